This is an optimization exercise on Yosys and OpenROAD, whose aim is small area, not a production implementation.
The RTL was checked by simulation tests, not by an equivalence proof against the original design.
The runs stand in the order in which they began. Some may have run side by side, so a run need not build on the results above it, and the first need not be the original design.
Some runs may be left out. An edit can pass the tests and still lose a function that they never use.
Power and IR drop assume default switching activity.

### flow/run.sh
#!/bin/bash
# synth_recipe.tcl (not shown) runs the flow's synth.tcl, then flattens the netlist and writes it again
# the make line also repeats each setting of config.mk as NAME=value (left out here)
make -C /OpenROAD-flow-scripts/flow DESIGN_CONFIG=/design/flow/config.mk WORK_HOME=/design/flow/orfs CLKGATE_MAP_FILE= SYNTH_SCRIPT=/design/flow/synth_recipe.tcl finish
### flow/config.mk
export PLATFORM = sky130hd
export DESIGN_NAME = cdp_rdma_ig
export DESIGN_NICKNAME = cdp_rdma_ig
export VERILOG_FILES = /design/flow/design.v
export SDC_FILE = /design/flow/constraint.sdc
export NUM_CORES = 4
export LEC_CHECK = 0
export CAP_MARGIN = 20
export CORE_MARGIN = 2
export CORE_UTILIZATION = 40
export SETUP_SLACK_MARGIN = 0.3
export SLEW_MARGIN = 20
### flow/design.v
package cdp_rdma_cfg_pkg;
  localparam int atom_bytes_c = 32;
  localparam int atom_shift_c = $clog2(atom_bytes_c);
  localparam int w_group_c = 8;
  localparam int dim_w_c = 13;
  localparam int addr_w_c = 64;
  localparam int stride_w_c = 32;
  localparam int perf_w_c = 32;
  typedef logic [dim_w_c-1:0] dim_t;
  typedef struct packed {
    dim_t channel;
    dim_t height;
    dim_t width;
    logic [addr_w_c-1:0] base_addr;
    logic [stride_w_c-1:0] line_stride;
    logic [stride_w_c-1:0] surf_stride;
    logic dma_en;
  } cdp_rdma_cfg_t;
endpackage
package cdp_rdma_req_pkg;
  localparam int req_addr_w_c = 64;
  typedef logic [2:0] req_size_t;
  typedef struct packed {
    req_size_t size;
    logic [req_addr_w_c-1:0] addr;
  } dma_rd_req_t;
  typedef struct packed {
    logic last_c;
    logic last_h;
    logic last_w;
    req_size_t size;
  } cq_entry_t;
  typedef struct packed {
    logic last_w;
    logic last_c;
    logic last_h;
  } walk_pos_t;
endpackage
`timescale 1ns/1ps
module cdp_rdma_ig (
  input  logic                                  nvdla_core_clk,
  input  logic                                  nvdla_core_rstn,
  input  logic                                  op_en,
  input  cdp_rdma_cfg_pkg::cdp_rdma_cfg_t       cfg,
  input  logic                                  eg2ig_done,
  output logic                                  dma_req_valid,
  input  logic                                  dma_req_ready,
  output cdp_rdma_req_pkg::dma_rd_req_t         dma_req_pd,
  output logic                                  cq_valid,
  input  logic                                  cq_ready,
  output cdp_rdma_req_pkg::cq_entry_t           cq_pd,
  output logic [cdp_rdma_cfg_pkg::perf_w_c-1:0] perf_stall_d0,
  output logic [cdp_rdma_cfg_pkg::perf_w_c-1:0] perf_stall_d1
);
  logic        active;
  logic        hold;
  logic        layer_flag;
  logic        go;
  logic        layer_done;
  logic        last_c;
  logic        last_w;
  logic        last_h;
  logic [7:0]  c_cnt;
  logic [9:0]  w_cnt;
  logic [12:0] h_cnt;
  logic [9:0]  w_inc;
  logic [63:0] req_addr;
  logic [63:0] line_base;
  logic [63:0] add_a;
  logic [31:0] add_b;
  logic [63:0] sum;
  logic [31:0] stall_cnt;
  logic        stall;
  assign go         = active & dma_req_ready & cq_ready;
  assign layer_done = go & last_c & last_w & last_h;
  always_ff @(posedge nvdla_core_clk or negedge nvdla_core_rstn) begin
    if (!nvdla_core_rstn) begin
      active <= 1'b0;
      hold   <= 1'b0;
    end else begin
      active <= active ? ~layer_done : (op_en & ~hold);
      hold   <= layer_done | (hold & ~eg2ig_done);
    end
  end
  assign dma_req_valid = active & cq_ready;
  assign cq_valid      = active & dma_req_ready;
  assign last_c = (c_cnt == cfg.channel[12:5]);
  assign last_w = (w_cnt == cfg.width[12:3]);
  assign last_h = (h_cnt == cfg.height);
  assign w_inc  = w_cnt + 1'b1;
  always_ff @(posedge nvdla_core_clk) begin
    if (!active) begin
      c_cnt <= '0;
      w_cnt <= '0;
      h_cnt <= '0;
    end else if (go) begin
      c_cnt <= last_c ? 8'd0 : c_cnt + 1'b1;
      if (last_c) begin
        w_cnt <= last_w ? 10'd0 : w_inc;
        if (last_w) begin
          h_cnt <= h_cnt + 1'b1;
        end
      end
    end
  end
  always_comb begin
    if (!active) begin
      add_a = cfg.base_addr;
      add_b = '0;
    end else if (go & last_c) begin
      add_a = line_base;
      add_b = last_w ? cfg.line_stride : {14'd0, w_inc, 8'd0};
    end else begin
      add_a = req_addr;
      add_b = go ? cfg.surf_stride : 32'd0;
    end
  end
  assign sum = add_a + {32'd0, add_b};
  always_ff @(posedge nvdla_core_clk) begin
    req_addr <= sum;
    if (!active | (go & last_c & last_w)) begin
      line_base <= sum;
    end
  end
  assign stall = cfg.dma_en & active & cq_ready & ~dma_req_ready;
  always_ff @(posedge nvdla_core_clk) begin
    if (!active) begin
      stall_cnt <= '0;
    end else begin
      stall_cnt <= stall_cnt + {31'd0, stall};
    end
  end
  always_ff @(posedge nvdla_core_clk or negedge nvdla_core_rstn) begin
    if (!nvdla_core_rstn) begin
      layer_flag    <= 1'b0;
      perf_stall_d0 <= '0;
      perf_stall_d1 <= '0;
    end else if (layer_done) begin
      layer_flag <= ~layer_flag;
      if (layer_flag) begin
        perf_stall_d1 <= stall_cnt;
      end else begin
        perf_stall_d0 <= stall_cnt;
      end
    end
  end
  assign dma_req_pd = {(last_w ? cfg.width[2:0] : 3'd7), req_addr};
  assign cq_pd      = {last_c, last_h, last_w, (last_w ? cfg.width[2:0] : 3'd7)};
endmodule
### flow/constraint.sdc
create_clock -name core_clock -period 6.0 [get_ports {nvdla_core_clk}]
set_input_delay 1.2000 -clock core_clock [delete_from_list [all_inputs] [get_ports {nvdla_core_clk}]]
set_output_delay 1.2000 -clock core_clock [all_outputs]
set_load 0.01 [all_outputs]
==> results.tsv, run 1 <==
stage	metric	value	unit
run_status	status	no timing/DRC/antenna violations	
logic_synthesis	Syn Area/Cell	9.909	um^2
grt	first-pass GRT wire length	58.22	mm
setup_path	data required time of the critical path	6.28	ns
logic_synthesis	number of synthesis warnings	1	
setup_path	crit path DAT	5.67	ns
final_layout	post-layout util	55.11	%
placed_design	gpl congestion	0.8579	
logic_synthesis	Post-Syn Instances	1329	
floorplanning	Die Width	185.4	um
floorplanning	DIE AREA	0.03439	mm^2
setup_path	reg2reg setup slack	1.33	ns
drt	first drt pass iteration count	5	
drt	routed wire length	37.60	mm
drt	Remaining DRCs	0	
placed_design	dpl hpwl	27.62	mm
clock_tree	maximum root-to-sink buffer count	3	
logic_synthesis	syn_nets	1541	
hold_path	Hold Crit Depth	1	
power_and_ir_drop	VDD IR max	0.2222	mV
floorplanning	# IOs	313	
final_layout	fillcell total	2940	
clock_tree	CTS Sinks	258	
setup_path	worst-path cell chain	clkdlybuf4s50_1 -> xnor2_1 -> nand4_1 -> nor3_4 -> buf_12 -> and2_1 -> buf_4 -> a22o_1 -> ha_1 -> a21oi_1 -> o211ai_1 -> a221o_1 -> and3_1 -> a41oi_1 -> a311oi_2 -> buf_4 -> and3_1 -> buf_4 -> nand3_1 -> xnor2_1	
logic_synthesis	EDFF count, synth	64	
sta	Worst-Margin Slew	1.041	ns
setup_path	Critical Path Stages	20	
hold_path	Hold Path Class	register to register	
grt	Total GRT Usage	21.44	%
placed_design	PortBufs	307	
grt	gr ovfl total	0	
sta	fin crit share	89.84	%
clock_tree	TritonCTS clock tree	built	
clock_tree	clock buffer count from CTS	29	
sta	Fin. Hold Viols	0	
sta	Final setup viols	0	
clock_tree	H-tree levels	1	
final_layout	Net count, final	1854	
setup_path	crit end category	register	
logic_synthesis	prevailing post-synth register cell	dfxtp_1	
drt	via count	11040	
power_and_ir_drop	Clk pwr share	28.2	%
power_and_ir_drop	Net Sw Frac	32.06	%
grt	largest net degree at the start of global routing	136	
drt	routed length per placed instance	17.80	um
sta	max_slew headroom	30.62	%
setup_path	Worst R2R Start	c_cnt[5]	
setup_path	crit path kind	primary input to register	
clock_tree	clock root buffer	clkbuf_16	
setup_path	startpoint types	primary input	
drt	vias per cell	5.228	
sta	clk_skew	0.01477	ns
logic_synthesis	#FFs+latches synth	258	
power_and_ir_drop	Net Sw Power	2102	uW
setup_path	number of buffers and inverters on the critical path	5	
setup_path	Worst path slowest cell	clkdlybuf4s50_1	
grt	initial antenna violation count	5	
power_and_ir_drop	LEAKAGE	0.007195	uW
grt	vias in the first global route	10880	
setup_path	most used cell, CP	buf_4	
power_and_ir_drop	P_int	4455	uW
logic_synthesis	Mapped Area	0.01317	mm^2
final_layout	area grow syn2layout	35.81	%
setup_path	R2R depth	19	
sta	Hold WS	0.5008	ns
drt	initial DRC count	600	
clock_tree	Worst-Skew Late Latency	0.56	ns
drt	Routed Antenna Nets	0	
hold_path	Worst Hold Path EP	perf_stall_d1[16]	
logic_synthesis	asr flop ratio synth	25.97	%
clock_tree	Clock Pin Slew Worst Setup and Hold Paths	0.06	ns
sta	Final Max Tran Viols	0	
setup_path	reg2reg end	line_base[60]	
sta	minimum clock period	5.391	ns
power_and_ir_drop	Reg power frac	36.5	%
floorplanning	Row Count	66	
setup_path	CP top delay family	compound AO/OA/AOI/OAI gates	
logic_synthesis	Yosys cell types	75	
power_and_ir_drop	Power Dens Cells	366.6	mW/mm^2
sta	fmax	0.1855	GHz
power_and_ir_drop	Power, Total	6556	uW
hold_path	min-delay src	perf_stall_d1[16]	
logic_synthesis	sequential fraction of the synthesis area	46.63	%
setup_path	CP max stage delay	0.43	ns
sta	unrepaired setup endpoints after global routing	false	
final_layout	fraction of layout cells with a size suffix above 1	12.67	%
floorplanning	Initial Util	40.58	%
floorplanning	Die Y	185.4	um
flow_run	Max Cap Viol	0	
setup_path	crit-path max FO	14	
power_and_ir_drop	combinational power share	35.3	%
floorplanning	Core Area	0.03245	mm^2
## cells by family after synthesis
logic type               synth area share [%]
adder cells (fa/ha/maj)                 3.667
AND/OR/NAND/NOR                         17.68
buffers and inverters                   3.278
multiplexers                            6.090
AO/OA/AOI/OAI                           12.66
flip-flops                              46.63
XOR/XNOR                                9.995
## Yosys cell counts, types with 13 or more instances
library cell / count / area (um^2)
nor2_1: 147 / 551.8
and3_1: 25 / 156.4
xnor2_1: 83 / 727.0
clkbuf_1: 39 / 146.4
o31ai_1: 16 / 120.1
mux2_2: 65 / 732.0
dfxtp_1: 127 / 2542
a22o_1: 23 / 201.4
nor2b_1: 13 / 81.33
o21ai_0: 27 / 135.1
dfrtp_1: 67 / 1677
edfxtp_1: 64 / 1922
nand2_1: 144 / 540.5
a31oi_1: 52 / 325.3
xor2_1: 58 / 508.0
inv_1: 14 / 52.55
a21oi_1: 63 / 315.3
nand4_1: 40 / 250.2
nand3_1: 42 / 210.2
ha_1: 37 / 462.9
## layout by cell type (no fill, tap or decap), types with 48 or more instances in the layout
master and instances:
a21oi_1 63, mux2_2 65, dfxtp_1 127, nand2_1 143, buf_4 48, a31oi_1 51
clkdlybuf4s50_1 306, nor2_1 145, xnor2_1 83, dfrtp_1 66, edfxtp_1 64, xor2_1 58
## per-layer routing
layer | vias up | GRT usage (%) | wire, um
li1 | 5378 | - | -
met1 | 5301 | 28.21 | 16540
met2 | 312 | 35.82 | 17540
met3 | 49 | 4.699 | 2677
met4 | 2 | 5.206 | 824
met5 | - | 0 | 11
## flip-flops by register name (all words and copies together) (netlist names)
register	cells
hold	1
layer_flag	1
active	1
c_cnt	8
w_cnt	10
perf_stall_d1	32
perf_stall_d0	32
h_cnt	13
line_base	64
stall_cnt	32
req_addr	64
## layout make-up
| class | instances | area, um^2 | area share, % |
|---|---|---|---|
| Timing Repair Buffer | 357 | 3468 | 19.39 |
| Antenna cell | 5 | 12.51 | 0.06996 |
| Sequential cell | 258 | 6145 | 34.36 |
| Inverter | 15 | 56.30 | 0.3148 |
| Tap cell | 442 | 553.0 | 3.092 |
| Multi-Input combinational cell | 981 | 6630 | 37.07 |
| Clock inverter | 9 | 111.4 | 0.6226 |
| Clock buffer | 45 | 908.4 | 5.079 |
## repair_timing
action | CTS | global route
setup endpoints to repair | 0 | 10
gates resized for setup | 0 | 2
hold buffers | 0 | 0
setup buffers | 0 | 0
## power by group through the flow
stage	clock (uW)	combinational, uW	sequential (uW)
after global placement	0	2290	2430
after detailed placement	0	2310	2430
after floorplan	0	1260	2490
after global routing	1960	2550	2430
final	1850	2310	2390
after CTS	1890	2320	2400
## stage by stage
| stage | std cells | cell area (um^2) | TNS (ns) | setup WS (ns) |
|---|---|---|---|---|
| floorplan | 1329 | 13170 | 0 | 0.4715 |
| global placement | 2053 | 16840 | 0 | 0.005054 |
| detailed placement | 2053 | 16840 | -0.2337 | -0.04544 |
| CTS | 2107 | 17860 | 0 | 0.5470 |
| global route | 2110 | 17880 | 0 | 0.3035 |
| finish | 2112 | 17880 | 0 | 0.6095 |
## how the worst max path moves through the flow
stage | startpoint | to | slack [ns]
2_1_floorplan | cfg[167] | line_base[52] | 0.47
3_3_place_gp | cfg[167] | line_base[58] | 0.005
3_5_place_dp | cfg[167] | line_base[61] | -0.05
4_1_cts | cfg[167] | line_base[61] | 0.55
5_1_grt | cfg[167] | line_base[60] | 0.30
6_report | cfg[167] | line_base[60] | 0.61
==> inputs of run 2 (changes only) <==
--- a/flow/design.v
+++ b/flow/design.v
@@ -37,6 +37,38 @@
   } walk_pos_t;
 endpackage
 `timescale 1ns/1ps
+module cdp_rdma_addr_gen #(
+  parameter int W = 64
+) (
+  input  logic [W-1:0] a,
+  input  logic [W-1:0] b,
+  input  logic         ci,
+  output logic [W-1:0] s
+);
+  logic [W-1:0] p0;
+  logic [W-1:0] g;
+  logic [W-1:0] p;
+  always_comb begin
+    p0 = a ^ b;
+    g  = a & b;
+    p  = p0;
+    g[0] = g[0] | (p0[0] & ci);
+    for (int d = 1; d < W; d = d * 2) begin
+      for (int i = 2 * d - 1; i < W; i = i + 2 * d) begin
+        g[i] = g[i] | (p[i] & g[i-d]);
+        p[i] = p[i] & p[i-d];
+      end
+    end
+    for (int d = W / 2; d >= 1; d = d / 2) begin
+      for (int i = 3 * d - 1; i < W; i = i + 2 * d) begin
+        g[i] = g[i] | (p[i] & g[i-d]);
+        p[i] = p[i] & p[i-d];
+      end
+    end
+    s = p0 ^ {g[W-2:0], ci};
+  end
+endmodule
+`timescale 1ns/1ps
 module cdp_rdma_ig (
   input  logic                                  nvdla_core_clk,
   input  logic                                  nvdla_core_rstn,
@@ -71,6 +103,7 @@
   logic [63:0] sum;
   logic [31:0] stall_cnt;
   logic        stall;
+  logic [31:0] stall_inc;
   assign go         = active & dma_req_ready & cq_ready;
   assign layer_done = go & last_c & last_w & last_h;
   always_ff @(posedge nvdla_core_clk or negedge nvdla_core_rstn) begin
@@ -115,7 +148,12 @@
       add_b = go ? cfg.surf_stride : 32'd0;
     end
   end
-  assign sum = add_a + {32'd0, add_b};
+  cdp_rdma_addr_gen #(.W(64)) u_add (
+    .a  (add_a),
+    .b  ({32'd0, add_b}),
+    .ci (1'b0),
+    .s  (sum)
+  );
   always_ff @(posedge nvdla_core_clk) begin
     req_addr <= sum;
     if (!active | (go & last_c & last_w)) begin
@@ -123,11 +161,17 @@
     end
   end
   assign stall = cfg.dma_en & active & cq_ready & ~dma_req_ready;
+  cdp_rdma_addr_gen #(.W(32)) u_stall_inc (
+    .a  (stall_cnt),
+    .b  (32'd0),
+    .ci (stall),
+    .s  (stall_inc)
+  );
   always_ff @(posedge nvdla_core_clk) begin
     if (!active) begin
       stall_cnt <= '0;
     end else begin
-      stall_cnt <= stall_cnt + {31'd0, stall};
+      stall_cnt <= stall_inc;
     end
   end
   always_ff @(posedge nvdla_core_clk or negedge nvdla_core_rstn) begin
==> flow/flow/run.sh (new file) <==
#!/bin/bash
# Standard ORFS layout with two changes:
#  - port buffers use the smallest buffer (buf_1) instead of clkdlybuf4s50_1
#  - clock tree: larger sink clusters, clkbuf_8, no dummy loads
set -euo pipefail
bash standard.sh \
  'BUFFER_PORTS_ARGS=-buffer_cell sky130_fd_sc_hd__buf_1' \
  'CTS_ARGS=-sink_clustering_enable -repair_clock_nets -dont_use_dummy_load -sink_clustering_size 30 -sink_clustering_max_diameter 150 -buf_list sky130_fd_sc_hd__clkbuf_16' \
  finish > flow_make.log 2>&1
==> flow/standard.sh (new file) <==
#!/bin/bash
# synth_recipe.tcl (not shown) runs the flow's synth.tcl, then flattens the netlist and writes it again
# the make line also repeats each setting of config.mk as NAME=value (left out here)
make -C /OpenROAD-flow-scripts/flow DESIGN_CONFIG=/design/flow/config.mk WORK_HOME=/design/flow/orfs CLKGATE_MAP_FILE= SYNTH_SCRIPT=/design/flow/synth_recipe.tcl "${@:-finish}"
removed: flow/run.sh
==> run 2 against run 1 <==
Effect of this change:
- still clean
- synthesized area fell by 4.1%
- setup slack better by 0.026 ns
- count of clock-buffer cells in the layout fell by 33
- utilization decreased by 8.5 points
- sequential share of layout area is 7.8 points higher
- critical path depth down 3
- total power shrank 26%
- final cell count decreased by 11%
- global-route usage fell by 1.7 points
- combinational power down 32%
- non-clock buffer count shrank 18
- largest power group unchanged
==> results.tsv, run 2 <==
stage	metric	value	unit
logic_synthesis	Synth area leaders	dfxtp_1 (20%), edfxtp_1 (15%), dfrtp_1 (13%)	
final_layout	Regs by FF count	line_base x64, req_addr x64	
clock_tree	CTS Sinks	258	
run_status	status	no timing/DRC/antenna violations	
logic_synthesis	number of synthesis warnings	3	
clock_tree	clock root buffer	clkbuf_16	
sta	clk_skew	0.05367	ns
setup_path	crit path kind	primary input to register	
clock_tree	cts hold-fix bufs	0	
logic_synthesis	syn_nets	1448	
clock_tree	post-CTS resize count	0	
drt	Top Metal Used	met5	
logic_synthesis	Post-Syn Instances	1191	
drt	Routed Antenna Nets	0	
placed_design	dpl hpwl	24.42	mm
setup_path	number of buffers and inverters on the critical path	3	
setup_path	crit path DAT	5.56	ns
floorplanning	DIE AREA	0.03300	mm^2
sta	fmax	0.1864	GHz
clock_tree	TritonCTS clock tree	built	
sta	Sum Neg Setup Slack	0	ns
placed_design	dpl cells	1869	
drt	met3 wire length	1.952	mm
clock_tree	Worst-Skew Late Latency	0.49	ns
sta	fin crit share	89.41	%
placed_design	Post-Place Cell Area	0.01429	mm^2
logic_synthesis	EDFF count, synth	64	
floorplanning	Core Area	0.03131	mm^2
logic_synthesis	prevailing post-synth register cell	dfxtp_1	
setup_path	worst-path cell chain	buf_1 -> xnor2_1 -> nand4_2 -> nor3_4 -> buf_12 -> buf_4 -> mux2i_1 -> a21oi_1 -> ha_1 -> o21ai_0 -> a21o_1 -> a21oi_1 -> o2111ai_1 -> a21o_1 -> or4_4 -> nor4_1 -> ha_1	
grt	first-pass GRT wire length	52.11	mm
logic_synthesis	largest area contributor in the synthesized netlist	dfxtp_1	
logic_synthesis	Post-synth top cells	dfxtp_1 (127), nor2_1 (118), nand2_1 (117)	
power_and_ir_drop	VDD IR max	0.2078	mV
drt	first drt pass iteration count	5	
grt	vias in the first global route	9638	
setup_path	crit end category	register	
power_and_ir_drop	Power Dens Cells	333.0	mW/mm^2
clock_tree	maximum root-to-sink buffer count	3	
sta	Final setup viols	0	
drt	M1 WL	15.14	mm
hold_path	Hold Path Class	register to register	
grt	gr ovfl total	0	
logic_synthesis	sequential fraction of the synthesis area	48.64	%
placed_design	gpl congestion	0.8230	
logic_synthesis	Mapped Area	0.01263	mm^2
logic_synthesis	count leader, synth	dfxtp_1	
drt	routed length per placed instance	17.49	um
drt	Remaining DRCs	0	
sta	max_slew headroom	32.19	%
final_layout	Design Area, Final	0.01459	mm^2
grt	initial antenna violation count	5	
clock_tree	postcts setup bufs	0	
sta	minimum clock period	5.365	ns
final_layout	Finished Layout Cells	1884	
clock_tree	Clock Pin Slew Worst Setup and Hold Paths	0.11	ns
drt	vias per cell	5.187	
logic_synthesis	top-area cell type share of the netlist area	20.14	%
sta	unrepaired setup endpoints after global routing	false	
floorplanning	Die Y	181.7	um
setup_path	crit-path max FO	28	
setup_path	startpoint types	primary input	
drt	WL met2	15.29	mm
logic_synthesis	#FFs+latches synth	258	
final_layout	Multi-input gate area	0.006086	mm^2
drt	via count	9773	
power_and_ir_drop	LEAKAGE	0.006178	uW
sta	Fin. Hold Viols	0	
final_layout	Net count, final	1738	
floorplanning	Initial Util	40.32	%
setup_path	data required time of the critical path	6.20	ns
sta	Worst-Margin Slew	1.017	ns
setup_path	CP max stage delay	0.66	ns
logic_synthesis	asr flop ratio synth	25.97	%
drt	initial DRC count	481	
grt	Total GRT Usage	19.77	%
final_layout	fillcell total	3023	
sta	setup ws final	0.6354	ns
grt	largest net degree at the start of global routing	76	
drt	routed wire length	32.95	mm
setup_path	CP top delay family	simple AND/OR/NAND/NOR gates	
logic_synthesis	Syn Area/Cell	10.60	um^2
floorplanning	# IOs	313	
final_layout	area grow syn2layout	15.58	%
clock_tree	H-tree levels	1	
flow_run	Max Cap Viol	0	
floorplanning	Die Width	181.7	um
final_layout	register area	0.006145	mm^2
logic_synthesis	Yosys cell types	65	
setup_path	Worst path slowest cell	or4_4	
final_layout	commonest non-fill, non-tap cells in the layout	buf_1 (306), dfxtp_1 (127), nand2_1 (117)	
clock_tree	clock buffer count from CTS	12	
final_layout	commonest non-fill, non-tap cell in the layout	buf_1	
placed_design	PortBufs	307	
placed_design	Place WS	0.1083	ns
floorplanning	Row Count	65	
sta	Final Max Tran Viols	0	
final_layout	fraction of layout cells with a size suffix above 1	8.722	%
-- run 2: cell types whose count changed after synthesis, sizes merged, moves of 8 or more --
cell / before / now
xor2: 58 / 47
a21oi: 63 / 42
nor2b: 13 / 5
nand2: 145 / 117
and3: 25 / 12
nand4: 45 / 29
xnor2: 88 / 53
inv: 15 / 30
and2: 12 / 31
fa: 1 / 16
a21o: 7 / 16
ha: 37 / 67
nor2: 147 / 118
nand3: 42 / 15
-- run 2: where the power goes --
| group | switching (uW) | internal (uW) | total [uW] |
|---|---|---|---|
| Combinational | 960 | 605 | 1560 |
| Sequential | 178 | 2210 | 2390 |
| Clock | 543 | 364 | 907 |
-- run 2: area by class of cell --
| cell class | count | share of cell area (%) |
|---|---|---|
| sequential | 258 | 42.11 |
| timing repair buffer | 339 | 9.809 |
| tap | 402 | 3.447 |
| multi-input combinational | 838 | 41.70 |
| clock buffer | 12 | 2.058 |
| antenna | 3 | 0.05144 |
| inverter | 32 | 0.8231 |
-- run 2: cell families after synthesis --
logic type / Yosys count / synth area share (%)
muxes: 78 / 6.818
xor gates and xnor gates: 100 / 6.937
adders and majority gates: 83 / 9.176
AOI/OAI and AO/OA: 196 / 10.63
buffers and inverters: 95 / 3.359
and+or+nand+nor: 381 / 14.44
DFF: 258 / 48.64
-- run 2: worst paths after layout --
| path | start | to | slack [ns] | depth (start not counted) |
|---|---|---|---|---|
| setup / recovery | cfg[167] | line_base[62] | 0.64 | 17 |
| hold / removal | w_cnt[1] | w_cnt[1] | 0.52 | 2 |
| setup reg to reg | active | line_base[62] | 0.86 | 16 |
| hold reg to reg | w_cnt[1] | w_cnt[1] | 0.52 | 2 |
| max in group asynchronous | nvdla_core_rstn | active | 4.50 | 2 |
| min in group asynchronous | nvdla_core_rstn | perf_stall_d0[15] | 0.89 | 2 |
-- run 2: layer usage --
layer / track usage (%) / up-vias
li1: - / 4775
met1: 26.89 / 4678
met2: 33.15 / 287
met3: 3.610 / 29
met4: 3.837 / 4
met5: 0 / -
-- run 2: worst min-delay path: cells and delay by family (launching register included) --
family / cells / cell delay, ns
compound gates: 1 / 0.05
flops: 1 / 0.36
simple gates: 1 / 0.07
-- run 2: metrics by stage --
stage / total power, uW / hold slack (ns) / util (%)
after floorplan: 3447 / 0.4678 / -
after global placement: 3958 / 0.4851 / 45.62
after detailed placement: 3995 / 0.4919 / 45.62
after CTS: 4911 / 0.5159 / 46.58
after global routing: 5195 / 0.5283 / 46.58
final: 4860 / 0.5161 / 46.61
==> inputs of run 3 (changes only) <==
==> flow/flow/run.sh (replaced) <==
#!/bin/bash
# Standard ORFS layout with two changes:
#  - port buffers use the smallest buffer (buf_1) instead of clkdlybuf4s50_1
#  - clock tree: larger sink clusters, clkbuf_8, no dummy loads
set -euo pipefail
bash standard.sh \
  'BUFFER_PORTS_ARGS=-buffer_cell sky130_fd_sc_hd__buf_1' \
  'CTS_ARGS=-sink_clustering_enable -repair_clock_nets -dont_use_dummy_load -sink_clustering_size 16 -sink_clustering_max_diameter 80 -buf_list sky130_fd_sc_hd__clkbuf_8' \
  finish > flow_make.log 2>&1
==> run 3 against run 2 <==
Effect of this change:
- clock skew down 0.013 ns
- count of clock-buffer cells in the layout up 8
- die area unchanged
- largest cell class unchanged
- critical path depth unchanged
- final cell count up 0.48%
- worst hold slack worse by 0.0046 ns
- highest routed layer unchanged
- first-iteration DRC count up 2.7%
- non-clock buffer count unchanged
- global-route usage up 0.16 points
- combinational power about the same
==> results.tsv, run 3 <==
stage	metric	value	unit
sta	Final setup viols	0	
clock_tree	TritonCTS clock tree	built	
final_layout	Multi-input gate area	0.006086	mm^2
final_layout	fraction of layout cells with a size suffix above 1	9.213	%
power_and_ir_drop	VDD IR max	0.1919	mV
power_and_ir_drop	Power, Total	4805	uW
logic_synthesis	xor/xnor cell area share of the yosys netlist	6.937	%
setup_path	crit end category	register	
clock_tree	clock buffer count from CTS	20	
logic_synthesis	adder-cell share of the synthesized area	9.176	%
logic_synthesis	EDFF count, synth	64	
clock_tree	maximum root-to-sink buffer count	3	
clock_tree	cts hold-fix bufs	0	
setup_path	crit path kind	primary input to register	
setup_path	data required time of the critical path	6.25	ns
logic_synthesis	Mapped Area	0.01263	mm^2
clock_tree	H-tree levels	1	
sta	fmax	0.1889	GHz
drt	Routed Antenna Nets	0	
floorplanning	Core Area	0.03131	mm^2
logic_synthesis	prevailing post-synth register cell	dfxtp_1	
setup_path	crit-path max FO	28	
sta	max_slew headroom	31.61	%
final_layout	Regs by FF count	line_base x64, req_addr x64	
clock_tree	Clock Pin Slew Worst Setup and Hold Paths	0.09	ns
floorplanning	Die Width	181.7	um
logic_synthesis	simple-gate share of the synthesized area	14.44	%
logic_synthesis	Yosys cell types	65	
floorplanning	DIE AREA	0.03300	mm^2
setup_path	Worst R2R Start	active	
floorplanning	Initial Util	40.32	%
drt	vias per cell	5.173	
setup_path	crit path DAT	5.54	ns
logic_synthesis	largest area contributor in the synthesized netlist	dfxtp_1	
power_and_ir_drop	Power Dens Cells	329.8	mW/mm^2
final_layout	register area	0.006145	mm^2
final_layout	fillcell total	3024	
floorplanning	Row Count	65	
logic_synthesis	count leader, synth	dfxtp_1	
drt	routed length per placed instance	17.54	um
sta	Final Max Tran Viols	0	
placed_design	PortBufs	307	
drt	first drt pass iteration count	5	
logic_synthesis	top-area cell type share of the netlist area	20.14	%
clock_tree	post-CTS resize count	0	
drt	routed wire length	33.20	mm
logic_synthesis	Post-Syn Instances	1191	
setup_path	startpoint types	primary input	
logic_synthesis	Syn Area/Cell	10.60	um^2
sta	minimum clock period	5.293	ns
placed_design	dpl hpwl	24.42	mm
clock_tree	clock root buffer	clkbuf_8	
grt	Total GRT Usage	19.92	%
logic_synthesis	sequential fraction of the synthesis area	48.64	%
power_and_ir_drop	LEAKAGE	0.006174	uW
logic_synthesis	Post-synth top cells	dfxtp_1 (127), nor2_1 (118), nand2_1 (117)	
grt	vias in the first global route	9724	
logic_synthesis	asr flop ratio synth	25.97	%
logic_synthesis	Synth area leaders	dfxtp_1 (20%), edfxtp_1 (15%), dfrtp_1 (13%)	
flow_run	Max Cap Viol	0	
logic_synthesis	syn_nets	1448	
placed_design	gpl congestion	0.8230	
grt	gr ovfl total	0	
final_layout	area grow syn2layout	15.40	%
hold_path	min-delay src	perf_stall_d1[27]	
drt	Remaining DRCs	0	
logic_synthesis	#FFs+latches synth	258	
final_layout	commonest non-fill, non-tap cells in the layout	buf_1 (306), dfxtp_1 (127), nand2_1 (117)	
sta	Worst-Margin Slew	1.025	ns
sta	unrepaired setup endpoints after global routing	false	
grt	initial antenna violation count	5	
logic_synthesis	number of synthesis warnings	3	
hold_path	Hold Path Class	register to register	
clock_tree	CTS Sinks	258	
final_layout	Net count, final	1746	
sta	Fin. Hold Viols	0	
clock_tree	postcts setup bufs	0	
drt	via count	9793	
drt	initial DRC count	494	
logic_synthesis	post-synthesis mux area share	6.818	%
sta	clk_skew	0.04115	ns
setup_path	Setup crit start	cfg[167]	
floorplanning	Die Y	181.7	um
run_status	status	no timing/DRC/antenna violations	
grt	largest net degree at the start of global routing	76	
logic_synthesis	Compound-Gate Fraction of Synth Area	10.63	%
final_layout	commonest non-fill, non-tap cell in the layout	buf_1	
logic_synthesis	largest family of logic cells by synthesized area	simple AND/OR/NAND/NOR gates	
floorplanning	# IOs	313	
sta	Sum Neg Setup Slack	0	ns
clock_tree	Worst-Skew Late Latency	0.54	ns
grt	first-pass GRT wire length	52.43	mm
sta	fin crit share	88.22	%
run 3: cell types whose count changed in the layout (fill, tap and decap cells not counted):
cell       change
clkbuf_16     -12
clkbuf_8      +20
diode_2        +1
run 3: kinds of logic after synthesis:
logic type | Yosys count
adders and majority gates | 83
muxes | 78
xor gates and xnor gates | 100
AOI/OAI and AO/OA | 196
buffers and inverters | 95
and+or+nand+nor | 381
DFF | 258
run 3: area by class of cell:
type                            count  area share [%]
Inverter                           32          0.8244
Timing Repair Buffer              339           9.824
Clock buffer                       20           1.889
Multi-Input combinational cell    838           41.77
Antenna cell                        4         0.06870
Tap cell                          402           3.452
Sequential cell                   258           42.17
run 3: critical path, stage by stage:
cell and delay [ns]:
buf_1 0.09, xnor2_1 0.22, nand4_2 0.16, nor3_4 0.31, buf_12 0.23, buf_4 0.21, mux2i_1 0.19, a21oi_1 0.11
ha_1 0.35, o21ai_0 0.09, a21o_1 0.20, a21oi_1 0.24, o2111ai_1 0.28, a21o_1 0.31, or4_4 0.65, nor4_1 0.37
ha_1 0.30
run 3: path summary, 6_finish.rpt:
kind / slack, ns / end / cells past startpoint
worst min register to register: 0.51 / perf_stall_d1[27] / 1
min in group asynchronous: 0.85 / perf_stall_d0[15] / 2
worst min-delay path: 0.51 / perf_stall_d1[27] / 1
worst max register to register: 0.88 / line_base[62] / 16
worst max-delay path: 0.71 / line_base[62] / 17
max in group asynchronous: 4.54 / active / 2
run 3: metal layers:
metal  track usage (%)  wire length, um
met1             26.76            15150
met2             33.47            15490
met3             3.951             1950
met4             4.098              598
met5                 0               12
run 3: report_power, final:
| part | switching, uW | internal, uW |
|---|---|---|
| Combinational | 959 | 604 |
| Clock | 552 | 300 |
| Sequential | 179 | 2210 |
run 3: metrics by stage:
stage | utilization [%] | hold WS (ns) | instances | area [um^2] | setup WS (ns)
global route | 46.50 | 0.5250 | 1889 | 14560 | 0.4463
detailed placement | 45.62 | 0.4919 | 1869 | 14290 | 0.1083
CTS | 46.50 | 0.5152 | 1889 | 14560 | 0.6321
finish | 46.53 | 0.5115 | 1893 | 14570 | 0.7070
global placement | 45.62 | 0.4851 | 1869 | 14290 | 0.1882
floorplan | - | 0.4678 | 1191 | 12630 | 0.3227
==> inputs of run 4 (changes only) <==
--- a/flow/design.v
+++ b/flow/design.v
@@ -43,7 +43,8 @@
   input  logic [W-1:0] a,
   input  logic [W-1:0] b,
   input  logic         ci,
-  output logic [W-1:0] s
+  output logic [W-1:0] s,
+  output logic         co
 );
   logic [W-1:0] p0;
   logic [W-1:0] g;
@@ -59,13 +60,14 @@
         p[i] = p[i] & p[i-d];
       end
     end
-    for (int d = W / 2; d >= 1; d = d / 2) begin
+    for (int d = 2 ** ($clog2(W) - 1); d >= 1; d = d / 2) begin
       for (int i = 3 * d - 1; i < W; i = i + 2 * d) begin
         g[i] = g[i] | (p[i] & g[i-d]);
         p[i] = p[i] & p[i-d];
       end
     end
-    s = p0 ^ {g[W-2:0], ci};
+    s  = p0 ^ {g[W-2:0], ci};
+    co = g[W-1];
   end
 endmodule
 `timescale 1ns/1ps
@@ -84,26 +86,32 @@
   output logic [cdp_rdma_cfg_pkg::perf_w_c-1:0] perf_stall_d0,
   output logic [cdp_rdma_cfg_pkg::perf_w_c-1:0] perf_stall_d1
 );
-  logic        active;
-  logic        hold;
-  logic        layer_flag;
-  logic        go;
-  logic        layer_done;
-  logic        last_c;
-  logic        last_w;
-  logic        last_h;
-  logic [7:0]  c_cnt;
-  logic [9:0]  w_cnt;
-  logic [12:0] h_cnt;
-  logic [9:0]  w_inc;
-  logic [63:0] req_addr;
-  logic [63:0] line_base;
-  logic [63:0] add_a;
-  logic [31:0] add_b;
-  logic [63:0] sum;
-  logic [31:0] stall_cnt;
-  logic        stall;
-  logic [31:0] stall_inc;
+  localparam int lo_w = 46;
+  logic           active;
+  logic           hold;
+  logic           layer_flag;
+  logic           go;
+  logic           layer_done;
+  logic           last_c;
+  logic           last_w;
+  logic           last_h;
+  logic [7:0]     c_cnt;
+  logic [9:0]     w_cnt;
+  logic [12:0]    h_cnt;
+  logic [9:0]     w_inc;
+  logic [lo_w-1:0] req_lo;
+  logic            req_k;
+  logic [lo_w-1:0] line_lo;
+  logic            line_k;
+  logic [lo_w-1:0] add_a;
+  logic            add_k;
+  logic [31:0]     add_b;
+  logic [lo_w:0]   sum_lo;
+  logic            sum_k;
+  logic [63-lo_w:0] req_hi;
+  logic [31:0]    stall_cnt;
+  logic [31:0]    stall_inc;
+  logic           stall;
   assign go         = active & dma_req_ready & cq_ready;
   assign layer_done = go & last_c & last_w & last_h;
   always_ff @(posedge nvdla_core_clk or negedge nvdla_core_rstn) begin
@@ -138,34 +146,49 @@
   end
   always_comb begin
     if (!active) begin
-      add_a = cfg.base_addr;
+      add_a = cfg.base_addr[lo_w-1:0];
+      add_k = 1'b0;
       add_b = '0;
     end else if (go & last_c) begin
-      add_a = line_base;
+      add_a = line_lo;
+      add_k = line_k;
       add_b = last_w ? cfg.line_stride : {14'd0, w_inc, 8'd0};
     end else begin
-      add_a = req_addr;
+      add_a = req_lo;
+      add_k = req_k;
       add_b = go ? cfg.surf_stride : 32'd0;
     end
   end
-  cdp_rdma_addr_gen #(.W(64)) u_add (
+  cdp_rdma_addr_gen #(.W(lo_w)) u_add_lo (
     .a  (add_a),
-    .b  ({32'd0, add_b}),
+    .b  ({{(lo_w-32){1'b0}}, add_b}),
     .ci (1'b0),
-    .s  (sum)
+    .s  (sum_lo[lo_w-1:0]),
+    .co (sum_lo[lo_w])
   );
+  assign sum_k = add_k ^ sum_lo[lo_w];
   always_ff @(posedge nvdla_core_clk) begin
-    req_addr <= sum;
+    req_lo <= sum_lo[lo_w-1:0];
+    req_k  <= sum_k;
     if (!active | (go & last_c & last_w)) begin
-      line_base <= sum;
-    end
-  end
+      line_lo <= sum_lo[lo_w-1:0];
+      line_k  <= sum_k;
+    end
+  end
+  cdp_rdma_addr_gen #(.W(64-lo_w)) u_add_hi (
+    .a  (cfg.base_addr[63:lo_w]),
+    .b  ('0),
+    .ci (req_k),
+    .s  (req_hi),
+    .co ()
+  );
   assign stall = cfg.dma_en & active & cq_ready & ~dma_req_ready;
   cdp_rdma_addr_gen #(.W(32)) u_stall_inc (
     .a  (stall_cnt),
     .b  (32'd0),
     .ci (stall),
-    .s  (stall_inc)
+    .s  (stall_inc),
+    .co ()
   );
   always_ff @(posedge nvdla_core_clk) begin
     if (!active) begin
@@ -188,6 +211,6 @@
       end
     end
   end
-  assign dma_req_pd = {(last_w ? cfg.width[2:0] : 3'd7), req_addr};
+  assign dma_req_pd = {(last_w ? cfg.width[2:0] : 3'd7), req_hi, req_lo};
   assign cq_pd      = {last_c, last_h, last_w, (last_w ? cfg.width[2:0] : 3'd7)};
 endmodule
==> run 4 against run 3 <==
Effect of this change:
- sequential power decreased by 16%
- design area fell by 10%
- combinational power fell by 18%
- sequential share of layout area is 1.7 points lower
- largest cell class is now multi-input combinational cells
- fmax grew 1.3%
- highest routed layer unchanged
- critical path type unchanged
- register-to-register slack better by 0.27 ns
- still clean
- critical endpoint is now line_lo[22]
- die area decreased by 11%
- count of clock-buffer cells in the layout is 2 lower
- sequential cell count decreased by 34
==> results.tsv, run 4 <==
stage	metric	value	unit
drt	Remaining DRCs	0	
setup_path	Worst Setup EP	line_lo[22]	
floorplanning	Core Area	0.02763	mm^2
logic_synthesis	post-synthesis mux area share	7.513	%
power_and_ir_drop	LEAKAGE	0.005757	uW
setup_path	R2R depth	17	
sta	clk_skew	0.06506	ns
flow_run	Max Cap Viol	0	
placed_design	PortBufs	307	
hold_path	Hold Path Class	register to register	
clock_tree	postcts setup bufs	0	
floorplanning	Die Width	171.3	um
setup_path	crit path DAT	5.62	ns
grt	vias in the first global route	8428	
logic_synthesis	prevailing post-synth register cell	dfxtp_1	
sta	unrepaired setup endpoints after global routing	false	
logic_synthesis	adder-cell share of the synthesized area	10.47	%
setup_path	Worst R2R Start	c_cnt[4]	
final_layout	Regs by FF count	line_lo x46, req_lo x46	
drt	vias per cell	4.998	
grt	gr ovfl total	0	
setup_path	Worst path slowest cell	nor4_1	
logic_synthesis	#FFs+latches synth	224	
final_layout	commonest non-fill, non-tap cells in the layout	buf_1 (306), nor2_1 (114), dfxtp_1 (110)	
clock_tree	clock root buffer	clkbuf_8	
placed_design	gpl congestion	0.8939	
logic_synthesis	simple-gate share of the synthesized area	14.42	%
grt	Total GRT Usage	19.29	%
placed_design	Post-Place Cell Area	0.01283	mm^2
floorplanning	Die Y	171.3	um
grt	first-pass GRT wire length	44.57	mm
floorplanning	DIE AREA	0.02933	mm^2
grt	initial antenna violation count	3	
final_layout	Finished Layout Cells	1751	
final_layout	post-layout util	47.36	%
sta	Fin. Hold Viols	0	
drt	routed wire length	29.01	mm
final_layout	commonest non-fill, non-tap cell in the layout	buf_1	
drt	routed length per placed instance	16.57	um
final_layout	Design Area, Final	0.01309	mm^2
sta	Final Max Tran Viols	0	
logic_synthesis	Syn Area/Cell	10.48	um^2
clock_tree	CTS Sinks	224	
setup_path	CP max stage delay	0.52	ns
run_status	status	no timing/DRC/antenna violations	
logic_synthesis	sequential fraction of the synthesis area	47.27	%
logic_synthesis	Yosys cell types	51	
sta	Worst-Margin Slew	0.8682	ns
placed_design	dpl hpwl	22.18	mm
floorplanning	# IOs	313	
logic_synthesis	Post-Syn Instances	1068	
clock_tree	H-tree levels	1	
setup_path	crit end category	register	
sta	minimum clock period	5.226	ns
power_and_ir_drop	VDD IR max	0.2004	mV
clock_tree	maximum root-to-sink buffer count	3	
placed_design	Place WS	0.2321	ns
floorplanning	Initial Util	40.50	%
clock_tree	cts hold-fix bufs	0	
final_layout	Net count, final	1632	
logic_synthesis	Synth area leaders	dfxtp_1 (20%), dfrtp_1 (15%), edfxtp_1 (13%)	
setup_path	most used cell, CP	a21o_1	
setup_path	crit path kind	primary input to register	
grt	largest net degree at the start of global routing	72	
logic_synthesis	Compound-Gate Fraction of Synth Area	9.336	%
sta	fmax	0.1914	GHz
setup_path	worst-path cell chain	buf_1 -> xor2_1 -> nor4_1 -> nand3_2 -> buf_4 -> nand2_1 -> a31oi_1 -> ha_1 -> a211oi_1 -> o211ai_1 -> a21o_1 -> a2bb2oi_1 -> nand2_1 -> a21o_1 -> a21o_1 -> a31oi_1 -> fa_1 -> inv_1	
drt	first drt pass iteration count	5	
clock_tree	Worst-Skew Late Latency	0.52	ns
sta	fin crit share	87.10	%
logic_synthesis	EDFF count, synth	47	
logic_synthesis	largest family of logic cells by synthesized area	simple AND/OR/NAND/NOR gates	
logic_synthesis	syn_nets	1326	
logic_synthesis	xor/xnor cell area share of the yosys netlist	8.061	%
setup_path	Critical Path Stages	18	
sta	Final setup viols	0	
clock_tree	Clock Pin Slew Worst Setup and Hold Paths	0.10	ns
logic_synthesis	count leader, synth	nor2_1	
floorplanning	Row Count	61	
logic_synthesis	Mapped Area	0.01119	mm^2
final_layout	area grow syn2layout	16.93	%
final_layout	fraction of layout cells with a size suffix above 1	9.257	%
drt	via count	8751	
setup_path	CP top delay family	compound AO/OA/AOI/OAI gates	
setup_path	Setup crit start	cfg[165]	
clock_tree	clock buffer count from CTS	18	
drt	initial DRC count	355	
power_and_ir_drop	Power Dens Cells	308.1	mW/mm^2
logic_synthesis	asr flop ratio synth	29.91	%
logic_synthesis	Post-synth top cells	nor2_1 (116), dfxtp_1 (110), nand2_1 (102)	
sta	max_slew headroom	42.12	%
sta	Sum Neg Setup Slack	0	ns
logic_synthesis	largest area contributor in the synthesized netlist	dfxtp_1	
logic_synthesis	number of synthesis warnings	4	
drt	Routed Antenna Nets	0	
setup_path	reg2reg end	line_lo[22]	
setup_path	reg2reg setup slack	1.15	ns
setup_path	startpoint types	primary input	
sta	setup ws final	0.7740	ns
placed_design	dpl cells	1732	
setup_path	data required time of the critical path	6.39	ns
clock_tree	post-CTS resize count	0	
clock_tree	TritonCTS clock tree	built	
setup_path	number of buffers and inverters on the critical path	3	
logic_synthesis	top-area cell type share of the netlist area	19.68	%
setup_path	crit-path max FO	22	
[run 4: kinds of logic after synthesis]
kind of cell               Yosys count
and+or+nand+nor                    340
DFF                                224
AOI/OAI and AO/OA                  162
xor gates and xnor gates           103
adders and majority gates           84
buffers and inverters               79
muxes                               76
[run 4: area by class of cell]
| cell class | count | area, um^2 |
|---|---|---|
| inverter | 30 | 112.6 |
| tap | 378 | 473.0 |
| fill | 2682 | 14540 |
| clock buffer | 18 | 247.7 |
| antenna | 1 | 2.502 |
| sequential | 224 | 5294 |
| multi-input combinational | 765 | 5592 |
| timing repair buffer | 335 | 1364 |
[run 4: metal layers]
layer	GRT usage [%]	part of all wire, %	vias up
met3	4.510	7.2	37
met4	4.901	2.5	4
li1	-	-	4334
met2	32.85	47	258
met1	24.71	43	4118
met5	0	0.076	-
[run 4: worst reg2reg max path: stages, from the launching register on]
cell and delay, ns:
dfxtp_1 0.37, xor2_1 0.20, nor4_1 0.51, nand3_2 0.40, buf_4 0.37, nand2_1 0.10
a31oi_1 0.14, ha_1 0.35, a211oi_1 0.30, o211ai_1 0.15, a21o_1 0.23, a2bb2oi_1 0.32
nand2_1 0.14, a21o_1 0.20, a21o_1 0.20, a31oi_1 0.22, fa_1 0.44, inv_1 0.08
[run 4: how the worst min path moves through the flow]
| stage | cells past startpoint | slack (ns) | end | from |
|---|---|---|---|---|
| 2_1_floorplan | 1 | 0.47 | layer_flag | layer_flag |
| 3_3_place_gp | 1 | 0.49 | perf_stall_d1[25] | perf_stall_d1[25] |
| 3_5_place_dp | 1 | 0.49 | perf_stall_d1[18] | perf_stall_d1[18] |
| 4_1_cts | 2 | 0.51 | w_cnt[1] | w_cnt[1] |
| 5_1_grt | 1 | 0.53 | perf_stall_d0[18] | perf_stall_d0[18] |
| 6_report | 2 | 0.51 | w_cnt[1] | w_cnt[1] |
[run 4: stage by stage]
stage               hold slack (ns)  total power, uW
finish                       0.5112             4031
global placement             0.4853             3306
CTS                          0.5108             4084
floorplan                    0.4678             2887
detailed placement           0.4919             3330
global route                 0.5284             4331
[run 4: power breakdown]
part           internal, uW  switching, uW
sequential             1870            141
clock                   270            466
combinational           504            781
==> inputs of run 5 (changes only) <==
--- a/flow/design.v
+++ b/flow/design.v
@@ -144,21 +144,20 @@
       end
     end
   end
-  always_comb begin
-    if (!active) begin
-      add_a = cfg.base_addr[lo_w-1:0];
-      add_k = 1'b0;
-      add_b = '0;
-    end else if (go & last_c) begin
-      add_a = line_lo;
-      add_k = line_k;
-      add_b = last_w ? cfg.line_stride : {14'd0, w_inc, 8'd0};
-    end else begin
-      add_a = req_lo;
-      add_k = req_k;
-      add_b = go ? cfg.surf_stride : 32'd0;
-    end
-  end
+  logic sel_base, sel_line, sel_req, sel_ss, sel_ls, sel_w;
+  assign sel_base = ~active;
+  assign sel_line = go & last_c;
+  assign sel_req  = active & ~(go & last_c);
+  assign sel_ss   = go & ~last_c;
+  assign sel_ls   = go & last_c & last_w;
+  assign sel_w    = go & last_c & ~last_w;
+  assign add_a = ({lo_w{sel_base}} & cfg.base_addr[lo_w-1:0])
+               | ({lo_w{sel_line}} & line_lo)
+               | ({lo_w{sel_req}}  & req_lo);
+  assign add_k = (sel_line & line_k) | (sel_req & req_k);
+  assign add_b = ({32{sel_ss}} & cfg.surf_stride)
+               | ({32{sel_ls}} & cfg.line_stride)
+               | ({32{sel_w}}  & {14'd0, w_inc, 8'd0});
   cdp_rdma_addr_gen #(.W(lo_w)) u_add_lo (
     .a  (add_a),
     .b  ({{(lo_w-32){1'b0}}, add_b}),
@@ -190,8 +189,10 @@
     .s  (stall_inc),
     .co ()
   );
-  always_ff @(posedge nvdla_core_clk) begin
-    if (!active) begin
+  always_ff @(posedge nvdla_core_clk or negedge nvdla_core_rstn) begin
+    if (!nvdla_core_rstn) begin
+      stall_cnt <= '0;
+    end else if (!active) begin
       stall_cnt <= '0;
     end else begin
       stall_cnt <= stall_inc;
@@ -199,16 +200,17 @@
   end
   always_ff @(posedge nvdla_core_clk or negedge nvdla_core_rstn) begin
     if (!nvdla_core_rstn) begin
-      layer_flag    <= 1'b0;
-      perf_stall_d0 <= '0;
-      perf_stall_d1 <= '0;
+      layer_flag <= 1'b0;
     end else if (layer_done) begin
       layer_flag <= ~layer_flag;
-      if (layer_flag) begin
-        perf_stall_d1 <= stall_cnt;
-      end else begin
-        perf_stall_d0 <= stall_cnt;
-      end
+    end
+  end
+  always_ff @(posedge nvdla_core_clk) begin
+    if (!nvdla_core_rstn | (layer_done & ~layer_flag)) begin
+      perf_stall_d0 <= stall_cnt;
+    end
+    if (!nvdla_core_rstn | (layer_done & layer_flag)) begin
+      perf_stall_d1 <= stall_cnt;
     end
   end
   assign dma_req_pd = {(last_w ? cfg.width[2:0] : 3'd7), req_hi, req_lo};
--- a/flow/config.mk
+++ b/flow/config.mk
@@ -7,6 +7,6 @@
 export LEC_CHECK = 0
 export CAP_MARGIN = 20
 export CORE_MARGIN = 2
-export CORE_UTILIZATION = 40
+export CORE_UTILIZATION = 60
 export SETUP_SLACK_MARGIN = 0.3
 export SLEW_MARGIN = 20
==> run 5 against run 4 <==
Effect of this change:
- still clean
- die area is 35% lower
- global-route usage is 5.5 points higher
- synthesized area is 2.9% lower
- worst hold slack worse by 0.027 ns
- non-clock buffer count is 12 lower
- sequential cell count stayed put
- design area is 4.0% lower
- first-iteration DRC count is 13% lower
- critical path depth is 1 higher
- count of clock-buffer cells in the layout stayed put
- total power hardly changed
- clock skew is 0.0064 ns lower
- critical path type unchanged
- critical endpoint is now line_lo[41]
- largest power group unchanged
==> results.tsv, run 5 <==
stage	metric	value	unit
clock_tree	clock root buffer	clkbuf_8	
setup_path	crit path kind	primary input to register	
setup_path	startpoint types	primary input	
logic_synthesis	syn_nets	1174	
hold_path	Hold Crit Depth	0	
drt	Routed Antenna Nets	0	
logic_synthesis	Syn Area/Cell	11.87	um^2
logic_synthesis	Post-Syn Instances	916	
grt	gr ovfl total	0	
final_layout	post-layout util	70.40	%
setup_path	R2R depth	18	
drt	via count	7839	
floorplanning	Core Area	0.01784	mm^2
grt	met1 usage	32.02	%
clock_tree	Worst-Skew Late Latency	0.52	ns
drt	routed wire length	24.20	mm
hold_path	min-delay src	stall_cnt[0]	
clock_tree	post-CTS resize count	0	
clock_tree	clock buffer count from CTS	18	
power_and_ir_drop	Clk pwr share	18.0	%
power_and_ir_drop	Net Sw Power	1321	uW
placed_design	Place WS	0.3145	ns
logic_synthesis	number of synthesis warnings	4	
setup_path	crit end category	register	
power_and_ir_drop	combinational power share	30.7	%
clock_tree	maximum root-to-sink buffer count	3	
clock_tree	Clock Pin Slew Worst Setup and Hold Paths	0.09	ns
setup_path	data required time of the critical path	6.26	ns
floorplanning	Die Y	138.6	um
flow_run	Max Cap Viol	0	
final_layout	fraction of layout cells with a size suffix above 1	4.508	%
setup_path	reg2reg end	line_lo[41]	
setup_path	crit path DAT	5.42	ns
logic_synthesis	EDFF count, synth	111	
drt	Remaining DRCs	0	
logic_synthesis	Mapped Area	0.01087	mm^2
logic_synthesis	largest area contributor in the synthesized netlist	edfxtp_1	
sta	fin crit share	85.96	%
clock_tree	CTS Sinks	224	
power_and_ir_drop	Reg power frac	51.4	%
power_and_ir_drop	P_int	2711	uW
sta	fmax	0.1939	GHz
sta	Sum Neg Setup Slack	0	ns
grt	Total GRT Usage	24.76	%
final_layout	Net count, final	1480	
sta	unrepaired setup endpoints after global routing	false	
logic_synthesis	sequential fraction of the synthesis area	53.08	%
logic_synthesis	asr flop ratio synth	15.63	%
sta	Final Max Tran Viols	0	
setup_path	crit-path max FO	13	
clock_tree	postcts setup bufs	0	
drt	vias per cell	5.402	
drt	routed length per placed instance	16.68	um
sta	Final setup viols	0	
sta	max_slew headroom	39.64	%
floorplanning	Row Count	49	
setup_path	Worst R2R Start	c_cnt[0]	
final_layout	commonest non-fill, non-tap cell in the layout	buf_1	
grt	GR Layer Usage met3	5.145	%
power_and_ir_drop	VDD IR max	0.2554	mV
sta	minimum clock period	5.158	ns
grt	first-pass GRT wire length	38.72	mm
floorplanning	Initial Util	60.93	%
logic_synthesis	count leader, synth	edfxtp_1	
grt	met2 Resource Use GR	42.83	%
logic_synthesis	top-area cell type share of the netlist area	30.66	%
grt	largest net degree at the start of global routing	68	
power_and_ir_drop	LEAKAGE	0.005306	uW
sta	clk_skew	0.05863	ns
grt	vias in the first global route	7913	
placed_design	gpl congestion	0.8146	
logic_synthesis	Yosys cell types	57	
hold_path	Worst Hold Path EP	perf_stall_d0[0]	
power_and_ir_drop	Net Sw Frac	32.76	%
drt	initial DRC count	309	
final_layout	commonest non-fill, non-tap cells in the layout	buf_1 (306), edfxtp_1 (111), dfxtp_1 (78)	
logic_synthesis	#FFs+latches synth	224	
run_status	status	no timing/DRC/antenna violations	
final_layout	area grow syn2layout	15.55	%
sta	Worst-Margin Slew	0.9020	ns
power_and_ir_drop	Power Dens Cells	321.0	mW/mm^2
logic_synthesis	Post-synth top cells	edfxtp_1 (111), dfxtp_1 (78), ha_1 (68)	
grt	grt peak-use layer	met2	
final_layout	Regs by FF count	line_lo x46, req_lo x46	
floorplanning	Die Width	138.6	um
placed_design	PortBufs	307	
drt	first drt pass iteration count	5	
setup_path	reg2reg setup slack	1.20	ns
logic_synthesis	prevailing post-synth register cell	edfxtp_1	
floorplanning	# IOs	313	
sta	Fin. Hold Viols	0	
clock_tree	cts hold-fix bufs	0	
clock_tree	H-tree levels	1	
placed_design	dpl hpwl	18.24	mm
grt	initial antenna violation count	3	
clock_tree	TritonCTS clock tree	built	
logic_synthesis	Synth area leaders	edfxtp_1 (31%), dfxtp_1 (14%), dfrtp_1 (8.1%)	
sta	setup ws final	0.8422	ns
hold_path	Hold Path Class	register to register	
floorplanning	DIE AREA	0.01921	mm^2
## run 5: power by group through the flow
stage	logic [uW]	registers, uW	clock network [uW]
3_5_place_dp	1230	2100	0
4_1_cts	1240	2070	744
3_3_place_gp	1200	2100	0
5_1_grt	1380	2100	794
6_report	1240	2070	724
2_1_floorplan	742	2170	0
## run 5: how the worst max path moves through the flow
stage             start  slack (ns)  depth (start not counted)     endpoint
4_1_cts        cfg[140]        0.85                         19  line_lo[23]
3_5_place_dp   cfg[140]        0.31                         19  line_lo[23]
3_3_place_gp   cfg[140]        0.30                         19  line_lo[23]
6_report       cfg[162]        0.84                         19  line_lo[41]
2_1_floorplan  cfg[166]        0.82                         18  line_lo[23]
5_1_grt        cfg[140]        0.52                         19  line_lo[23]
## run 5: cell type report
class,count,area (um^2)
repair buffers,323,1299
flip-flops and latches,224,5772
fillers,1386,5280
diodes,2,5.005
inverters,47,176.4
well taps,229,286.5
multi-input cells,608,4775
clock buffers,18,247.7
## run 5: logic make-up after synthesis
logic type	count (synthesis)	synth area share, %
and+or+nand+nor	258	13.02
DFF	224	53.08
buffers and inverters	84	3.234
adders and majority gates	84	10.77
xor gates and xnor gates	102	8.218
muxes	5	0.4604
AOI/OAI and AO/OA	159	11.21
## run 5: worst max-delay path, cell delays in order
cell and delay (ns):
buf_1 0.09, xnor2_1 0.15, and4_1 0.26, nand2_1 0.12, inv_1 0.08, nor2_2 0.41, buf_4 0.28, nand2_1 0.06
o21ai_0 0.16, ha_1 0.35, a21oi_1 0.22, o21ai_1 0.14, a2111oi_0 0.60, o31ai_1 0.18, or2_2 0.34, and4b_1 0.25
nor3b_1 0.17, ha_1 0.22, xnor2_1 0.13
## run 5: through the flow
stage,hold WS (ns),total power (uW),std cells,cell area [um^2]
floorplan,0.4461,2916,916,10870
global placement,0.4541,3302,1431,12310
detailed placement,0.4686,3337,1431,12310
CTS,0.4903,4058,1449,12560
global route,0.5141,4270,1449,12560
finish,0.4839,4032,1451,12560
## run 5: layer usage
metal	share of wire (%)	wire length, um	vias up
li1	-	-	3883
met5	0.054	13	-
met4	2.7	646	2
met2	49	11760	233
met3	6.6	1600	38
met1	42	10180	3683
==> inputs of run 6 (changes only) <==
==> flow/flow/run.sh (replaced) <==
#!/bin/bash
# Standard ORFS layout with two changes:
#  - port buffers use the smallest buffer (buf_1) instead of clkdlybuf4s50_1
#  - clock tree: larger sink clusters, clkbuf_8, no dummy loads
set -euo pipefail
bash standard.sh \
  'BUFFER_PORTS_ARGS=-buffer_cell sky130_fd_sc_hd__buf_1' \
  'CTS_ARGS=-sink_clustering_enable -repair_clock_nets -dont_use_dummy_load -sink_clustering_size 24 -sink_clustering_max_diameter 60 -buf_list sky130_fd_sc_hd__clkbuf_16' \
  RECOVER_POWER=100 finish > flow_make.log 2>&1
==> run 6 against run 5 <==
Effect of this change:
- now fails the layout checks on capacitance limit, slew limit
- non-clock buffer count unchanged
- setup slack got worse by 0.16 ns
- final cell count about the same
- critical path depth did not move
- clock power rose by 32%
- design area rose by 0.49%
- sequential share of layout area shrank 0.22 points
- total power is 5.7% higher
- via count increased by 0.42%
- register-to-register slack got worse by 0.12 ns
- count of clock-buffer cells in the layout fell by 2
==> results.tsv, run 6 <==
stage	metric	value	unit
sta	fmax	0.1881	GHz
sta	Final Max Tran Viols	131	
run_status	status	finished with violations	
placed_design	gpl congestion	0.8146	
hold_path	Hold Path Class	register to register	
sta	Fin. Hold Viols	0	
power_and_ir_drop	VDD IR max	0.2657	mV
grt	largest net degree at the start of global routing	68	
final_layout	Finished Layout Cells	1450	
setup_path	crit end category	register	
floorplanning	Initial Util	60.93	%
grt	Total GRT Usage	25.23	%
floorplanning	Die Width	138.6	um
grt	initial antenna violation count	3	
floorplanning	# IOs	313	
run_status	reasons for failing layout checks	capacitance limit, slew limit	
logic_synthesis	top-area cell type share of the netlist area	30.66	%
floorplanning	DIE AREA	0.01921	mm^2
clock_tree	H-tree levels	1	
grt	first-pass GRT wire length	39.30	mm
drt	routed wire length	24.66	mm
final_layout	commonest non-fill, non-tap cell in the layout	buf_1	
floorplanning	Row Count	49	
sta	Final setup viols	0	
clock_tree	Worst-Skew Late Latency	0.49	ns
clock_tree	TritonCTS clock tree	built	
drt	via count	7872	
logic_synthesis	#FFs+latches synth	224	
hold_path	Hold Crit Depth	0	
logic_synthesis	Post-synth top cells	edfxtp_1 (111), dfxtp_1 (78), ha_1 (68)	
clock_tree	cts hold-fix bufs	0	
clock_tree	post-CTS resize count	0	
logic_synthesis	count leader, synth	edfxtp_1	
placed_design	PortBufs	307	
placed_design	dpl hpwl	18.24	mm
sta	Worst-Margin Slew	2.408	ns
sta	max_slew headroom	-61.59	%
logic_synthesis	syn_nets	1174	
final_layout	area grow syn2layout	16.11	%
drt	Remaining DRCs	0	
final_layout	Net count, final	1478	
logic_synthesis	Syn Area/Cell	11.87	um^2
drt	initial DRC count	351	
final_layout	fraction of layout cells with a size suffix above 1	3.038	%
setup_path	data required time of the critical path	6.21	ns
logic_synthesis	number of synthesis warnings	4	
power_and_ir_drop	Power Dens Cells	337.7	mW/mm^2
logic_synthesis	EDFF count, synth	111	
final_layout	Regs by FF count	line_lo x46, req_lo x46	
final_layout	commonest non-fill, non-tap cells in the layout	buf_1 (306), edfxtp_1 (111), dfxtp_1 (78)	
logic_synthesis	prevailing post-synth register cell	edfxtp_1	
clock_tree	maximum root-to-sink buffer count	3	
grt	vias in the first global route	7952	
sta	fin crit share	88.59	%
floorplanning	Die Y	138.6	um
setup_path	crit path DAT	5.52	ns
logic_synthesis	Yosys cell types	57	
logic_synthesis	Post-Syn Instances	916	
sta	clk_skew	0.03320	ns
drt	first drt pass iteration count	5	
drt	Routed Antenna Nets	0	
setup_path	R2R depth	18	
logic_synthesis	asr flop ratio synth	15.63	%
clock_tree	clock buffer count from CTS	16	
setup_path	crit-path max FO	23	
clock_tree	postcts setup bufs	0	
setup_path	startpoint types	primary input	
clock_tree	clock root buffer	clkbuf_16	
logic_synthesis	sequential fraction of the synthesis area	53.08	%
sta	Sum Neg Setup Slack	0	ns
setup_path	crit path kind	primary input to register	
logic_synthesis	Mapped Area	0.01087	mm^2
sta	unrepaired setup endpoints after global routing	false	
power_and_ir_drop	LEAKAGE	0.005301	uW
logic_synthesis	Synth area leaders	edfxtp_1 (31%), dfxtp_1 (14%), dfrtp_1 (8.1%)	
clock_tree	Clock Pin Slew Worst Setup and Hold Paths	0.09	ns
drt	routed length per placed instance	17.00	um
grt	gr ovfl total	0	
placed_design	dpl cells	1431	
drt	vias per cell	5.429	
sta	minimum clock period	5.316	ns
clock_tree	CTS Sinks	224	
flow_run	Max Cap Viol	4	
floorplanning	Core Area	0.01784	mm^2
logic_synthesis	largest area contributor in the synthesized netlist	edfxtp_1	
==> run 6: cell count changes in the layout (fill, tap and decap cells not counted), sizes merged <==
cell    previous run  this run
buf              322       316
clkbuf            19        23
diode              2         3
==> run 6: path summary, 6_finish.rpt <==
kind | start | to | slack [ns]
max reg2reg | w_cnt[6] | line_lo[23] | 1.08
min | stall_cnt[0] | perf_stall_d0[0] | 0.45
max in group asynchronous | nvdla_core_rstn | active | 3.29
min reg2reg | stall_cnt[0] | perf_stall_d0[0] | 0.45
max | cfg[140] | line_lo[23] | 0.68
min in group asynchronous | nvdla_core_rstn | stall_cnt[17] | 1.38
==> run 6: critical path, cell delays in order <==
cell and delay, ns:
buf_1 0.08, xor2_1 0.13, nor4_1 0.31, nand4_1 0.28, buf_12 0.24, nor2_1 0.14, buf_4 0.31, a22o_1 0.22
ha_1 0.28, a21oi_1 0.16, nor2b_1 0.07, a2111oi_0 0.54, nand2_1 0.20, a21boi_0 0.34, o21a_1 0.20, o21bai_1 0.08
a21o_1 0.19, fa_1 0.37, xor2_1 0.18
==> run 6: area by class of cell <==
class / count / area (um^2)
inverter: 47 / 176.4
multi-input combinational: 608 / 4703
clock buffer: 16 / 400.4
antenna: 3 / 7.507
fill: 1380 / 5219
tap: 229 / 286.5
sequential: 224 / 5772
timing repair buffer: 323 / 1276
==> run 6: logic make-up after synthesis <==
group                      count (synthesis)  synth area share (%)
AOI/OAI and AO/OA                        159                 11.21
DFF                                      224                 53.08
buffers and inverters                     84                 3.234
xor gates and xnor gates                 102                 8.218
adders and majority gates                 84                 10.77
muxes                                      5                0.4604
and+or+nand+nor                          258                 13.02
==> run 6: report_power, final <==
part,total [uW],internal [uW],switching (uW)
logic,1230,498,733
clock network,956,474,481
registers,2080,1940,131
==> run 6: metal layers <==
layer,global-route usage [%],routed length (um)
met2,44.42,12160
met4,6.928,607
met5,0,13
met1,31.83,10250
met3,5.249,1629
==> run 6: metrics by stage <==
step                worst slack (ns)  hold WS, ns  power [uW]  area, um^2  util (%)
detailed placement            0.3145       0.4686        3337       12310     68.99
finish                        0.6844       0.4536        4262       12620     70.75
CTS                           0.8039       0.4481        4295       12710     71.23
global route                  0.2937       0.4747        4499       12610     70.71
global placement              0.2991       0.4541        3302       12310     68.99
floorplan                     0.8181       0.4461        2916       10870         -
==> inputs of run 7 (changes only) <==
==> flow/flow/run.sh (replaced) <==
#!/bin/bash
# Standard ORFS layout with two changes:
#  - port buffers use the smallest buffer (buf_1) instead of clkdlybuf4s50_1
#  - clock tree: larger sink clusters, clkbuf_8, no dummy loads
set -euo pipefail
bash standard.sh \
  'BUFFER_PORTS_ARGS=-buffer_cell sky130_fd_sc_hd__buf_1' \
  'CTS_ARGS=-sink_clustering_enable -repair_clock_nets -dont_use_dummy_load -sink_clustering_size 20 -sink_clustering_max_diameter 60 -buf_list sky130_fd_sc_hd__clkbuf_8' \
  RECOVER_POWER=100 finish > flow_make.log 2>&1
==> run 7 against run 6 <==
Effect of this change:
- still fails the layout checks on capacitance limit, slew limit
- worst hold slack better by 0.045 ns
- global-route usage is 0.51 points lower
- largest cell class unchanged
- fmax is 2.5% lower
==> results.tsv, run 7 <==
stage	metric	value	unit
run_status	status	finished with violations	
run_status	reasons for failing layout checks	capacitance limit, slew limit	
logic_synthesis	Compound-Gate Fraction of Synth Area	11.21	%
setup_path	number of buffers and inverters on the critical path	3	
setup_path	worst-path cell chain	buf_1 -> xnor2_1 -> and4_1 -> nand2_1 -> inv_1 -> nor2_1 -> buf_4 -> nand2_1 -> o21ai_0 -> ha_1 -> a21oi_1 -> o21ai_0 -> a2111oi_0 -> o31ai_1 -> or2_2 -> and4b_1 -> nor3b_1 -> ha_1 -> xnor2_1	
clock_tree	Worst-Skew Late Latency	0.51	ns
logic_synthesis	Post-Syn Instances	916	
grt	met2 Resource Use GR	42.55	%
logic_synthesis	prevailing post-synth register cell	edfxtp_1	
drt	Remaining DRCs	0	
sta	fmax	0.1833	GHz
logic_synthesis	post-synthesis mux area share	0.4604	%
power_and_ir_drop	Power Dens Cells	321.3	mW/mm^2
final_layout	Net count, final	1479	
grt	initial antenna violation count	3	
grt	first-pass GRT wire length	38.72	mm
power_and_ir_drop	LEAKAGE	0.005240	uW
setup_path	R2R depth	18	
grt	gr ovfl total	0	
floorplanning	Die Y	138.6	um
clock_tree	Clock Pin Slew Worst Setup and Hold Paths	0.11	ns
drt	vias per cell	5.427	
logic_synthesis	Syn Area/Cell	11.87	um^2
sta	fin crit share	90.90	%
drt	routed wire length	24.19	mm
grt	met1 usage	32.16	%
final_layout	area grow syn2layout	14.68	%
floorplanning	Initial Util	60.93	%
floorplanning	Die Width	138.6	um
clock_tree	CTS Sinks	224	
sta	minimum clock period	5.454	ns
sta	Sum Neg Setup Slack	0	ns
drt	initial DRC count	338	
hold_path	Hold Path Class	register to register	
setup_path	CP top delay family	simple AND/OR/NAND/NOR gates	
final_layout	fraction of layout cells with a size suffix above 1	3.117	%
clock_tree	TritonCTS clock tree	built	
clock_tree	maximum root-to-sink buffer count	3	
sta	Hold WS	0.4990	ns
logic_synthesis	asr flop ratio synth	15.63	%
setup_path	crit end category	register	
final_layout	commonest non-fill, non-tap cells in the layout	buf_1 (306), edfxtp_1 (111), dfxtp_1 (78)	
logic_synthesis	xor/xnor cell area share of the yosys netlist	8.218	%
sta	Final Max Tran Viols	131	
drt	via count	7874	
sta	max_slew headroom	-62.79	%
sta	clk_skew	0.03961	ns
floorplanning	Core Area	0.01784	mm^2
drt	first drt pass iteration count	4	
grt	grt peak-use layer	met2	
placed_design	dpl hpwl	18.24	mm
final_layout	fillcell total	1416	
floorplanning	# IOs	313	
logic_synthesis	#FFs+latches synth	224	
logic_synthesis	Post-synth top cells	edfxtp_1 (111), dfxtp_1 (78), ha_1 (68)	
final_layout	commonest non-fill, non-tap cell in the layout	buf_1	
setup_path	crit path kind	primary input to register	
setup_path	startpoint types	primary input	
sta	Final setup viols	0	
logic_synthesis	Yosys cell types	57	
logic_synthesis	top-area cell type share of the netlist area	30.66	%
logic_synthesis	largest family of logic cells by synthesized area	simple AND/OR/NAND/NOR gates	
setup_path	crit path DAT	5.69	ns
hold_path	Hold Crit Depth	0	
setup_path	CP max stage delay	0.63	ns
flow_run	Max Cap Viol	4	
sta	unrepaired setup endpoints after global routing	false	
placed_design	gpl congestion	0.8146	
sta	Worst-Margin Slew	2.426	ns
clock_tree	post-CTS resize count	0	
logic_synthesis	largest area contributor in the synthesized netlist	edfxtp_1	
clock_tree	H-tree levels	1	
logic_synthesis	sequential fraction of the synthesis area	53.08	%
setup_path	Critical Path Stages	19	
grt	vias in the first global route	7887	
setup_path	crit-path max FO	13	
placed_design	PortBufs	307	
setup_path	Worst path slowest cell	nor2_1	
clock_tree	clock buffer count from CTS	17	
floorplanning	DIE AREA	0.01921	mm^2
grt	largest net degree at the start of global routing	68	
power_and_ir_drop	VDD IR max	0.2176	mV
clock_tree	cts hold-fix bufs	0	
drt	Routed Antenna Nets	0	
logic_synthesis	Synth area leaders	edfxtp_1 (31%), dfxtp_1 (14%), dfrtp_1 (8.1%)	
logic_synthesis	simple-gate share of the synthesized area	13.02	%
clock_tree	postcts setup bufs	0	
grt	GR Layer Usage met3	4.938	%
logic_synthesis	Mapped Area	0.01087	mm^2
logic_synthesis	syn_nets	1174	
grt	Total GRT Usage	24.72	%
logic_synthesis	count leader, synth	edfxtp_1	
clock_tree	clock root buffer	clkbuf_8	
logic_synthesis	EDFF count, synth	111	
final_layout	Regs by FF count	line_lo x46, req_lo x46	
sta	Fin. Hold Viols	0	
drt	routed length per placed instance	16.67	um
logic_synthesis	number of synthesis warnings	4	
setup_path	data required time of the critical path	6.23	ns
logic_synthesis	adder-cell share of the synthesized area	10.77	%
floorplanning	Row Count	49	
## run 7: cell families after synthesis
logic type	count (synthesis)
simple gates	258
flops	224
compound gates	159
xor+xnor	102
buf+inv	84
fa+ha+maj	84
mux	5
## run 7: metrics by stage
step | cells | power (uW) | area, um^2 | worst slack (ns) | utilization, %
finish | 1451 | 4005 | 12470 | 0.5459 | 69.87
global route | 1448 | 4247 | 12460 | 0.2420 | 69.83
CTS | 1448 | 4037 | 12540 | 0.8206 | 70.30
detailed placement | 1431 | 3337 | 12310 | 0.3145 | 68.99
global placement | 1431 | 3302 | 12310 | 0.2991 | 68.99
floorplan | 916 | 2916 | 10870 | 0.8181 | -
## run 7: cell type report
type / count / area, um^2 / area share, %
Sequential cell: 224 / 5772 / 46.30
Multi-Input combinational cell: 608 / 4713 / 37.81
Timing Repair Buffer: 323 / 1276 / 10.24
Tap cell: 229 / 286.5 / 2.299
Clock buffer: 17 / 234.0 / 1.877
Inverter: 47 / 176.4 / 1.415
Antenna cell: 3 / 7.507 / 0.06022
## run 7: final timing paths
check | slack, ns | from | endpoint
setup reg to reg | 0.89 | c_cnt[2] | line_lo[41]
max in group asynchronous | 3.36 | nvdla_core_rstn | active
hold reg to reg | 0.50 | stall_cnt[0] | perf_stall_d1[0]
setup / recovery | 0.55 | cfg[166] | line_lo[41]
hold / removal | 0.50 | stall_cnt[0] | perf_stall_d1[0]
min in group asynchronous | 1.36 | nvdla_core_rstn | stall_cnt[3]
## run 7: worst register-to-register path: cells and delay by family (launching register included)
kind	cells	cell delay, ns
AOI/OAI and AO/OA	5	1.33
xor gates and xnor gates	2	0.26
adders and majority gates	2	0.57
buffers and inverters	2	0.40
DFF	1	0.45
and+or+nand+nor	7	1.83
## run 7: where the power goes
| part | switching, uW | internal, uW | total [uW] |
|---|---|---|---|
| clock network | 443 | 257 | 700 |
| registers | 131 | 1940 | 2070 |
| logic | 733 | 498 | 1230 |
| total | 1310 | 2700 | 4000 |
## run 7: layer usage
layer  wire, um  part of all wire, %  up-vias
met3       1458                  6.0       42
met2      11740                   49      242
met5         13                0.054        -
met1      10360                   43     3702
li1           -                    -     3886
met4        624                  2.6        2
==> inputs of run 8 (changes only) <==
--- a/flow/design.v
+++ b/flow/design.v
@@ -111,6 +111,7 @@
   logic [63-lo_w:0] req_hi;
   logic [31:0]    stall_cnt;
   logic [31:0]    stall_inc;
+  logic [31:0]    stall_nxt;
   logic           stall;
   assign go         = active & dma_req_ready & cq_ready;
   assign layer_done = go & last_c & last_w & last_h;
@@ -189,14 +190,9 @@
     .s  (stall_inc),
     .co ()
   );
-  always_ff @(posedge nvdla_core_clk or negedge nvdla_core_rstn) begin
-    if (!nvdla_core_rstn) begin
-      stall_cnt <= '0;
-    end else if (!active) begin
-      stall_cnt <= '0;
-    end else begin
-      stall_cnt <= stall_inc;
-    end
+  assign stall_nxt = active ? stall_inc : 32'd0;
+  always_ff @(posedge nvdla_core_clk) begin
+    stall_cnt <= stall_nxt;
   end
   always_ff @(posedge nvdla_core_clk or negedge nvdla_core_rstn) begin
     if (!nvdla_core_rstn) begin
@@ -207,10 +203,10 @@
   end
   always_ff @(posedge nvdla_core_clk) begin
     if (!nvdla_core_rstn | (layer_done & ~layer_flag)) begin
-      perf_stall_d0 <= stall_cnt;
+      perf_stall_d0 <= stall_nxt;
     end
     if (!nvdla_core_rstn | (layer_done & layer_flag)) begin
-      perf_stall_d1 <= stall_cnt;
+      perf_stall_d1 <= stall_nxt;
     end
   end
   assign dma_req_pd = {(last_w ? cfg.width[2:0] : 3'd7), req_hi, req_lo};
==> flow/flow/run.sh (replaced) <==
#!/bin/bash
# Standard ORFS layout with two changes:
#  - port buffers use the smallest buffer (buf_1) instead of clkdlybuf4s50_1
#  - clock tree: larger sink clusters, clkbuf_8, no dummy loads
set -euo pipefail
bash standard.sh \
  'BUFFER_PORTS_ARGS=-buffer_cell sky130_fd_sc_hd__buf_1' \
  'CTS_ARGS=-sink_clustering_enable -repair_clock_nets -dont_use_dummy_load -sink_clustering_size 16 -sink_clustering_max_diameter 80 -buf_list sky130_fd_sc_hd__clkbuf_8' \
  finish > flow_make.log 2>&1
==> run 8 against run 7 <==
Effect of this change:
- now clean on timing, DRC and antenna
- global-route usage barely moved
- critical path depth decreased by 3
- critical path type unchanged
- non-clock buffer count increased by 1
- largest cell class unchanged
- utilization barely moved
- final cell count increased by 0.14%
- synthesized cell count rose by 0.87%
- fmax rose by 4.7%
- routed wire length about the same
==> results.tsv, run 8 <==
stage	metric	value	unit
run_status	status	no timing/DRC/antenna violations	
final_layout	Regs by FF count	line_lo x46, req_lo x46	
final_layout	commonest non-fill, non-tap cell in the layout	buf_1	
logic_synthesis	number of synthesis warnings	4	
power_and_ir_drop	VDD IR max	0.2379	mV
grt	largest net degree at the start of global routing	39	
clock_tree	clock root buffer	clkbuf_8	
setup_path	Worst path slowest cell	and2_1	
logic_synthesis	Post-synth top cells	edfxtp_1 (111), dfxtp_1 (110), ha_1 (68)	
final_layout	register area	0.005612	mm^2
drt	routed length per placed instance	16.65	um
logic_synthesis	largest area contributor in the synthesized netlist	edfxtp_1	
setup_path	worst-path cell chain	buf_1 -> xor2_1 -> nor4_4 -> and3_2 -> and2_1 -> buf_4 -> a22o_1 -> ha_1 -> a21oi_1 -> a21oi_1 -> o31a_1 -> a21boi_0 -> nor2_1 -> or2_2 -> fa_1 -> xor2_1	
power_and_ir_drop	Power Dens Cells	327.2	mW/mm^2
final_layout	fillcell total	1433	
setup_path	crit path DAT	5.48	ns
logic_synthesis	Post-Syn Instances	924	
grt	Total GRT Usage	24.71	%
sta	Fin. Hold Viols	0	
sta	Worst-Margin Slew	0.9483	ns
sta	Final setup viols	0	
sta	minimum clock period	5.211	ns
setup_path	CP max stage delay	0.40	ns
clock_tree	Clock Pin Slew Worst Setup and Hold Paths	0.10	ns
logic_synthesis	asr flop ratio synth	1.339	%
placed_design	gpl congestion	0.8070	
logic_synthesis	Yosys cell types	62	
floorplanning	Die Width	138.9	um
drt	vias per cell	5.449	
logic_synthesis	Syn Area/Cell	11.82	um^2
clock_tree	maximum root-to-sink buffer count	3	
logic_synthesis	#FFs+latches synth	224	
grt	first-pass GRT wire length	38.72	mm
placed_design	Place WS	0.1911	ns
sta	setup ws final	0.7892	ns
floorplanning	Row Count	49	
clock_tree	Worst-Skew Late Latency	0.52	ns
grt	vias in the first global route	8055	
sta	max_slew headroom	36.55	%
floorplanning	Initial Util	60.99	%
final_layout	area grow syn2layout	14.61	%
floorplanning	Core Area	0.01790	mm^2
final_layout	Design Area, Final	0.01251	mm^2
setup_path	number of buffers and inverters on the critical path	2	
drt	initial DRC count	325	
setup_path	data required time of the critical path	6.27	ns
clock_tree	TritonCTS clock tree	built	
sta	fmax	0.1919	GHz
clock_tree	CTS Sinks	224	
clock_tree	H-tree levels	1	
drt	via count	7918	
setup_path	startpoint types	primary input	
logic_synthesis	count leader, synth	edfxtp_1	
setup_path	crit end category	register	
sta	Sum Neg Setup Slack	0	ns
final_layout	Multi-input gate area	0.004928	mm^2
logic_synthesis	Synth area leaders	edfxtp_1 (31%), dfxtp_1 (20%), ha_1 (7.8%)	
final_layout	fraction of layout cells with a size suffix above 1	5.882	%
sta	unrepaired setup endpoints after global routing	false	
clock_tree	postcts setup bufs	0	
floorplanning	# IOs	313	
logic_synthesis	sequential fraction of the synthesis area	51.39	%
grt	gr ovfl total	0	
flow_run	Max Cap Viol	0	
grt	initial antenna violation count	0	
placed_design	Post-Place Cell Area	0.01228	mm^2
sta	clk_skew	0.04950	ns
drt	first drt pass iteration count	4	
clock_tree	cts hold-fix bufs	0	
final_layout	Net count, final	1484	
sta	Final Max Tran Viols	0	
logic_synthesis	syn_nets	1182	
floorplanning	DIE AREA	0.01929	mm^2
drt	routed wire length	24.19	mm
logic_synthesis	Mapped Area	0.01092	mm^2
hold_path	Hold Path Class	primary input to asynchronous set/reset pin	
clock_tree	clock buffer count from CTS	17	
placed_design	PortBufs	307	
logic_synthesis	EDFF count, synth	111	
sta	fin crit share	86.85	%
logic_synthesis	top-area cell type share of the netlist area	30.53	%
setup_path	CP top delay family	simple AND/OR/NAND/NOR gates	
final_layout	commonest non-fill, non-tap cells in the layout	buf_1 (307), edfxtp_1 (111), dfxtp_1 (110)	
power_and_ir_drop	LEAKAGE	0.005002	uW
floorplanning	Die Y	138.9	um
drt	Routed Antenna Nets	0	
setup_path	crit-path max FO	16	
drt	Remaining DRCs	0	
placed_design	dpl hpwl	18.31	mm
logic_synthesis	prevailing post-synth register cell	edfxtp_1	
setup_path	crit path kind	primary input to register	
clock_tree	post-CTS resize count	0	
final_layout	Ant. Diodes	0	
setup_path	reg2reg setup slack	1.21	ns
==> run 8: cell count changes after synthesis, moves of 9 or more <==
cell / previous run / this run
inv_1: 46 / 37
inv_2: 0 / 9
dfxtp_1: 78 / 110
dfrtp_1: 35 / 3
a221oi_1: 10 / 1
o21ai_0: 33 / 23
==> run 8: metal layers <==
| layer | GRT usage [%] | routed length (um) | vias to the layer above |
|---|---|---|---|
| met5 | 0 | 0 | - |
| met3 | 4.662 | 1568 | 36 |
| met2 | 44.28 | 11950 | 244 |
| li1 | - | - | 3897 |
| met1 | 31.10 | 10160 | 3741 |
| met4 | 5.954 | 504 | 0 |
==> run 8: metrics by stage <==
| stage | power (uW) | cells | hold slack, ns | util, % |
|---|---|---|---|---|
| 2_1_floorplan | 2985 | 924 | 0.4675 | - |
| 3_3_place_gp | 3379 | 1436 | 0.5023 | 68.59 |
| 3_5_place_dp | 3419 | 1436 | 0.5141 | 68.59 |
| 4_1_cts | 4123 | 1453 | 0.4895 | 69.90 |
| 5_1_grt | 4348 | 1453 | 0.5094 | 69.90 |
| 6_report | 4095 | 1453 | 0.5200 | 69.90 |
==> run 8: cell families (layout without fill, tap and decap cells) <==
kind of cell	after synthesis	in the layout	synth area share [%]
multiplexers	4	4	0.3667
XOR/XNOR	102	102	8.251
AND/OR/NAND/NOR	265	265	13.94
flip-flops	224	224	51.39
buffers and inverters	87	387	3.690
adder cells (fa/ha/maj)	84	84	10.73
AO/OA/AOI/OAI	158	158	11.64
==> run 8: where the power goes <==
group	internal [uW]	total [uW]	leakage [uW]	switching, uW
combinational	531	1300	0.00289	768
sequential	1950	2090	0.00199	140
clock	256	708	0.000122	452
==> run 8: layout make-up <==
cell class	count	share of cell area [%]
clock buffer	17	1.870
multi-input combinational	613	39.39
tap	229	2.290
inverter	46	1.380
timing repair buffer	324	10.23
sequential	224	44.85
==> run 8: path summary, 6_finish.rpt <==
path,cells after the start,endpoint,from
min in group core_clock,2,h_cnt[1],h_cnt[1]
max in group asynchronous,1,hold,nvdla_core_rstn
worst max register to register,15,line_lo[29],c_cnt[2]
worst min register to register,2,h_cnt[1],h_cnt[1]
worst max-delay path,16,line_lo[29],cfg[162]
worst min-delay path,1,layer_flag,nvdla_core_rstn
==> inputs of run 9 (changes only) <==
==> flow/flow/run.sh (replaced) <==
#!/bin/bash
# Standard ORFS layout (standard.sh) with these changes:
#  - synthesis: the standard flow's synthesis script, but abc maps with an
#    area-oriented script (flow/abc_map.script); see flow/synth.tcl
#  - port buffers use the smallest buffer (buf_1) instead of clkdlybuf4s50_1
#  - clock tree: sink clusters of up to 16 within 80 um, clkbuf_8, no dummy loads
set -euo pipefail
here=$(pwd)
export FLOW_ABC_SCRIPT=$here/flow/abc_map.script
bash standard.sh \
  "SYNTH_SCRIPT=$here/flow/synth.tcl" \
  'BUFFER_PORTS_ARGS=-buffer_cell sky130_fd_sc_hd__buf_1' \
  'CTS_ARGS=-sink_clustering_enable -repair_clock_nets -dont_use_dummy_load -sink_clustering_size 16 -sink_clustering_max_diameter 80 -buf_list sky130_fd_sc_hd__clkbuf_8' \
  finish > flow_make.log 2>&1
==> flow/flow/abc_map.script (new file) <==
&get -n
&st
&dch -f
&nf -a -R 1000
&put
buffer -c
topo
stime -c
dnsize -c
==> flow/flow/synth.tcl (new file) <==
# The standard synthesis script (synth_recipe.tcl), with one change:
# the abc call maps with flow/abc_map.script (area-oriented &nf mapping)
# instead of ORFS's abc_speed.script. Registers are untouched by abc.
proc synth {args} { yosys synth -nofsm -noshare {*}$args }
proc abc {args} {
  set i [lsearch $args -script]
  if { $i >= 0 } { lset args [expr {$i + 1}] $::env(FLOW_ABC_SCRIPT) }
  yosys abc {*}$args
}
source $::env(SCRIPTS_DIR)/synth.tcl
# left out here: clear keep_hierarchy, flatten, clean up, hide names made inside functions, write 1_2_yosys.v
==> run 9 against run 8 <==
Effect of this change:
- final cell count fell by 4.0%
- routed wire length fell by 1.6%
- register-to-register slack got worse by 0.37 ns
- sequential cell count did not move
- fmax fell by 1.9%
- first-iteration DRC count rose by 3.4%
- highest routed layer is now met5
==> results.tsv, run 9 <==
stage	metric	value	unit
grt	Total GRT Usage	25.99	%
logic_synthesis	Syn Area/Cell	11.85	um^2
final_layout	Ant. Diodes	0	
sta	Fin. Hold Viols	0	
run_status	status	no timing/DRC/antenna violations	
logic_synthesis	largest area contributor in the synthesized netlist	edfxtp_1	
drt	Remaining DRCs	0	
final_layout	area grow syn2layout	16.91	%
sta	Sum Neg Setup Slack	0	ns
sta	clk_skew	0.03035	ns
logic_synthesis	EDFF count, synth	111	
final_layout	post-layout util	72.24	%
logic_synthesis	prevailing post-synth register cell	edfxtp_1	
setup_path	CP top delay family	compound AO/OA/AOI/OAI gates	
floorplanning	Initial Util	61.79	%
grt	gr ovfl total	0	
placed_design	gpl congestion	0.8593	
power_and_ir_drop	Net Sw Power	1247	uW
final_layout	Regs by FF count	line_lo x46, req_lo x46	
placed_design	Post-Place Cell Area	0.01178	mm^2
setup_path	crit path DAT	5.57	ns
floorplanning	Row Count	47	
sta	setup ws final	0.6890	ns
sta	Final setup viols	0	
power_and_ir_drop	VDD IR max	0.3032	mV
setup_path	worst-path cell chain	buf_1 -> and2_4 -> nand2_2 -> nor3_4 -> buf_4 -> nand2b_1 -> nor3_1 -> a221o_1 -> ha_1 -> a21oi_1 -> nor2_1 -> a211oi_1 -> nor2_1 -> a2111oi_0 -> o32ai_1 -> a211oi_2 -> buf_4 -> inv_1 -> and3_1 -> ha_1 -> xor2_1	
grt	initial antenna violation count	1	
logic_synthesis	Post-Syn Instances	868	
logic_synthesis	#FFs+latches synth	224	
logic_synthesis	sequential fraction of the synthesis area	54.56	%
setup_path	number of buffers and inverters on the critical path	4	
clock_tree	clock root buffer	clkbuf_8	
setup_path	startpoint types	primary input	
final_layout	commonest non-fill, non-tap cell in the layout	buf_1	
placed_design	dpl hpwl	17.76	mm
drt	initial DRC count	336	
power_and_ir_drop	combinational power share	29.6	%
power_and_ir_drop	Power Dens Cells	323.2	mW/mm^2
power_and_ir_drop	LEAKAGE	0.004938	uW
final_layout	Design Area, Final	0.01202	mm^2
clock_tree	Clock Pin Slew Worst Setup and Hold Paths	0.10	ns
logic_synthesis	Yosys cell types	38	
drt	routed wire length	23.79	mm
power_and_ir_drop	Clk pwr share	18.3	%
grt	first-pass GRT wire length	37.43	mm
sta	unrepaired setup endpoints after global routing	false	
flow_run	Max Cap Viol	0	
sta	minimum clock period	5.311	ns
floorplanning	DIE AREA	0.01820	mm^2
hold_path	Hold Path Class	register to register	
sta	Final Max Tran Viols	0	
drt	vias per cell	5.583	
power_and_ir_drop	Reg power frac	52.2	%
logic_synthesis	Synth area leaders	edfxtp_1 (32%), dfxtp_1 (21%), ha_1 (8.3%)	
power_and_ir_drop	Net Sw Frac	32.09	%
placed_design	PortBufs	307	
grt	vias in the first global route	7747	
logic_synthesis	Mapped Area	0.01028	mm^2
final_layout	Net count, final	1435	
final_layout	commonest non-fill, non-tap cells in the layout	buf_1 (307), edfxtp_1 (111), dfxtp_1 (110)	
drt	routed length per placed instance	17.06	um
sta	Worst-Margin Slew	1.003	ns
floorplanning	# IOs	313	
floorplanning	Die Width	134.9	um
clock_tree	H-tree levels	1	
clock_tree	TritonCTS clock tree	built	
setup_path	data required time of the critical path	6.26	ns
drt	first drt pass iteration count	5	
setup_path	crit path kind	primary input to register	
setup_path	crit-path max FO	12	
logic_synthesis	top-area cell type share of the netlist area	32.41	%
clock_tree	maximum root-to-sink buffer count	3	
logic_synthesis	number of synthesis warnings	4	
sta	fmax	0.1883	GHz
logic_synthesis	Post-synth top cells	edfxtp_1 (111), dfxtp_1 (110), ha_1 (68)	
clock_tree	Worst-Skew Late Latency	0.51	ns
floorplanning	Die Y	134.9	um
power_and_ir_drop	Power, Total	3886	uW
floorplanning	Core Area	0.01664	mm^2
setup_path	crit end category	register	
logic_synthesis	count leader, synth	edfxtp_1	
drt	Routed Antenna Nets	0	
sta	fin crit share	88.52	%
clock_tree	clock buffer count from CTS	17	
logic_synthesis	syn_nets	1126	
placed_design	Place WS	0.1821	ns
drt	via count	7788	
sta	max_slew headroom	32.87	%
power_and_ir_drop	P_int	2639	uW
logic_synthesis	asr flop ratio synth	1.339	%
final_layout	fraction of layout cells with a size suffix above 1	5.957	%
grt	largest net degree at the start of global routing	37	
setup_path	Worst path slowest cell	a2111oi_0	
clock_tree	CTS Sinks	224	
setup_path	CP max stage delay	0.54	ns
## run 9: repair_timing
item | in CTS | in global routing
endpoints found under the setup margin | 0 | 3
hold buffers | 0 | 0
setup buffers | 0 | 0
resized for setup | 0 | 2
## run 9: stage by stage
step	hold slack, ns	std cells
6_report	0.4834	1395
4_1_cts	0.4845	1395
3_3_place_gp	0.4481	1378
5_1_grt	0.5086	1395
2_1_floorplan	0.4284	868
3_5_place_dp	0.4621	1378
## run 9: metal layers
metal	up-vias	global-route usage (%)	part of all wire, %
met2	305	45.52	49
li1	3794	-	-
met4	2	6.608	2.1
met5	-	0	0.055
met3	38	5.593	9.2
met1	3649	32.89	40
## run 9: final cells by class
type / count / area, um^2
clock buffer: 17 / 234.0
fill: 1287 / 4619
inverter: 47 / 176.4
multi-input combinational: 558 / 4408
sequential: 224 / 5612
tap: 220 / 275.3
timing repair buffer: 329 / 1318
## run 9: path summary, 6_finish.rpt
kind                            slack [ns]  cells after the start       startpoint          end
worst max-delay path                  0.69                     21         cq_ready  line_lo[35]
max in group asynchronous             5.13                      1  nvdla_core_rstn       active
worst min-delay path                  0.48                      1        h_cnt[12]    h_cnt[12]
min in group asynchronous             0.59                      1  nvdla_core_rstn         hold
worst min register to register        0.48                      1        h_cnt[12]    h_cnt[12]
worst max register to register        0.84                     20           active  line_lo[35]
## run 9: kinds of logic (layout without fill, tap and decap cells)
logic type	after synthesis	after routing	share of synthesized area (%)
adders and majority gates	84	84	11.39
xor gates and xnor gates	74	74	6.302
muxes	1	1	0.09734
AOI/OAI and AO/OA	179	179	12.76
and+or+nand+nor	220	220	11.53
DFF	224	224	54.56
buffers and inverters	86	393	3.358
## run 9: power by group through the flow
stage	Clock (uW)	Combinational [uW]	Sequential, uW
3_5_place_dp	0	1140	2060
6_report	709	1150	2030
2_1_floorplan	0	665	2140
4_1_cts	726	1150	2030
5_1_grt	786	1290	2050
3_3_place_gp	0	1110	2060
==> inputs of run 10 (changes only) <==
==> flow/flow/abc_map.script (replaced) <==
&get -n
&st
&dch -f
&nf -a -R 1000
&put
mfs3 -a
topo
stime -c
--- a/flow/flow/synth.tcl
+++ b/flow/flow/synth.tcl
@@ -1,5 +1,5 @@
 # The standard synthesis script (synth_recipe.tcl), with one change:
-# the abc call maps with flow/abc_map.script (area-oriented &nf mapping)
+# the abc call maps with flow/abc_map.script (area-oriented &nf mapping, then mfs3 resubstitution)
 # instead of ORFS's abc_speed.script. Registers are untouched by abc.
 proc synth {args} { yosys synth -nofsm -noshare {*}$args }
 proc abc {args} {
==> run 10 against run 9 <==
Effect of this change:
- still clean
- total power is 0.23% lower
- via count hardly changed
- synthesized area is 1.8% lower
- first-iteration DRC count is 16% higher
- routed wire length is 1.5% lower
- setup slack worse by 0.11 ns
- design area is 0.36% lower
- register-to-register slack better by 0.04 ns
- clock skew is 0.0042 ns lower
- synthesized cell count is 5.1% lower
- final cell count is 0.72% lower
- fmax is 2.0% lower
- largest power group unchanged
==> results.tsv, run 10 <==
stage	metric	value	unit
logic_synthesis	largest area contributor in the synthesized netlist	edfxtp_1	
logic_synthesis	#FFs+latches synth	224	
grt	vias in the first global route	7479	
floorplanning	Core Area	0.01652	mm^2
hold_path	Hold Path Class	register to register	
floorplanning	# IOs	313	
clock_tree	clock root buffer	clkbuf_8	
final_layout	Design Area, Final	0.01198	mm^2
placed_design	dpl hpwl	17.61	mm
setup_path	crit-path max FO	18	
drt	via count	7786	
power_and_ir_drop	combinational power share	29.6	%
floorplanning	Die Y	133.7	um
run_status	status	no timing/DRC/antenna violations	
power_and_ir_drop	Net Sw Power	1238	uW
drt	vias per cell	5.622	
setup_path	reg2reg setup slack	0.88	ns
setup_path	data required time of the critical path	6.23	ns
final_layout	Finished Layout Cells	1385	
setup_path	Worst path slowest cell	a2111oi_1	
sta	clk_skew	0.02611	ns
hold_path	Hold Crit Depth	1	
logic_synthesis	Post-synth top cells	edfxtp_1 (111), dfxtp_1 (110), and3_1 (68), ha_1 (68), xnor2_1 (46)	
setup_path	crit end category	register	
drt	Remaining DRCs	0	
power_and_ir_drop	Power Dens Cells	323.7	mW/mm^2
power_and_ir_drop	Reg power frac	52.4	%
hold_path	min-delay src	stall_cnt[31]	
clock_tree	Worst-Skew Late Latency	0.51	ns
placed_design	dpl cells	1368	
floorplanning	Row Count	47	
final_layout	Ant. Diodes	0	
clock_tree	CTS Sinks	224	
clock_tree	postcts setup bufs	0	
sta	fin crit share	90.32	%
sta	minimum clock period	5.419	ns
logic_synthesis	Synth area leaders	edfxtp_1 (33%), dfxtp_1 (22%), ha_1 (8.4%)	
floorplanning	DIE AREA	0.01789	mm^2
logic_synthesis	EDFF count, synth	111	
flow_run	Max Cap Viol	0	
placed_design	PortBufs	307	
grt	gr ovfl total	0	
grt	first-pass GRT wire length	36.42	mm
logic_synthesis	top-area cell type share of the netlist area	33.01	%
logic_synthesis	sequential fraction of the synthesis area	55.56	%
power_and_ir_drop	P_int	2639	uW
logic_synthesis	syn_nets	1082	
setup_path	Worst R2R Start	c_cnt[6]	
drt	routed wire length	23.42	mm
logic_synthesis	Yosys cell types	37	
drt	initial DRC count	390	
logic_synthesis	asr flop ratio synth	1.339	%
final_layout	commonest non-fill, non-tap cells in the layout	buf_1 (307), edfxtp_1 (111), dfxtp_1 (110)	
drt	Routed Antenna Nets	0	
grt	Total GRT Usage	25.76	%
setup_path	CP max stage delay	0.45	ns
logic_synthesis	Post-Syn Instances	824	
final_layout	commonest non-fill, non-tap cell in the layout	buf_1	
clock_tree	Clock Pin Slew Worst Setup and Hold Paths	0.10	ns
sta	setup ws final	0.5807	ns
floorplanning	Initial Util	61.11	%
final_layout	area grow syn2layout	18.62	%
setup_path	startpoint types	primary input	
sta	Worst-Margin Slew	0.6903	ns
placed_design	gpl congestion	0.8117	
clock_tree	cts hold-fix bufs	0	
placed_design	Post-Place Cell Area	0.01173	mm^2
logic_synthesis	number of synthesis warnings	4	
clock_tree	post-CTS resize count	0	
sta	max_slew headroom	53.98	%
power_and_ir_drop	Net Sw Frac	31.93	%
logic_synthesis	count leader, synth	edfxtp_1	
sta	unrepaired setup endpoints after global routing	false	
logic_synthesis	Mapped Area	0.01010	mm^2
setup_path	reg2reg end	line_lo[45]	
hold_path	Worst Hold Path EP	stall_cnt[31]	
logic_synthesis	prevailing post-synth register cell	edfxtp_1	
setup_path	worst-path cell chain	buf_1 -> xnor2_1 -> nand4_1 -> nor3_4 -> buf_4 -> nand2b_1 -> nor3_1 -> a221o_1 -> ha_1 -> a21oi_1 -> nor2_1 -> a211oi_1 -> nor2_1 -> a2111oi_1 -> o32ai_1 -> a211oi_2 -> nor4_2 -> and3_1 -> ha_1 -> xor2_1	
setup_path	number of buffers and inverters on the critical path	2	
setup_path	crit path kind	primary input to register	
power_and_ir_drop	LEAKAGE	0.004800	uW
grt	initial antenna violation count	2	
logic_synthesis	Syn Area/Cell	12.26	um^2
drt	routed length per placed instance	16.91	um
drt	first drt pass iteration count	4	
clock_tree	TritonCTS clock tree	built	
clock_tree	H-tree levels	1	
sta	Fin. Hold Viols	0	
power_and_ir_drop	VDD IR max	0.2660	mV
setup_path	CP top delay family	compound AO/OA/AOI/OAI gates	
clock_tree	maximum root-to-sink buffer count	3	
final_layout	fraction of layout cells with a size suffix above 1	4.721	%
setup_path	R2R depth	19	
power_and_ir_drop	Clk pwr share	17.9	%
final_layout	Regs by FF count	line_lo x46, req_lo x46	
setup_path	crit path DAT	5.65	ns
floorplanning	Die Width	133.7	um
sta	Final setup viols	0	
sta	fmax	0.1845	GHz
grt	largest net degree at the start of global routing	38	
placed_design	Place WS	-0.01151	ns
sta	Final Max Tran Viols	0	
clock_tree	clock buffer count from CTS	17	
final_layout	Net count, final	1425	
## run 10: cell count changes in the layout (fill, tap and decap cells not counted), moves of 13 or more
cell	change
a221oi_1	+13
and3_2	-15
and3_1	+18
a221o_1	-13
inv_1	-47
and2_0	+21
clkinv_1	+42
and2_1	-21
## run 10: cell families after synthesis
kind of cell	synth area share, %
compound gates	13.03
xor+xnor	6.505
fa+ha+maj	11.60
buf+inv	2.044
flops	55.56
mux	0.09912
simple gates	11.16
## run 10: routing by layer
metal | vias up | routed length [um] | track usage (%)
li1 | 3784 | - | -
met1 | 3654 | 9501 | 32.93
met2 | 296 | 11530 | 44.59
met3 | 50 | 1664 | 4.871
met4 | 2 | 720 | 7.979
met5 | - | 8 | 0
## run 10: through the flow
step	TNS, ns	power, uW	hold slack [ns]	utilization [%]
2_1_floorplan	0	2796	0.4338	-
3_5_place_dp	-0.01151	3200	0.4617	71.01
4_1_cts	0	3885	0.4775	72.42
6_report	0	3877	0.4791	72.49
3_3_place_gp	0	3163	0.4556	71.01
5_1_grt	0	4098	0.5088	72.49
## run 10: worst max path at each step
stage / slack (ns) / startpoint / depth (start not counted) / end
after CTS: 0.52 / cfg[166] / 20 / line_lo[45]
final: 0.58 / cfg[166] / 20 / line_lo[45]
after global placement: 0.10 / cfg[166] / 20 / line_k
after detailed placement: -0.01 / cfg[166] / 20 / line_lo[45]
after floorplan: 0.31 / cfg[162] / 19 / line_k
after global routing: 0.26 / cfg[166] / 20 / line_lo[45]
## run 10: final cells by class
cell class / instances / area [um^2]
flip-flops and latches: 224 / 5612
clock buffers: 17 / 234.0
inverters: 43 / 162.7
repair buffers: 330 / 1350
well taps: 220 / 275.3
multi-input cells: 551 / 4345
fillers: 1259 / 4546
## run 10: power by group through the flow
stage | Combinational, uW | Sequential [uW] | Clock (uW)
global route | 1280 | 2060 | 763
global placement | 1100 | 2060 | 0
finish | 1150 | 2030 | 696
floorplan | 661 | 2140 | 0
detailed placement | 1130 | 2070 | 0
CTS | 1140 | 2030 | 711
==> inputs of run 11 (changes only) <==
--- a/flow/design.v
+++ b/flow/design.v
@@ -196,17 +196,16 @@
   end
   always_ff @(posedge nvdla_core_clk or negedge nvdla_core_rstn) begin
     if (!nvdla_core_rstn) begin
-      layer_flag <= 1'b0;
+      layer_flag    <= 1'b0;
+      perf_stall_d0 <= '0;
+      perf_stall_d1 <= '0;
     end else if (layer_done) begin
       layer_flag <= ~layer_flag;
-    end
-  end
-  always_ff @(posedge nvdla_core_clk) begin
-    if (!nvdla_core_rstn | (layer_done & ~layer_flag)) begin
-      perf_stall_d0 <= stall_nxt;
-    end
-    if (!nvdla_core_rstn | (layer_done & layer_flag)) begin
-      perf_stall_d1 <= stall_nxt;
+      if (layer_flag) begin
+        perf_stall_d1 <= stall_nxt;
+      end else begin
+        perf_stall_d0 <= stall_nxt;
+      end
     end
   end
   assign dma_req_pd = {(last_w ? cfg.width[2:0] : 3'd7), req_hi, req_lo};
==> run 11 against run 10 <==
Effect of this change:
- synthesized area increased by 3.6%
- design area grew 3.2%
- sequential cell count did not move
- non-clock buffer count grew 3
- fmax grew 4.9%
- final cell count up 13%
- critical path depth decreased by 1
- die area grew 3.5%
- via count up 10%
- worst hold slack gained 0.0036 ns
- sequential share of layout area shrank 4.0 points
- global-route usage grew 0.74 points
- highest routed layer is now met4
==> results.tsv, run 11 <==
stage	metric	value	unit
clock_tree	maximum root-to-sink buffer count	3	
floorplanning	Die Y	136.0	um
logic_synthesis	#FFs+latches synth	224	
sta	unrepaired setup endpoints after global routing	false	
drt	via count	8586	
floorplanning	Core Area	0.01718	mm^2
power_and_ir_drop	LEAKAGE	0.005419	uW
sta	Final Max Tran Viols	0	
sta	clk_skew	0.03131	ns
sta	Final setup viols	0	
grt	initial antenna violation count	2	
setup_path	crit path kind	primary input to register	
placed_design	PortBufs	307	
sta	fmax	0.1935	GHz
final_layout	fillcell total	1377	
logic_synthesis	number of synthesis warnings	4	
clock_tree	post-CTS resize count	0	
clock_tree	clock buffer count from CTS	17	
setup_path	crit-path max FO	10	
sta	Worst-Margin Slew	0.8566	ns
grt	first-pass GRT wire length	39.27	mm
logic_synthesis	syn_nets	1246	
clock_tree	Worst-Skew Late Latency	0.52	ns
placed_design	dpl hpwl	18.40	mm
logic_synthesis	sequential fraction of the synthesis area	50.57	%
logic_synthesis	Yosys cell types	38	
clock_tree	TritonCTS clock tree	built	
drt	routed wire length	24.82	mm
logic_synthesis	Synth area leaders	dfxtp_1 (21%), dfrtp_1 (16%), edfxtp_1 (13%)	
drt	initial DRC count	348	
sta	fin crit share	86.12	%
grt	Total GRT Usage	26.50	%
logic_synthesis	Post-synth top cells	dfxtp_1 (110), nand2_1 (97), clkinv_1 (73)	
run_status	status	no timing/DRC/antenna violations	
flow_run	Max Cap Viol	0	
drt	first drt pass iteration count	5	
floorplanning	DIE AREA	0.01851	mm^2
floorplanning	Initial Util	60.90	%
drt	Routed Antenna Nets	0	
logic_synthesis	count leader, synth	dfxtp_1	
logic_synthesis	EDFF count, synth	47	
clock_tree	H-tree levels	1	
drt	routed length per placed instance	15.92	um
power_and_ir_drop	Power, Total	3730	uW
floorplanning	Die Width	136.0	um
grt	gr ovfl total	0	
final_layout	fraction of layout cells with a size suffix above 1	4.354	%
logic_synthesis	largest area contributor in the synthesized netlist	dfxtp_1	
final_layout	Multi-input gate area	0.004915	mm^2
drt	vias per cell	5.507	
logic_synthesis	Syn Area/Cell	10.59	um^2
setup_path	crit path DAT	5.44	ns
logic_synthesis	asr flop ratio synth	29.91	%
setup_path	crit end category	register	
final_layout	area grow syn2layout	18.19	%
drt	Remaining DRCs	0	
hold_path	Hold Path Class	register to register	
final_layout	commonest non-fill, non-tap cell in the layout	buf_1	
setup_path	startpoint types	primary input	
logic_synthesis	Post-Syn Instances	988	
final_layout	commonest non-fill, non-tap cells in the layout	buf_1 (306), dfxtp_1 (110), nand2_1 (95)	
grt	vias in the first global route	8276	
power_and_ir_drop	Power Dens Cells	301.7	mW/mm^2
clock_tree	postcts setup bufs	0	
floorplanning	Row Count	48	
setup_path	data required time of the critical path	6.27	ns
sta	max_slew headroom	42.76	%
clock_tree	CTS Sinks	224	
logic_synthesis	Mapped Area	0.01046	mm^2
logic_synthesis	prevailing post-synth register cell	dfxtp_1	
clock_tree	clock root buffer	clkbuf_8	
placed_design	gpl congestion	0.8484	
sta	Sum Neg Setup Slack	0	ns
clock_tree	Clock Pin Slew Worst Setup and Hold Paths	0.10	ns
grt	largest net degree at the start of global routing	68	
clock_tree	cts hold-fix bufs	0	
final_layout	Regs by FF count	line_lo x46, req_lo x46	
final_layout	register area	0.005291	mm^2
logic_synthesis	top-area cell type share of the netlist area	21.05	%
final_layout	Net count, final	1592	
floorplanning	# IOs	313	
sta	Fin. Hold Viols	0	
sta	minimum clock period	5.167	ns
power_and_ir_drop	VDD IR max	0.2051	mV
## run 11: critical path: stages
cell and delay [ns]:
buf_1 0.09, xnor2_1 0.15, nand4_1 0.25, nor3_4 0.30, nor2_4 0.08, buf_4 0.19
a221oi_1 0.50, clkinv_1 0.15, ha_1 0.30, nand2_1 0.04, o21a_1 0.20, nor2_1 0.12
a211oi_2 0.09, o31ai_2 0.49, a311oi_2 0.23, nor4_1 0.51, and3_1 0.25, nand3_1 0.09
xor2_1 0.19
## run 11: cell type report
class,count,share of cell area (%)
timing repair buffer,333,11.01
tap,225,2.277
inverter,73,2.226
clock buffer,17,1.893
antenna,2,0.04048
sequential,224,42.80
multi-input combinational,685,39.75
## run 11: power breakdown
group | internal [uW] | leakage [uW] | switching [uW]
clock | 257 | 0.000122 | 458
sequential | 1800 | 0.00226 | 119
combinational | 458 | 0.00304 | 640
total | 2510 | 0.00542 | 1220
## run 11: per-stage QoR
step / worst slack (ns) / util (%) / std cells / hold WS (ns) / cell area [um^2]
2_1_floorplan: 0.3337 / - / 988 / 0.4419 / 10500
3_3_place_gp: 0.1577 / 70.56 / 1540 / 0.4590 / 12120
3_5_place_dp: 0.01803 / 70.56 / 1540 / 0.4645 / 12120
4_1_cts: 0.5502 / 71.92 / 1557 / 0.4839 / 12350
5_1_grt: 0.4327 / 71.98 / 1559 / 0.5132 / 12360
6_report: 0.8331 / 71.98 / 1559 / 0.4828 / 12360
## run 11: path summary, 6_finish.rpt
| kind | start | endpoint | slack [ns] | depth (start not counted) |
|---|---|---|---|---|
| min reg2reg | perf_stall_d1[7] | perf_stall_d1[7] | 0.48 | 2 |
| max | cfg[166] | line_k | 0.83 | 19 |
| min | perf_stall_d1[7] | perf_stall_d1[7] | 0.48 | 2 |
| max reg2reg | active | line_lo[23] | 0.95 | 16 |
| min in group asynchronous | nvdla_core_rstn | perf_stall_d1[6] | 0.85 | 2 |
| max in group asynchronous | nvdla_core_rstn | active | 4.57 | 2 |
## run 11: logic make-up after synthesis
family / share of synthesized area (%)
XOR/XNOR: 7.368
AND/OR/NAND/NOR: 13.55
AO/OA/AOI/OAI: 14.26
buffers and inverters: 3.050
adder cells (fa/ha/maj): 11.20
flip-flops: 50.57
## run 11: layer usage
metal  global-route usage [%]  share of wire (%)  up-vias
met5                        0                  0        -
met1                    33.97                 42     4058
li1                         -                  -     4230
met4                    8.970                2.8        0
met3                    5.145                6.6       46
met2                    45.06                 49      252
==> inputs of run 12 (changes only) <==
--- a/flow/design.v
+++ b/flow/design.v
@@ -196,16 +196,17 @@
   end
   always_ff @(posedge nvdla_core_clk or negedge nvdla_core_rstn) begin
     if (!nvdla_core_rstn) begin
-      layer_flag    <= 1'b0;
-      perf_stall_d0 <= '0;
-      perf_stall_d1 <= '0;
+      layer_flag <= 1'b0;
     end else if (layer_done) begin
       layer_flag <= ~layer_flag;
-      if (layer_flag) begin
-        perf_stall_d1 <= stall_nxt;
-      end else begin
-        perf_stall_d0 <= stall_nxt;
-      end
+    end
+  end
+  always_ff @(posedge nvdla_core_clk) begin
+    if (!nvdla_core_rstn | (layer_done & ~layer_flag)) begin
+      perf_stall_d0 <= stall_nxt;
+    end
+    if (!nvdla_core_rstn | (layer_done & layer_flag)) begin
+      perf_stall_d1 <= stall_nxt;
     end
   end
   assign dma_req_pd = {(last_w ? cfg.width[2:0] : 3'd7), req_hi, req_lo};
--- a/flow/config.mk
+++ b/flow/config.mk
@@ -7,6 +7,6 @@
 export LEC_CHECK = 0
 export CAP_MARGIN = 20
 export CORE_MARGIN = 2
-export CORE_UTILIZATION = 60
+export CORE_UTILIZATION = 75
 export SETUP_SLACK_MARGIN = 0.3
 export SLEW_MARGIN = 20
==> run 12 against run 11 <==
Effect of this change:
- fmax decreased by 5.1%
- routed wire length increased by 5.5%
- synthesized area decreased by 3.5%
- clock power decreased by 2%
- register-to-register slack got worse by 0.13 ns
- non-clock buffer count decreased by 5
- clock skew decreased by 0.023 ns
- global-route usage increased by 8.9 points
- design area decreased by 3.9%
- first-iteration DRC count increased by 120%
- setup slack got worse by 0.28 ns
==> results.tsv, run 12 <==
stage	metric	value	unit
power_and_ir_drop	LEAKAGE	0.004783	uW
sta	clk_skew	0.008697	ns
flow_run	Max Cap Viol	0	
final_layout	fraction of layout cells with a size suffix above 1	4.729	%
power_and_ir_drop	Power Dens Cells	329.8	mW/mm^2
setup_path	startpoint types	primary input	
logic_synthesis	top-area cell type share of the netlist area	33.01	%
logic_synthesis	syn_nets	1082	
logic_synthesis	Synth area leaders	edfxtp_1 (33%), dfxtp_1 (22%), ha_1 (8.4%)	
sta	minimum clock period	5.445	ns
sta	fin crit share	90.74	%
logic_synthesis	Post-Syn Instances	824	
hold_path	Hold Path Class	register to register	
clock_tree	postcts setup bufs	0	
clock_tree	clock buffer count from CTS	17	
drt	routed length per placed instance	19.56	um
final_layout	Ant. Diodes	0	
setup_path	crit-path max FO	18	
placed_design	gpl congestion	0.8802	
floorplanning	Core Area	0.01319	mm^2
placed_design	dpl hpwl	18.65	mm
clock_tree	maximum root-to-sink buffer count	3	
logic_synthesis	Post-synth top cells	edfxtp_1 (111), dfxtp_1 (110), and3_1 (68), ha_1 (68), xnor2_1 (46)	
floorplanning	Die Y	120.0	um
placed_design	PortBufs	307	
final_layout	Design Area, Final	0.01189	mm^2
grt	initial antenna violation count	0	
drt	initial DRC count	766	
setup_path	crit path kind	primary input to register	
logic_synthesis	Mapped Area	0.01010	mm^2
logic_synthesis	asr flop ratio synth	1.339	%
run_status	status	no timing/DRC/antenna violations	
floorplanning	Row Count	42	
floorplanning	# IOs	313	
clock_tree	Clock Pin Slew Worst Setup and Hold Paths	0.10	ns
clock_tree	CTS Sinks	224	
sta	unrepaired setup endpoints after global routing	false	
logic_synthesis	#FFs+latches synth	224	
drt	first drt pass iteration count	5	
clock_tree	Worst-Skew Late Latency	0.50	ns
placed_design	Post-Place Cell Area	0.01163	mm^2
grt	Total GRT Usage	35.41	%
floorplanning	Die Width	120.0	um
grt	vias in the first global route	8012	
sta	Final setup viols	0	
logic_synthesis	Yosys cell types	37	
power_and_ir_drop	VDD IR max	0.3207	mV
drt	vias per cell	6.208	
sta	Fin. Hold Viols	0	
grt	first-pass GRT wire length	39.63	mm
final_layout	commonest non-fill, non-tap cell in the layout	buf_1	
grt	gr ovfl total	0	
final_layout	Regs by FF count	line_lo x46, req_lo x46	
sta	Sum Neg Setup Slack	0	ns
sta	fmax	0.1837	GHz
logic_synthesis	number of synthesis warnings	4	
power_and_ir_drop	Power, Total	3919	uW
final_layout	commonest non-fill, non-tap cells in the layout	buf_1 (307), edfxtp_1 (111), dfxtp_1 (110)	
clock_tree	H-tree levels	1	
final_layout	Net count, final	1423	
drt	via count	8312	
floorplanning	DIE AREA	0.01441	mm^2
final_layout	area grow syn2layout	17.69	%
setup_path	crit path DAT	5.69	ns
drt	Routed Antenna Nets	0	
clock_tree	clock root buffer	clkbuf_8	
drt	Remaining DRCs	0	
clock_tree	TritonCTS clock tree	built	
drt	routed wire length	26.19	mm
logic_synthesis	count leader, synth	edfxtp_1	
floorplanning	Initial Util	76.56	%
sta	Worst-Margin Slew	0.7850	ns
final_layout	post-layout util	90.11	%
setup_path	crit end category	register	
grt	largest net degree at the start of global routing	33	
logic_synthesis	prevailing post-synth register cell	edfxtp_1	
logic_synthesis	largest area contributor in the synthesized netlist	edfxtp_1	
logic_synthesis	sequential fraction of the synthesis area	55.56	%
sta	Hold WS	0.4904	ns
clock_tree	cts hold-fix bufs	0	
sta	Final Max Tran Viols	0	
sta	max_slew headroom	47.67	%
setup_path	data required time of the critical path	6.24	ns
logic_synthesis	Syn Area/Cell	12.26	um^2
logic_synthesis	EDFF count, synth	111	
-- run 12: cell count changes after synthesis, moves of 21 or more --
cell and change:
a21oi_1 -21, nand2_1 -68, edfxtp_1 +64, nor2_1 -33
clkinv_1 -30, dfrtp_1 -64
-- run 12: power by group --
part	leakage, uW	internal, uW	switching, uW
Clock	0.000122	257	447
Combinational	0.00268	477	692
Sequential	0.00198	1900	142
-- run 12: metal layers --
layer	GRT usage [%]	wire length, um
met1	41.93	9072
met2	62.61	13390
met3	5.751	2401
met4	17.43	1329
met5	0	0
-- run 12: through the flow --
step                instances  setup slack (ns)
floorplan                 824            0.3106
finish                   1339            0.5555
CTS                      1339            0.4002
detailed placement       1322          -0.09967
global route             1339            0.1940
global placement         1322           0.07668
-- run 12: timing repair --
action	CTS	global route
hold endpoints to repair	0	0
gates resized for setup	0	5
endpoints found under the setup margin	0	20
-- run 12: worst paths after layout --
kind | startpoint | end | slack [ns] | cells past startpoint
setup / recovery | cfg[166] | line_lo[45] | 0.56 | 20
setup reg to reg | active | perf_stall_d0[31] | 0.82 | 22
hold reg to reg | h_cnt[12] | h_cnt[12] | 0.49 | 1
hold / removal | h_cnt[12] | h_cnt[12] | 0.49 | 1
max in group asynchronous | nvdla_core_rstn | active | 5.19 | 1
min in group asynchronous | nvdla_core_rstn | hold | 0.55 | 1
-- run 12: cells by family after synthesis --
| family | Yosys count | share of synthesized area [%] |
|---|---|---|
| buffers and inverters | 49 | 2.044 |
| AOI/OAI and AO/OA | 182 | 13.03 |
| and+or+nand+nor | 209 | 11.16 |
| adders and majority gates | 84 | 11.60 |
| xor gates and xnor gates | 75 | 6.505 |
| DFF | 224 | 55.56 |
| muxes | 1 | 0.09912 |
-- run 12: cell type report --
| cell class | instances | area, um^2 |
|---|---|---|
| Timing Repair Buffer | 328 | 1310 |
| Fill cell | 601 | 1305 |
| Tap cell | 176 | 220.2 |
| Multi-Input combinational cell | 551 | 4347 |
| Clock buffer | 17 | 234.0 |
| Sequential cell | 224 | 5612 |
| Inverter | 43 | 162.7 |
-- run 12: worst max-delay path, cell delays in order --
cell and delay, ns:
buf_1 0.08, xnor2_1 0.14, nand4_1 0.27, nor3_4 0.32, buf_4 0.30, nand2b_2 0.19, nor3_1 0.30, a221o_1 0.17
ha_1 0.27, a21oi_1 0.18, nor2_1 0.05, a211oi_1 0.41, nor2_1 0.12, a2111oi_1 0.45, o32ai_1 0.16, a211oi_2 0.36
nor4_2 0.12, and3_1 0.23, ha_1 0.19, xor2_1 0.17

[separate check: timing with driven ports]
The results above use ideal ports. As a check the final layouts listed here were re-extracted and re-timed, cells and wires unchanged.
Step 1 sets driving cells, clkbuf_16 on the clock port and buf_2 on the other inputs (assumed; they add their load-dependent delay and slew).
Step 2, shift: input delay + t, output delay - t, t = (earliest + latest rising clock arrival at the registers) / 2. This alone moves slack from input paths to output paths.
Slacks: ideal ports / drivers / drivers and shift; pairs: ideal ports / drivers.
run	t, ns	setup WS [ns]	hold slack, ns	slew at the worst register clock pin (ns)
run 1	0.603	0.609 / 0.610 / 0.007	0.501 / 0.501 / 0.501	0.06 / 0.06
run 2	0.515	0.635 / 0.628 / 0.113	0.516 / 0.516 / 0.516	0.12 / 0.12
run 3	0.562	0.707 / 0.696 / 0.133	0.512 / 0.512 / 0.512	0.11 / 0.11
run 4	0.528	0.774 / 0.793 / 0.266	0.511 / 0.511 / 0.511	0.10 / 0.10
run 5	0.530	0.842 / 0.845 / 0.315	0.484 / 0.484 / 0.484	0.11 / 0.11
run 6	0.514	0.684 / 0.707 / 0.193	0.454 / 0.454 / 0.454	0.09 / 0.09
run 7	0.525	0.546 / 0.548 / 0.023	0.499 / 0.499 / 0.499	0.12 / 0.12
run 8	0.538	0.789 / 0.807 / 0.269	0.520 / 0.524 / 0.524	0.11 / 0.11
run 9	0.534	0.689 / 0.704 / 0.170	0.483 / 0.483 / 0.483	0.11 / 0.11
run 10	0.537	0.581 / 0.602 / 0.065	0.479 / 0.479 / 0.479	0.11 / 0.11
run 11	0.540	0.833 / 0.847 / 0.307	0.483 / 0.483 / 0.483	0.10 / 0.10
run 12	0.532	0.555 / 0.568 / 0.036	0.490 / 0.490 / 0.490	0.10 / 0.10
The setup slack of run 1, which loses most, moves by +0.001 ns with the drivers and by -0.602 ns with both steps.
